Source: an optimization exercise on an open RTL-to-GDS flow (aim: small area, a short achievable clock period and few clock cycles per item). Production flows keep margins and buffers that such runs may drop. RTL that was checked went through simulation tests only; none was proved equivalent to the original. Runs are listed by start time; runs that overlapped did not see each other's results, and the first one shown may already differ from the original design. The series may have gaps, and a smaller design here may also do less where the tests do not look. The RTL of runs 6 and 7 was laid out without a check of its function. Power and IR drop assume default switching activity.

<file path="design/flow/config.mk">
export PLATFORM = sky130hd
export DESIGN_NAME = discrete_pid_velocity_form
export DESIGN_NICKNAME = discrete_pid_velocity_form
export VERILOG_FILES = /design/flow/design.v
export SDC_FILE = /design/flow/constraint.sdc
export NUM_CORES = 4
export LEC_CHECK = 0
export ABC_CLOCK_PERIOD_IN_PS = 4000
export CAP_MARGIN = 20
export CORE_MARGIN = 2
export CORE_UTILIZATION = 40
export SLEW_MARGIN = 20
</file>
<file path="design/flow/constraint.sdc">
create_clock -name core_clock -period 12.0 [get_ports {i_clk}]
set_input_delay 2.4000 -clock core_clock [delete_from_list [all_inputs] [get_ports {i_clk}]]
set_output_delay 2.4000 -clock core_clock [all_outputs]
set_load 0.01 [all_outputs]
</file>
<file path="design/flow/design.v">
`default_nettype none
package dpvf_pkg;
    localparam int E_W        = 16;
    localparam int G_W        = 16;
    localparam int DT_W       = 16;
    localparam int OUT_W      = 32;
    localparam int CFG_ADDR_W = 2;
    localparam logic [CFG_ADDR_W-1:0] REG_KP = 2'd0;
    localparam logic [CFG_ADDR_W-1:0] REG_KI = 2'd1;
    localparam logic [CFG_ADDR_W-1:0] REG_KD = 2'd2;
    localparam logic CMD_STEP  = 1'b0;
    localparam logic CMD_CLEAR = 1'b1;
    localparam int Q_W        = 34;
    localparam int N_DIG      = Q_W / 2;
    localparam int DIG_FIRST  = 1;
    localparam int DIG_PER_STG = 2;
    localparam int N_DSTG     = 1 + (N_DIG - DIG_FIRST + DIG_PER_STG - 1) / DIG_PER_STG;
endpackage
`default_nettype wire
`default_nettype none
import dpvf_pkg::*;
module dpvf_r4step (
    input  wire [15:0] i_r,
    input  wire [1:0]  i_b,
    input  wire [15:0] i_d,
    input  wire [17:0] i_d3,
    output logic [15:0] o_r,
    output logic [1:0]  o_q
);
    logic [17:0] x;
    logic [18:0] t1, t2, t3;
    assign x  = {i_r, i_b};
    assign t1 = {1'b0, x} - {3'b0, i_d};
    assign t2 = {1'b0, x} - {2'b0, i_d, 1'b0};
    assign t3 = {1'b0, x} - {1'b0, i_d3};
    always_comb begin
        if (!t3[18]) begin
            o_q = 2'd3; o_r = t3[15:0];
        end else if (!t2[18]) begin
            o_q = 2'd2; o_r = t2[15:0];
        end else if (!t1[18]) begin
            o_q = 2'd1; o_r = t1[15:0];
        end else begin
            o_q = 2'd0; o_r = x[15:0];
        end
    end
endmodule
module discrete_pid_velocity_form (
    input  wire                                 i_clk,
    input  wire                                 i_rst_n,
    input  wire                                 i_cfg_we,
    input  wire [dpvf_pkg::CFG_ADDR_W-1:0]      i_cfg_addr,
    input  wire [dpvf_pkg::G_W-1:0]             i_cfg_wdata,
    input  wire                                 i_s_axis_tvalid,
    output logic                                o_s_axis_tready,
    input  wire [dpvf_pkg::E_W+dpvf_pkg::DT_W-1:0] i_s_axis_tdata,   
    input  wire                                 i_s_axis_tuser,   
    output logic                                o_m_axis_tvalid,
    input  wire                                 i_m_axis_tready,
    output logic [dpvf_pkg::OUT_W-1:0]          o_m_axis_tdata,   
    output logic                                o_m_axis_tuser    
);
    logic [G_W-1:0] r_kp, r_ki, r_kd;
    always_ff @(posedge i_clk) begin
        if (!i_rst_n) begin
            r_kp <= '0;
            r_ki <= '0;
            r_kd <= '0;
        end else if (i_cfg_we) begin
            case (i_cfg_addr)
                REG_KP:  r_kp <= i_cfg_wdata;
                REG_KI:  r_ki <= i_cfg_wdata;
                REG_KD:  r_kd <= i_cfg_wdata;
                default: ;
            endcase
        end
    end
    logic r_sk_v;               
    logic w_adv;
    assign w_adv           = !r_sk_v;
    assign o_s_axis_tready = !r_sk_v;
    logic                  r0_v, r0_cmd;
    logic signed [E_W-1:0] r0_e;
    logic [DT_W-1:0]       r0_dt;
    always_ff @(posedge i_clk) begin
        if (!i_rst_n) begin
            r0_v <= 1'b0;
        end else if (w_adv) begin
            r0_v <= i_s_axis_tvalid;
        end
    end
    always_ff @(posedge i_clk) begin
        if (w_adv) begin
            r0_cmd <= i_s_axis_tuser;
            r0_e   <= i_s_axis_tdata[E_W-1:0];
            r0_dt  <= i_s_axis_tdata[E_W+DT_W-1:E_W];
        end
    end
    logic signed [E_W-1:0] r_e1, r_e2;      
    logic signed [16:0]    w1_d1, w1_sm;
    logic signed [17:0]    w1_de;
    logic [DT_W-1:0]       w1_dt;
    assign w1_d1 = 17'(r0_e) - 17'(r_e1);
    assign w1_sm = 17'(r0_e) + 17'(r_e1);
    assign w1_de = 18'(r0_e) - (18'(r_e1) <<< 1) + 18'(r_e2);
    assign w1_dt = {r0_dt[DT_W-1:1], r0_dt[0] | (r0_dt == '0)};
    always_ff @(posedge i_clk) begin
        if (!i_rst_n) begin
            r_e1 <= '0;
            r_e2 <= '0;
        end else if (w_adv && r0_v) begin
            if (r0_cmd == CMD_CLEAR) begin
                r_e1 <= '0;
                r_e2 <= '0;
            end else begin
                r_e1 <= r0_e;
                r_e2 <= r_e1;
            end
        end
    end
    logic                  r1_v, r1_cmd, r1_sg;
    logic signed [16:0]    r1_d1, r1_sm;
    logic [16:0]           r1_ade;
    logic [DT_W-1:0]       r1_dt;
    logic [DT_W+1:0]       r1_dt3;
    always_ff @(posedge i_clk) begin
        if (!i_rst_n) begin
            r1_v <= 1'b0;
        end else if (w_adv) begin
            r1_v <= r0_v;
        end
    end
    always_ff @(posedge i_clk) begin
        if (w_adv) begin
            r1_cmd <= r0_cmd;
            r1_d1  <= w1_d1;
            r1_sm  <= w1_sm;
            r1_sg  <= w1_de[17];
            r1_ade <= w1_de[17] ? 17'(-(w1_de)) : 17'(w1_de);
            r1_dt  <= w1_dt;
            r1_dt3 <= 18'(w1_dt) + {1'b0, w1_dt, 1'b0};
        end
    end
    logic                  r2_v, r2_cmd, r2_sg;
    logic signed [33:0]    r2_p;        
    logic [31:0]           r2_kdt;      
    logic [32:0]           r2_m;        
    logic signed [16:0]    r2_sm;
    logic [DT_W-1:0]       r2_dt;
    logic [DT_W+1:0]       r2_dt3;
    always_ff @(posedge i_clk) begin
        if (!i_rst_n) begin
            r2_v <= 1'b0;
        end else if (w_adv) begin
            r2_v <= r1_v;
        end
    end
    always_ff @(posedge i_clk) begin
        if (w_adv) begin
            r2_cmd <= r1_cmd;
            r2_sg  <= r1_sg;
            r2_p   <= $signed({1'b0, r_kp}) * r1_d1;
            r2_kdt <= r_ki * r1_dt;
            r2_m   <= r_kd * r1_ade;
            r2_sm  <= r1_sm;
            r2_dt  <= r1_dt;
            r2_dt3 <= r1_dt3;
        end
    end
    logic               dv_v   [N_DSTG];
    logic               dv_cmd [N_DSTG];
    logic               dv_sg  [N_DSTG];
    logic               dv_ovf [N_DSTG];
    logic [15:0]        dv_r   [N_DSTG];
    logic [Q_W-1:0]     dv_nq  [N_DSTG];
    logic [DT_W-1:0]    dv_dt  [N_DSTG];
    logic [DT_W+1:0]    dv_dt3 [N_DSTG];
    logic signed [33:0] dv_pi  [N_DSTG];
    logic signed [50:0] w_pisum;
    assign w_pisum = (51'(r2_p) <<< 17) + 51'($signed({1'b0, r2_kdt}) * r2_sm)
                   + (r2_sm[16] ? 51'(17'h1ffff) : 51'(0));
    genvar gs, gd;
    generate
        for (gs = 0; gs < N_DSTG; gs++) begin : g_dstg
            localparam int D_LO = (gs == 0) ? 0 : DIG_FIRST + (gs - 1) * DIG_PER_STG;
            localparam int D_HI = (gs == 0) ? DIG_FIRST
                                : ((DIG_FIRST + gs * DIG_PER_STG < N_DIG) ? DIG_FIRST + gs * DIG_PER_STG : N_DIG);
            localparam int ND   = D_HI - D_LO;
            logic [15:0]    c_r  [ND+1];
            logic [Q_W-1:0] c_nq [ND+1];
            logic [DT_W-1:0]  c_dt;
            logic [DT_W+1:0]  c_dt3;
            logic           c_v, c_cmd, c_sg, c_ovf;
            logic signed [33:0] c_pi;
            if (gs == 0) begin : g_in0
                assign c_r[0]  = {1'b0, r2_m[32:18]};
                assign c_nq[0] = {r2_m[17:0], 16'b0};
                assign c_dt    = r2_dt;
                assign c_dt3   = r2_dt3;
                assign c_v     = r2_v;
                assign c_cmd   = r2_cmd;
                assign c_sg    = r2_sg;
                assign c_ovf   = ({1'b0, r2_m[32:18]} >= r2_dt);
                assign c_pi    = w_pisum[50:17];
            end else begin : g_inN
                assign c_r[0]  = dv_r[gs-1];
                assign c_nq[0] = dv_nq[gs-1];
                assign c_dt    = dv_dt[gs-1];
                assign c_dt3   = dv_dt3[gs-1];
                assign c_v     = dv_v[gs-1];
                assign c_cmd   = dv_cmd[gs-1];
                assign c_sg    = dv_sg[gs-1];
                assign c_ovf   = dv_ovf[gs-1];
                assign c_pi    = dv_pi[gs-1];
            end
            for (gd = 0; gd < ND; gd++) begin : g_dig
                logic [1:0] q;
                dpvf_r4step u_step (
                    .i_r  (c_r[gd]),
                    .i_b  (c_nq[gd][Q_W-1:Q_W-2]),
                    .i_d  (c_dt),
                    .i_d3 (c_dt3),
                    .o_r  (c_r[gd+1]),
                    .o_q  (q)
                );
                assign c_nq[gd+1] = {c_nq[gd][Q_W-3:0], q};
            end
            always_ff @(posedge i_clk) begin
                if (!i_rst_n) begin
                    dv_v[gs] <= 1'b0;
                end else if (w_adv) begin
                    dv_v[gs] <= c_v;
                end
            end
            always_ff @(posedge i_clk) begin
                if (w_adv) begin
                    dv_cmd[gs] <= c_cmd;
                    dv_sg[gs]  <= c_sg;
                    dv_ovf[gs] <= c_ovf;
                    dv_r[gs]   <= c_r[ND];
                    dv_nq[gs]  <= c_nq[ND];
                    dv_dt[gs]  <= c_dt;
                    dv_dt3[gs] <= c_dt3;
                    dv_pi[gs]  <= c_pi;
                end
            end
        end
    endgenerate
    localparam int L = N_DSTG - 1;
    logic signed [31:0] r_u1;
    logic [34:0]        w_mag;
    logic signed [36:0] w_dq, w_s;
    logic               w_hi, w_lo;
    logic [31:0]        w_res;
    logic               w_sat;
    assign w_mag = dv_ovf[L] ? 35'h4_0000_0000 : {1'b0, dv_nq[L]};
    assign w_dq  = dv_sg[L] ? -(37'(w_mag)) : 37'(w_mag);
    assign w_s   = 37'(r_u1) + 37'(dv_pi[L]) + w_dq;
    assign w_hi  = !w_s[36] && (w_s[35:31] != 5'b0);
    assign w_lo  =  w_s[36] && (w_s[35:31] != 5'b11111);
    always_comb begin
        if (dv_cmd[L] == CMD_CLEAR) begin
            w_res = '0;
            w_sat = 1'b0;
        end else if (w_hi) begin
            w_res = 32'h7fff_ffff;
            w_sat = 1'b1;
        end else if (w_lo) begin
            w_res = 32'h8000_0000;
            w_sat = 1'b1;
        end else begin
            w_res = w_s[31:0];
            w_sat = 1'b0;
        end
    end
    logic w_new;
    assign w_new = dv_v[L] && w_adv;
    always_ff @(posedge i_clk) begin
        if (!i_rst_n) begin
            r_u1 <= '0;
        end else if (w_new) begin
            r_u1 <= w_res;
        end
    end
    logic        r_or_v, r_or_sat, r_sk_sat;
    logic [31:0] r_or_d, r_sk_d;
    logic        w_or_free;
    assign w_or_free = !r_or_v || i_m_axis_tready;
    always_ff @(posedge i_clk) begin
        if (!i_rst_n) begin
            r_or_v <= 1'b0;
            r_sk_v <= 1'b0;
        end else begin
            if (r_sk_v) begin
                if (w_or_free) begin
                    r_sk_v <= 1'b0;
                end
            end else if (w_new) begin
                r_or_v <= 1'b1;
                if (!w_or_free) begin
                    r_sk_v <= 1'b1;
                end
            end else if (w_or_free) begin
                r_or_v <= 1'b0;
            end
        end
    end
    always_ff @(posedge i_clk) begin
        if (w_or_free) begin
            r_or_d   <= r_sk_v ? r_sk_d   : w_res;
            r_or_sat <= r_sk_v ? r_sk_sat : w_sat;
        end
        if (!r_sk_v) begin
            r_sk_d   <= w_res;
            r_sk_sat <= w_sat;
        end
    end
    assign o_m_axis_tvalid = r_or_v;
    assign o_m_axis_tdata  = r_or_d;
    assign o_m_axis_tuser  = r_or_sat;
endmodule
`default_nettype wire
</file>
<file path="design/flow/run.sh">
#!/bin/bash
# synth_recipe.tcl (not shown) runs the flow's synth.tcl, then flattens the netlist and writes it again
# the make line also repeats each setting of config.mk as NAME=value (left out here)
make -C /OpenROAD-flow-scripts/flow DESIGN_CONFIG=/design/flow/config.mk WORK_HOME=/design/flow/orfs CLKGATE_MAP_FILE= SYNTH_SCRIPT=/design/flow/synth_recipe.tcl finish
</file>
==> flow_summary.json, run 1 <==
{
  "delay_of_the_slowest_cell_on_the_worst_path_ns": 0.92,
  "die_w_um": 586.5,
  "fin_skew_ns": 0.06804,
  "worstSkewPairLatency_ns": 0.87,
  "synth_xor_xnor_area_share_pct": 5.149,
  "cts.hold.buffers_added": 0,
  "grt_max_degree": 168,
  "r2r_slack_ns": 2.04,
  "finalMaxSlewViolations": 0,
  "finalWorstSetupSlack_ns": 2.043,
  "floorplan.initialDensity_pct": 40.26,
  "buffer_ports.inserted": 90,
  "setup_viol": 0,
  "cts_sinks": 1388,
  "simple_gate_share_of_the_synthesized_area_pct": 13.21,
  "post_synth_mux_area_share_pct": 1.212,
  "flow.area_growth_from_synthesis_pct": 8.353,
  "clockRootBuffer": "clkbuf_16",
  "area_share_of_fa_ha_maj_cells_after_synthesis_pct": 30.54,
  "stdcell_count": 18550,
  "globalRouteOverflowTotal": 0,
  "postSynthCellCount": 13910,
  "area.sequential_mm2": 0.04009,
  "synthesis.area_mm2": 0.1357,
  "synth.avg_cell_area_um2": 9.759,
  "drt_first_pass_iters": 5,
  "slowest_library_cell_on_the_worst_path": "edfxtp_1",
  "nets": 16580,
  "floorplan.die.height_um": 586.5,
  "routed_via_density": 5.277,
  "seq_area_frac_synth_pct": 29.53,
  "synth-warning-count": 56,
  "layout.filler_cells": 32650,
  "post_synth_num_cell_types": 115,
  "timing.fmax_mhz": 100.4,
  "busiest_layer": "met2",
  "critPathArrivalTime_ns": 10.52,
  "dp_hpwl_um": 281300,
  "cap_violations": 0,
  "status": "timing/DRC/antenna clean",
  "combinational_family_with_the_most_area_after_synthesis": "adder cells",
  "finalCriticalPeriod_ns": 9.957,
  "drive_gt1_share_pct": 3.728,
  "grt_use_met2_pct": 33.06,
  "critPathMostFrequentCell": "fa_1",
  "grt_util_all_layers_pct": 20.21,
  "synth-edff-count": 1229,
  "compound_gate_fraction_of_synth_area_pct": 13.68,
  "pre_cts_slack_ns": 2.164,
  "final-hold-violation-count": 0,
  "min-delay-path-class": "reg -> reg",
  "path_class": "reg -> reg",
  "route.detailed.drc": 0,
  "endpoint_kind": "flip-flop",
  "cts-buffers-inserted": 161,
  "cp.required_ns": 12.57,
  "multi_input_area_mm2": 0.08663,
  "detail_route.wirelength_um": 350300,
  "number_of_antenna_violations_at_the_first_check_in_global_routing": 14,
  "synthesis.nets": 16590,
  "transition_time_at_the_pin_with_the_least_slew_margin_ns": 1.066,
  "tritoncts": "done",
  "row_count": 213,
  "final.period_utilization_pct": 82.98,
  "drt.antenna.violating_nets": 0,
  "globalRouteMet3Util_pct": 2.210,
  "finalSetupTns_ns": 0,
  "worst_case_clock_buffer_depth": 4,
  "first_global_vias": 96880,
  "die_area_mm2": 0.3440,
  "floorplan.core_area_mm2": 0.3371,
  "cts.clk_slew.worst_paths_ns": 0.07,
  "crit_path_start_kind": "flip-flop",
  "vias": 97870,
  "total_of_flip_flops_plus_latches_after_synthesis": 1388,
  "synth-async-reset-ratio_pct": 0,
  "unrepaired_setup_endpoints_after_global_routing": "false",
  "gp_congestion": 0.9069,
  "dpl.cell_count": 18250,
  "cts-resized-gates": 0,
  "post_cts_buffers": 0,
  "htree_levels": 4,
  "drt_iter0_markers": 6888,
  "critical_path.max_fanout": 19,
  "floorplan.io_pins": 91,
  "grt_first_pass_wirelength_um": 553500,
  "route.detailed.wl_per_inst_um": 18.89,
  "synth_top_flop_cell": "edfxtp_1",
  "globalRouteMet1Util_pct": 28.51,
  "worst_slew_margin_rel_pct": 27.11
}
[Yosys cell counts (all sizes together), types with 22 or more instances]
master,instances,share of area (%)
a211o,36,0.23
o21bai,96,0.53
a41oi,22,0.14
nor2,643,1.8
o31a,22,0.14
a211oi,94,0.53
buf,61,0.25
nand4,52,0.24
and2,561,2.6
a31oi,101,0.47
a31o,28,0.18
a2111oi,28,0.20
inv,1996,5.5
o21ai,586,2.2
o31ai,43,0.25
nor3b,27,0.15
o221ai,65,0.48
a21o,329,1.8
a21boi,115,0.64
or3,71,0.33
xnor2,540,3.5
o41ai,33,0.23
nor2b,182,0.84
nand2b,172,0.79
nand2,1443,4.0
o21a,161,0.89
dfxtp,159,2.3
nand3,165,0.61
o211ai,80,0.44
ha,1478,14
nor4,28,0.13
xor2,258,1.7
fa,1147,17
o22ai,33,0.16
a21oi,743,2.8
nor3,210,0.79
or2,35,0.16
mux2i,152,1.1
edfxtp,1229,27
and3,66,0.30
a2bb2oi,38,0.25
clkbuf,326,0.90
[worst max-delay path: cells and delay by family, from the launching register on]
family                   cells  cell delay (ns)
XOR/XNOR                     2             0.29
buffers and inverters        6             0.62
AO/OA/AOI/OAI               12             3.25
AND/OR/NAND/NOR              6             1.15
flip-flops                   1             0.92
adder cells (fa/ha/maj)      8             3.48
[stage by stage]
stage	hold WS (ns)	util [%]	area (µm²)
floorplan	0.4003	-	135700
global placement	0.4006	42.04	141700
detailed placement	0.4045	42.04	141700
CTS	0.3997	43.62	147000
global route	0.4082	43.62	147100
finish	0.3951	43.63	147100
[per-layer routing]
layer	vias up	wire length, µm
met5	-	0
met4	0	8764
met3	375	16630
met2	2093	161100
met1	47930	163800
li1	47480	-
[final cells by class]
class                   count  area share, %
multi-input cells       10140          58.90
flip-flops and latches   1388          27.26
inverters                2000          5.109
well taps                4515          3.841
clock buffers             192          2.883
repair buffers            214          1.277
clock inverters            99         0.7265
diodes                      5       0.008507
[kinds of logic after synthesis]
group,count (synthesis)
AND/OR/NAND/NOR,3733
AO/OA/AOI/OAI,2816
adder cells (fa/ha/maj),2625
buffers and inverters,2387
flip-flops,1388
XOR/XNOR,798
multiplexers,163
[path summary, 6_finish.rpt]
check / from / to / cells past startpoint
setup reg to reg: r2_sm[5]$_DFFE_PN_ / dv_pi[0][32]$_DFFE_PN_ / 34
setup / recovery: r2_sm[5]$_DFFE_PN_ / dv_pi[0][32]$_DFFE_PN_ / 34
hold / removal: dv_pi[0][21]$_DFFE_PN_ / dv_pi[1][21]$_DFFE_PN_ / 0
hold reg to reg: dv_pi[0][21]$_DFFE_PN_ / dv_pi[1][21]$_DFFE_PN_ / 0
[cell usage in the layout, fill, tap and decap left out, types with 160 or more instances in the layout]
cell type  count
a21o_1       329
o21ai_0      542
nor3_1       206
a21oi_1      736
clkbuf_16    165
nor2_1       638
o21a_1       160
nand3_1      165
xnor2_1      540
xor2_1       258
and2_1       560
nand2b_1     172
edfxtp_1    1229
inv_1       1993
ha_1        1478
nor2b_1      181
fa_1        1147
nand2_1     1441
[state kept, by name (all words and copies together), names as in the netlist, 33 cells and up]
register and cells:
dv_dt 128, dv_pi 306, r2_m 33, dv_r 128, dv_nq 202, dv_dt3 136
r2_p 34
Testbench counts, summed over its fixed seeds: cycles 1,304, items 1,200.
Power of run 1 is not shown: default switching activity piles up to over one toggle a cycle in this logic, so the estimate is an artifact.
==> inputs of run 2 (changes only) <==
==> design/flow/design.v (replaced) <==
`default_nettype none
package dpvf_pkg;
    localparam int E_W        = 16;
    localparam int G_W        = 16;
    localparam int DT_W       = 16;
    localparam int OUT_W      = 32;
    localparam int CFG_ADDR_W = 2;
    localparam logic [CFG_ADDR_W-1:0] REG_KP = 2'd0;
    localparam logic [CFG_ADDR_W-1:0] REG_KI = 2'd1;
    localparam logic [CFG_ADDR_W-1:0] REG_KD = 2'd2;
    localparam logic CMD_STEP  = 1'b0;
    localparam logic CMD_CLEAR = 1'b1;
    localparam int Q_W        = 34;
    localparam int R_W        = 17;
    localparam int N_DSTG     = 17;
    localparam int PI_STG     = N_DSTG - 4;
endpackage
`default_nettype wire
`default_nettype none
import dpvf_pkg::*;
module dpvf_nr_step (
    input  wire [R_W-1:0]  i_r,
    input  wire            i_b,
    input  wire [15:0]     i_d,
    output logic [R_W-1:0] o_r,
    output logic           o_q
);
    logic [R_W:0]   v, addend;
    logic [R_W+1:0] sum;
    assign v      = {i_r, i_b};
    assign addend = i_r[R_W-1] ? {{(R_W-15){1'b0}}, i_d} : ~{{(R_W-15){1'b0}}, i_d};
    assign sum    = {v, 1'b1} + {addend, !i_r[R_W-1]};
    assign o_r    = sum[R_W:1];
    assign o_q    = !sum[R_W];
endmodule
module discrete_pid_velocity_form (
    input  wire                                 i_clk,
    input  wire                                 i_rst_n,
    input  wire                                 i_cfg_we,
    input  wire [dpvf_pkg::CFG_ADDR_W-1:0]      i_cfg_addr,
    input  wire [dpvf_pkg::G_W-1:0]             i_cfg_wdata,
    input  wire                                 i_s_axis_tvalid,
    output logic                                o_s_axis_tready,
    input  wire [dpvf_pkg::E_W+dpvf_pkg::DT_W-1:0] i_s_axis_tdata,   
    input  wire                                 i_s_axis_tuser,   
    output logic                                o_m_axis_tvalid,
    input  wire                                 i_m_axis_tready,
    output logic [dpvf_pkg::OUT_W-1:0]          o_m_axis_tdata,   
    output logic                                o_m_axis_tuser    
);
    logic [G_W-1:0] r_kp, r_ki, r_kd;
    always_ff @(posedge i_clk) begin
        if (!i_rst_n) begin
            r_kp <= '0;
            r_ki <= '0;
            r_kd <= '0;
        end else if (i_cfg_we) begin
            case (i_cfg_addr)
                REG_KP:  r_kp <= i_cfg_wdata;
                REG_KI:  r_ki <= i_cfg_wdata;
                REG_KD:  r_kd <= i_cfg_wdata;
                default: ;
            endcase
        end
    end
    logic r_sk_v;               
    logic w_adv;
    assign w_adv           = !r_sk_v;
    assign o_s_axis_tready = !r_sk_v;
    logic                  r0_v, r0_cmd;
    logic signed [E_W-1:0] r0_e;
    logic [DT_W-1:0]       r0_dt;
    always_ff @(posedge i_clk) begin
        if (!i_rst_n) begin
            r0_v <= 1'b0;
        end else if (w_adv) begin
            r0_v <= i_s_axis_tvalid;
        end
    end
    always_ff @(posedge i_clk) begin
        if (w_adv) begin
            r0_cmd <= i_s_axis_tuser;
            r0_e   <= i_s_axis_tdata[E_W-1:0];
            r0_dt  <= i_s_axis_tdata[E_W+DT_W-1:E_W];
        end
    end
    logic signed [E_W-1:0] r_e1;
    logic signed [17:0]    r_h, r_nh;
    logic signed [17:0]    w1_de, w1_nde;
    assign w1_de  = 18'(r0_e) + r_h;
    assign w1_nde = r_nh - 18'(r0_e);
    always_ff @(posedge i_clk) begin
        if (!i_rst_n) begin
            r_e1 <= '0;
            r_h  <= '0;
            r_nh <= '0;
        end else if (w_adv && r0_v) begin
            if (r0_cmd == CMD_CLEAR) begin
                r_e1 <= '0;
                r_h  <= '0;
                r_nh <= '0;
            end else begin
                r_e1 <= r0_e;
                r_h  <= 18'(r_e1) - (18'(r0_e) <<< 1);
                r_nh <= (18'(r0_e) <<< 1) - 18'(r_e1);
            end
        end
    end
    logic                  r1_v, r1_cmd, r1_sg;
    logic signed [E_W-1:0] r1_e;
    logic [16:0]           r1_ade;
    logic [DT_W-1:0]       r1_dt;
    always_ff @(posedge i_clk) begin
        if (!i_rst_n) begin
            r1_v <= 1'b0;
        end else if (w_adv) begin
            r1_v <= r0_v;
        end
    end
    always_ff @(posedge i_clk) begin
        if (w_adv) begin
            r1_cmd <= r0_cmd;
            r1_e   <= r0_e;
            r1_sg  <= w1_de[17];
            r1_ade <= w1_de[17] ? w1_nde[16:0] : w1_de[16:0];
            r1_dt  <= {r0_dt[DT_W-1:1], r0_dt[0] | (r0_dt == '0)};
        end
    end
    logic                  r2_v, r2_cmd, r2_sg;
    logic signed [E_W-1:0] r2_e;
    logic [24:0]           r2_mlo;      
    logic [23:0]           r2_mhi;      
    logic [DT_W-1:0]       r2_dt;
    always_ff @(posedge i_clk) begin
        if (!i_rst_n) begin
            r2_v <= 1'b0;
        end else if (w_adv) begin
            r2_v <= r1_v;
        end
    end
    always_ff @(posedge i_clk) begin
        if (w_adv) begin
            r2_cmd <= r1_cmd;
            r2_e   <= r1_e;
            r2_sg  <= r1_sg;
            r2_mlo <= r_kd * r1_ade[8:0];
            r2_mhi <= r_kd * r1_ade[16:9];
            r2_dt  <= r1_dt;
        end
    end
    logic                  dv_v   [N_DSTG];
    logic                  dv_cmd [N_DSTG];
    logic                  dv_sg  [N_DSTG];
    logic                  dv_ovf [N_DSTG];
    logic [R_W-1:0]        dv_r   [N_DSTG];
    logic [Q_W-1:0]        dv_nq  [N_DSTG];
    logic [DT_W-1:0]       dv_dt  [N_DSTG];
    logic signed [E_W-1:0] dv_e   [N_DSTG];
    logic [32:0] w_m;
    assign w_m = 33'(r2_mlo) + {r2_mhi, 9'b0};
    genvar gs, gd;
    generate
        for (gs = 0; gs < N_DSTG; gs++) begin : g_dstg
            localparam int NS = (gs == 0) ? 1 : 2;
            logic [R_W-1:0]  c_r  [NS+1];
            logic [Q_W-1:0]  c_nq [NS+1];
            logic [DT_W-1:0] c_dt;
            logic            c_v, c_cmd, c_sg, c_ovf;
            logic signed [E_W-1:0] c_e;
            if (gs == 0) begin : g_in0
                assign c_r[0]  = {2'b0, w_m[32:18]};
                assign c_nq[0] = {w_m[17:0], 16'b0};
                assign c_dt    = r2_dt;
                assign c_v     = r2_v;
                assign c_cmd   = r2_cmd;
                assign c_sg    = r2_sg;
                assign c_ovf   = ({1'b0, w_m[32:18]} >= r2_dt);
                assign c_e     = r2_e;
            end else begin : g_inN
                assign c_r[0]  = dv_r[gs-1];
                assign c_nq[0] = dv_nq[gs-1];
                assign c_dt    = dv_dt[gs-1];
                assign c_v     = dv_v[gs-1];
                assign c_cmd   = dv_cmd[gs-1];
                assign c_sg    = dv_sg[gs-1];
                assign c_ovf   = dv_ovf[gs-1];
                assign c_e     = dv_e[gs-1];
            end
            for (gd = 0; gd < NS; gd++) begin : g_step
                logic q;
                dpvf_nr_step u_step (
                    .i_r (c_r[gd]),
                    .i_b (c_nq[gd][Q_W-1]),
                    .i_d (c_dt),
                    .o_r (c_r[gd+1]),
                    .o_q (q)
                );
                assign c_nq[gd+1] = {c_nq[gd][Q_W-2:0], q};
            end
            always_ff @(posedge i_clk) begin
                if (!i_rst_n) begin
                    dv_v[gs] <= 1'b0;
                end else if (w_adv) begin
                    dv_v[gs] <= c_v;
                end
            end
            always_ff @(posedge i_clk) begin
                if (w_adv) begin
                    dv_cmd[gs] <= c_cmd;
                    dv_sg[gs]  <= c_sg;
                    dv_ovf[gs] <= c_ovf;
                    dv_r[gs]   <= c_r[NS];
                    dv_nq[gs]  <= c_nq[NS];
                    dv_dt[gs]  <= c_dt;
                    dv_e[gs]   <= c_e;
                end
            end
        end
    endgenerate
    localparam int PB = PI_STG - 1;
    logic signed [E_W-1:0] r_le1;
    logic signed [16:0]    l1_d1, l1_sm;
    logic [23:0]           l1_kdlo, l1_kdhi;
    logic [24:0]           l2_plo;
    logic signed [23:0]    l2_phi;
    logic [31:0]           l2_kdt;
    logic signed [16:0]    l2_sm;
    logic signed [38:0]    l3_xa, l3_xb, l3_xc;
    logic signed [33:0]    l3_p;
    logic                  l3_xneg;
    logic signed [33:0]    l4_pi;
    logic signed [51:0]    w_pisum;
    always_ff @(posedge i_clk) begin
        if (!i_rst_n) begin
            r_le1 <= '0;
        end else if (w_adv && dv_v[PB]) begin
            r_le1 <= (dv_cmd[PB] == CMD_CLEAR) ? '0 : dv_e[PB];
        end
    end
    assign w_pisum = (52'(l3_p) <<< 17) + 52'(l3_xa) + (52'(l3_xb) <<< 6) + (52'(l3_xc) <<< 12)
                   + (l3_xneg ? 52'(17'h1ffff) : 52'(0));
    always_ff @(posedge i_clk) begin
        if (w_adv) begin
            l1_d1   <= 17'(dv_e[PB]) - 17'(r_le1);
            l1_sm   <= 17'(dv_e[PB]) + 17'(r_le1);
            l1_kdlo <= r_ki * dv_dt[PB][7:0];
            l1_kdhi <= r_ki * dv_dt[PB][15:8];
            l2_plo  <= r_kp * l1_d1[8:0];
            l2_phi  <= $signed({1'b0, r_kp}) * $signed(l1_d1[16:9]);
            l2_kdt  <= 32'(l1_kdlo) + {l1_kdhi, 8'b0};
            l2_sm   <= l1_sm;
            l3_xa   <= $signed({1'b0, l2_kdt}) * $signed({1'b0, l2_sm[5:0]});
            l3_xb   <= $signed({1'b0, l2_kdt}) * $signed({1'b0, l2_sm[11:6]});
            l3_xc   <= $signed({1'b0, l2_kdt}) * $signed(l2_sm[16:12]);
            l3_p    <= 34'(l2_plo) + (34'(l2_phi) <<< 9);
            l3_xneg <= l2_sm[16];
            l4_pi   <= w_pisum[50:17];
        end
    end
    localparam int L = N_DSTG - 1;
    logic [R_W-1:0]     w_rl;
    logic               w_q0, w_cin;
    logic [35:0]        w_opnd;
    logic signed [35:0] w_w0, w_w1;
    logic               rf_v, rf_cmd, rf_sg, rf_ovf;
    logic signed [35:0] rf_w;
    dpvf_nr_step u_last (
        .i_r (dv_r[L]),
        .i_b (dv_nq[L][Q_W-1]),
        .i_d (dv_dt[L]),
        .o_r (w_rl),
        .o_q (w_q0)
    );
    assign w_opnd = dv_sg[L] ? ~{2'b0, dv_nq[L][Q_W-2:0], 1'b0} : {2'b0, dv_nq[L][Q_W-2:0], 1'b0};
    assign w_cin  = dv_sg[L] ^ w_q0;
    assign w_w0   = 36'(l4_pi) + w_opnd;
    assign w_w1   = 36'(l4_pi) + w_opnd + 36'd1;
    always_ff @(posedge i_clk) begin
        if (!i_rst_n) begin
            rf_v <= 1'b0;
        end else if (w_adv) begin
            rf_v <= dv_v[L];
        end
    end
    always_ff @(posedge i_clk) begin
        if (w_adv) begin
            rf_cmd <= dv_cmd[L];
            rf_sg  <= dv_sg[L];
            rf_ovf <= dv_ovf[L];
            rf_w   <= w_cin ? w_w1 : w_w0;
        end
    end
    logic signed [31:0] r_u1;
    logic signed [36:0] w_s;
    logic               w_hi, w_lo;
    logic [31:0]        w_res;
    logic               w_sat;
    assign w_s  = 37'(r_u1) + 37'(rf_w);
    assign w_hi = !w_s[36] && (w_s[35:31] != 5'b0);
    assign w_lo =  w_s[36] && (w_s[35:31] != 5'b11111);
    always_comb begin
        if (rf_cmd == CMD_CLEAR) begin
            w_res = '0;
            w_sat = 1'b0;
        end else if (rf_ovf) begin
            w_res = rf_sg ? 32'h8000_0000 : 32'h7fff_ffff;
            w_sat = 1'b1;
        end else if (w_hi) begin
            w_res = 32'h7fff_ffff;
            w_sat = 1'b1;
        end else if (w_lo) begin
            w_res = 32'h8000_0000;
            w_sat = 1'b1;
        end else begin
            w_res = w_s[31:0];
            w_sat = 1'b0;
        end
    end
    logic w_new;
    assign w_new = rf_v && w_adv;
    always_ff @(posedge i_clk) begin
        if (!i_rst_n) begin
            r_u1 <= '0;
        end else if (w_new) begin
            r_u1 <= w_res;
        end
    end
    logic        r_or_v, r_or_sat, r_sk_sat;
    logic [31:0] r_or_d, r_sk_d;
    logic        w_or_free;
    assign w_or_free = !r_or_v || i_m_axis_tready;
    always_ff @(posedge i_clk) begin
        if (!i_rst_n) begin
            r_or_v <= 1'b0;
            r_sk_v <= 1'b0;
        end else begin
            if (r_sk_v) begin
                if (w_or_free) begin
                    r_sk_v <= 1'b0;
                end
            end else if (w_new) begin
                r_or_v <= 1'b1;
                if (!w_or_free) begin
                    r_sk_v <= 1'b1;
                end
            end else if (w_or_free) begin
                r_or_v <= 1'b0;
            end
        end
    end
    always_ff @(posedge i_clk) begin
        if (w_or_free) begin
            r_or_d   <= r_sk_v ? r_sk_d   : w_res;
            r_or_sat <= r_sk_v ? r_sk_sat : w_sat;
        end
        if (!r_sk_v) begin
            r_sk_d   <= w_res;
            r_sk_sat <= w_sat;
        end
    end
    assign o_m_axis_tvalid = r_or_v;
    assign o_m_axis_tdata  = r_or_d;
    assign o_m_axis_tuser  = r_or_sat;
endmodule
`default_nettype wire
==> flow_summary.json, run 2 <==
{
  "status": "timing/DRC/antenna clean",
  "reg.largest.list": "dv_nq (370), dv_r (289), dv_dt (272)",
  "unrepaired_setup_endpoints_after_global_routing": "false",
  "globalRouteMet1Util_pct": 23.60,
  "route.detailed.wl_per_inst_um": 17.04,
  "buffer_ports.inserted": 90,
  "crit_path_start": "dv_dt[4][0]$_DFFE_PN_",
  "endpoint_kind": "flip-flop",
  "finalSetupTns_ns": 0,
  "crit_path_start_kind": "flip-flop",
  "post_synth_num_cell_types": 104,
  "worstSkewPairLatency_ns": 0.94,
  "die_w_um": 611.1,
  "clockRootBuffer": "clkbuf_16",
  "gp_congestion": 0.8593,
  "synth_top_flop_cell": "edfxtp_1",
  "floorplan.initialDensity_pct": 40.24,
  "vias": 93940,
  "cts.clk_slew.worst_paths_ns": 0.06,
  "globalRouteOverflowTotal": 0,
  "max_flop_register": "dv_nq",
  "post_synth_top_cells": "1,791 x edfxtp_1, 1,448 x inv_1, 1,300 x ha_1",
  "synth.top_cell.area_share_pct": 36.48,
  "detail_route.wirelength_um": 316300,
  "design_area_mm2": 0.1611,
  "min-delay-path-class": "reg -> reg",
  "tritoncts": "done",
  "seq_area_frac_synth_pct": 39.22,
  "worst_slew_margin_rel_pct": 24.77,
  "busiest_layer": "met2",
  "htree_levels": 4,
  "row_count": 222,
  "timing.fmax_mhz": 153.4,
  "grt_max_degree": 184,
  "critical_path.reg2reg.startpoint": "dv_dt[4][0]$_DFFE_PN_",
  "finalWorstSetupSlack_ns": 5.479,
  "synth-edff-count": 1791,
  "cts_sinks": 1993,
  "drt_iter0_markers": 5351,
  "post-synth-top-count-cell": "edfxtp_1",
  "total_of_flip_flops_plus_latches_after_synthesis": 1993,
  "drt.antenna.violating_nets": 0,
  "floorplan.die.height_um": 611.1,
  "die_area_mm2": 0.3735,
  "dp_hpwl_um": 243000,
  "cts-buffers-inserted": 222,
  "fin_skew_ns": 0.1281,
  "synth-warning-count": 85,
  "route.detailed.drc": 0,
  "layout.cells.most_common_list": "1,791 x edfxtp_1, 1,447 x inv_1, 1,300 x ha_1",
  "setup_viol": 0,
  "cap_violations": 0,
  "postSynthCellCount": 13520,
  "synth_top_area_cell": "edfxtp_1",
  "hold_start": "dv_nq[2][23]$_DFFE_PN_",
  "pre_cts_slack_ns": 5.538,
  "cts-resized-gates": 0,
  "globalRouteMet3Util_pct": 1.968,
  "synthTopCellsByArea": "edfxtp_1 36%, fa_1 13%, ha_1 11%, xnor2_1 7.0%, and2_1 3.8%",
  "routed_via_density": 5.060,
  "final-hold-violation-count": 0,
  "grt_first_pass_wirelength_um": 507600,
  "post_dp_cell_area_mm2": 0.1538,
  "cp.required_ns": 12.69,
  "drt_first_pass_iters": 6,
  "finalCriticalPeriod_ns": 6.521,
  "drive_gt1_share_pct": 4.182,
  "synth.avg_cell_area_um2": 10.90,
  "nets": 15860,
  "synthesis.nets": 15820,
  "path_class": "reg -> reg",
  "grt_use_met2_pct": 27.75,
  "synth-async-reset-ratio_pct": 0,
  "number_of_antenna_violations_at_the_first_check_in_global_routing": 13,
  "floorplan.core_area_mm2": 0.3664,
  "final.period_utilization_pct": 54.34,
  "critPathArrivalTime_ns": 7.21,
  "max_ffs_per_register": 370,
  "leading_cell_type_in_the_layout_fill_and_taps_excluded": "edfxtp_1",
  "worst_case_clock_buffer_depth": 4,
  "first_global_vias": 92830,
  "cts.hold.buffers_added": 0,
  "synthesis.area_mm2": 0.1474,
  "finalMaxSlewViolations": 0,
  "grt_util_all_layers_pct": 16.79,
  "floorplan.io_pins": 91,
  "transition_time_at_the_pin_with_the_least_slew_margin_ns": 1.119,
  "flow.area_growth_from_synthesis_pct": 9.265,
  "post_cts_buffers": 0,
  "critical_path.max_fanout": 18
}
## run 2: cell count changes after synthesis, sizes merged, moves of 176 or more
cell | previous run | this run
and2 | 561 | 885
nand2 | 1443 | 961
o21ai | 586 | 410
fa | 1147 | 944
inv | 1996 | 1450
edfxtp | 1229 | 1791
ha | 1478 | 1300
xnor2 | 540 | 1183
## run 2: worst max-delay path: stages, from the launching register on
cell	delay, ns
edfxtp_1	0.76
xnor2_1	0.19
ha_1	0.24
nor2b_1	0.14
o21ai_1	0.23
a31oi_1	0.20
o211a_1	0.31
or2_2	0.37
a31oi_1	0.28
xnor2_2	0.14
buf_4	0.31
xnor2_1	0.10
ha_1	0.38
inv_1	0.08
a2111oi_0	0.06
a31oi_1	0.19
o311ai_1	0.21
o41a_1	0.38
a221o_1	0.37
o22a_1	0.28
a221o_1	0.33
a21oi_1	0.26
xor2_1	0.42
## run 2: final cells by class
class                           count  area (µm²)
Fill cell                       34250      205300
Multi-Input combinational cell   9705       82770
Sequential cell                  1993       57830
Tap cell                         4816        6026
Clock buffer                      268        5874
Inverter                         1450        5446
Timing Repair Buffer              189        1687
Clock inverter                    143        1458
Antenna cell                        2       5.005
## run 2: logic make-up (layout without fill, tap and decap cells)
group	count (synthesis)	in the layout	share of synthesized area, %
AOI/OAI and AO/OA	2359	2359	10.56
muxes	31	31	0.2113
buffers and inverters	1826	2050	4.695
xor gates and xnor gates	1539	1539	9.188
DFF	1993	1993	39.22
and+or+nand+nor	3532	3532	12.28
adders and majority gates	2244	2244	23.85
other	0	2	0
## run 2: stage by stage
| stage | util, % | std cells | hold slack [ns] |
|---|---|---|---|
| 3_5_place_dp | 41.97 | 18150 | 0.4045 |
| 2_1_floorplan | - | 13520 | 0.4003 |
| 5_1_grt | 43.97 | 18570 | 0.3955 |
| 3_3_place_gp | 41.97 | 18150 | 0.4001 |
| 4_1_cts | 43.97 | 18560 | 0.3798 |
| 6_report | 43.97 | 18570 | 0.3905 |
## run 2: final timing paths
check | endpoint | slack (ns) | depth (start not counted)
worst max-delay path | dv_nq[5][0]$_DFFE_PN_ | 5.48 | 22
worst min-delay path | dv_nq[3][25]$_DFFE_PN_ | 0.39 | 0
worst max register to register | dv_nq[5][0]$_DFFE_PN_ | 5.48 | 22
worst min register to register | dv_nq[3][25]$_DFFE_PN_ | 0.39 | 0
## run 2: per-layer routing
metal  part of all wire (%)  up-vias
li1                       -    46630
met1                     47    45560
met2                     46     1393
met3                    4.0      359
met4                    2.3        0
met5                      0        -
Testbench counts for the RTL of run 2, summed over its fixed seeds: cycles 1,376, items 1,200.
Power of run 2 is left out for the same reason.
==> inputs of run 3 (changes only) <==
==> design/flow/design.v (replaced) <==
`default_nettype none
package dpvf_pkg;
    localparam int E_W        = 16;
    localparam int G_W        = 16;
    localparam int DT_W       = 16;
    localparam int OUT_W      = 32;
    localparam int CFG_ADDR_W = 2;
    localparam logic [CFG_ADDR_W-1:0] REG_KP = 2'd0;
    localparam logic [CFG_ADDR_W-1:0] REG_KI = 2'd1;
    localparam logic [CFG_ADDR_W-1:0] REG_KD = 2'd2;
    localparam logic CMD_STEP  = 1'b0;
    localparam logic CMD_CLEAR = 1'b1;
    localparam int Q_W        = 34;
    localparam int N_DSTG     = Q_W / 2;
    localparam int PI_STG     = N_DSTG - 4;
endpackage
`default_nettype wire
`default_nettype none
import dpvf_pkg::*;
module dpvf_r4step (
    input  wire [15:0] i_r,
    input  wire [1:0]  i_b,
    input  wire [15:0] i_d,
    input  wire [17:0] i_d3,
    output logic [15:0] o_r,
    output logic [1:0]  o_q
);
    logic [17:0] x;
    logic [18:0] t1, t2, t3;
    assign x  = {i_r, i_b};
    assign t1 = {1'b0, x} - {3'b0, i_d};
    assign t2 = {1'b0, x} - {2'b0, i_d, 1'b0};
    assign t3 = {1'b0, x} - {1'b0, i_d3};
    always_comb begin
        if (!t3[18]) begin
            o_q = 2'd3; o_r = t3[15:0];
        end else if (!t2[18]) begin
            o_q = 2'd2; o_r = t2[15:0];
        end else if (!t1[18]) begin
            o_q = 2'd1; o_r = t1[15:0];
        end else begin
            o_q = 2'd0; o_r = x[15:0];
        end
    end
endmodule
module dpvf_csa_tree #(
    parameter int N = 3,
    parameter int W = 8
) (
    input  wire [N*W-1:0] i_rows,
    output logic [W-1:0]  o_s,
    output logic [W-1:0]  o_c
);
    function automatic integer rows_after(input integer n, input integer k);
        integer m, j;
        begin
            m = n;
            for (j = 0; j < k; j = j + 1) begin
                if (m > 2) m = (m / 3) * 2 + (m % 3);
            end
            rows_after = m;
        end
    endfunction
    function automatic integer n_levels(input integer n);
        integer m, k, j;
        begin
            m = n;
            k = 0;
            for (j = 0; j < 64; j = j + 1) begin
                if (m > 2) begin
                    m = (m / 3) * 2 + (m % 3);
                    k = k + 1;
                end
            end
            n_levels = k;
        end
    endfunction
    localparam int NL = n_levels(N);
    logic [W-1:0] lv [NL+1][N];
    genvar gk, gi;
    generate
        for (gi = 0; gi < N; gi++) begin : g_in
            assign lv[0][gi] = i_rows[gi*W +: W];
        end
        for (gk = 0; gk < NL; gk++) begin : g_lvl
            localparam int NK = rows_after(N, gk);
            localparam int NG = NK / 3;
            for (gi = 0; gi < NG; gi++) begin : g_fa
                logic [W-1:0] a, b, c;
                assign a = lv[gk][3*gi];
                assign b = lv[gk][3*gi+1];
                assign c = lv[gk][3*gi+2];
                assign lv[gk+1][2*gi]   = a ^ b ^ c;
                assign lv[gk+1][2*gi+1] = {((a[W-2:0] & b[W-2:0]) | (a[W-2:0] & c[W-2:0]) | (b[W-2:0] & c[W-2:0])), 1'b0};
            end
            for (gi = 3 * NG; gi < NK; gi++) begin : g_pass
                assign lv[gk+1][gi - NG] = lv[gk][gi];
            end
        end
        if (rows_after(N, NL) == 2) begin : g_two
            assign o_s = lv[NL][0];
            assign o_c = lv[NL][1];
        end else begin : g_one
            assign o_s = lv[NL][0];
            assign o_c = '0;
        end
    endgenerate
endmodule
module discrete_pid_velocity_form (
    input  wire                                 i_clk,
    input  wire                                 i_rst_n,
    input  wire                                 i_cfg_we,
    input  wire [dpvf_pkg::CFG_ADDR_W-1:0]      i_cfg_addr,
    input  wire [dpvf_pkg::G_W-1:0]             i_cfg_wdata,
    input  wire                                 i_s_axis_tvalid,
    output logic                                o_s_axis_tready,
    input  wire [dpvf_pkg::E_W+dpvf_pkg::DT_W-1:0] i_s_axis_tdata,   
    input  wire                                 i_s_axis_tuser,   
    output logic                                o_m_axis_tvalid,
    input  wire                                 i_m_axis_tready,
    output logic [dpvf_pkg::OUT_W-1:0]          o_m_axis_tdata,   
    output logic                                o_m_axis_tuser    
);
    logic r_rst;                
    always_ff @(posedge i_clk) begin
        r_rst <= !i_rst_n;
    end
    logic [G_W-1:0] r_kp, r_ki, r_kd;
    always_ff @(posedge i_clk) begin
        if (i_cfg_we && i_cfg_addr == REG_KP) begin
            r_kp <= i_cfg_wdata;
        end else if (r_rst) begin
            r_kp <= '0;
        end
        if (i_cfg_we && i_cfg_addr == REG_KI) begin
            r_ki <= i_cfg_wdata;
        end else if (r_rst) begin
            r_ki <= '0;
        end
        if (i_cfg_we && i_cfg_addr == REG_KD) begin
            r_kd <= i_cfg_wdata;
        end else if (r_rst) begin
            r_kd <= '0;
        end
    end
    logic r_sk_v, r_adv;
    logic w_adv, w_adv_d;
    assign w_adv           = !r_sk_v;
    assign w_adv_d         = r_adv;
    assign o_s_axis_tready = !r_sk_v;
    logic                  r0_v, r0_cmd;
    logic signed [E_W-1:0] r0_e;
    logic [DT_W-1:0]       r0_dt;
    always_ff @(posedge i_clk) begin
        if (!i_rst_n) begin
            r0_v <= 1'b0;
        end else if (w_adv) begin
            r0_v <= i_s_axis_tvalid;
        end
    end
    always_ff @(posedge i_clk) begin
        if (w_adv) begin
            r0_cmd <= i_s_axis_tuser;
            r0_e   <= i_s_axis_tdata[E_W-1:0];
            r0_dt  <= i_s_axis_tdata[E_W+DT_W-1:E_W];
        end
    end
    logic signed [E_W-1:0] r_e1;
    logic signed [17:0]    r_h, r_nh;
    logic signed [17:0]    w1_de, w1_nde;
    assign w1_de  = 18'(r0_e) + r_h;
    assign w1_nde = r_nh - 18'(r0_e);
    always_ff @(posedge i_clk) begin
        if (r_rst) begin
            r_e1 <= '0;
            r_h  <= '0;
            r_nh <= '0;
        end else if (w_adv && r0_v) begin
            if (r0_cmd == CMD_CLEAR) begin
                r_e1 <= '0;
                r_h  <= '0;
                r_nh <= '0;
            end else begin
                r_e1 <= r0_e;
                r_h  <= 18'(r_e1) - (18'(r0_e) <<< 1);
                r_nh <= (18'(r0_e) <<< 1) - 18'(r_e1);
            end
        end
    end
    logic                  r1_v, r1_cmd, r1_sg;
    logic signed [E_W-1:0] r1_e;
    logic [16:0]           r1_ade;
    logic [DT_W-1:0]       r1_dt;
    logic [DT_W+1:0]       r1_dt3;
    logic [DT_W-1:0]       w1_dt;
    assign w1_dt = {r0_dt[DT_W-1:1], r0_dt[0] | (r0_dt == '0)};
    always_ff @(posedge i_clk) begin
        if (r_rst) begin
            r1_v <= 1'b0;
        end else if (w_adv) begin
            r1_v <= r0_v;
        end
    end
    always_ff @(posedge i_clk) begin
        if (w_adv) begin
            r1_cmd <= r0_cmd;
            r1_e   <= r0_e;
            r1_sg  <= w1_de[17];
            r1_ade <= w1_de[17] ? w1_nde[16:0] : w1_de[16:0];
            r1_dt  <= w1_dt;
            r1_dt3 <= 18'(w1_dt) + {1'b0, w1_dt, 1'b0};
        end
    end
    logic [17*33-1:0]      w2_rows;
    logic [32:0]           w2_s, w2_c;
    genvar gr;
    generate
        for (gr = 0; gr < 17; gr++) begin : g_mrow
            assign w2_rows[gr*33 +: 33] = r1_ade[gr] ? (33'(r_kd) << gr) : 33'd0;
        end
    endgenerate
    dpvf_csa_tree #(.N(17), .W(33)) u_mtree (.i_rows(w2_rows), .o_s(w2_s), .o_c(w2_c));
    logic                  r2_v, r2_cmd, r2_sg;
    logic signed [E_W-1:0] r2_e;
    logic [32:0]           r2_ms, r2_mc;
    logic [DT_W-1:0]       r2_dt;
    logic [DT_W+1:0]       r2_dt3;
    always_ff @(posedge i_clk) begin
        if (r_rst) begin
            r2_v <= 1'b0;
        end else if (w_adv) begin
            r2_v <= r1_v;
        end
    end
    always_ff @(posedge i_clk) begin
        if (w_adv) begin
            r2_cmd <= r1_cmd;
            r2_e   <= r1_e;
            r2_sg  <= r1_sg;
            r2_ms  <= w2_s;
            r2_mc  <= w2_c;
            r2_dt  <= r1_dt;
            r2_dt3 <= r1_dt3;
        end
    end
    logic                  r3_v, r3_cmd, r3_sg;
    logic signed [E_W-1:0] r3_e;
    logic [32:0]           r3_m;
    logic [DT_W-1:0]       r3_dt;
    logic [DT_W+1:0]       r3_dt3;
    always_ff @(posedge i_clk) begin
        if (r_rst) begin
            r3_v <= 1'b0;
        end else if (w_adv) begin
            r3_v <= r2_v;
        end
    end
    always_ff @(posedge i_clk) begin
        if (w_adv) begin
            r3_cmd <= r2_cmd;
            r3_e   <= r2_e;
            r3_sg  <= r2_sg;
            r3_m   <= r2_ms + r2_mc;
            r3_dt  <= r2_dt;
            r3_dt3 <= r2_dt3;
        end
    end
    logic                  dv_v   [N_DSTG];
    logic                  dv_cmd [N_DSTG];
    logic                  dv_sg  [N_DSTG];
    logic                  dv_ovf [N_DSTG];
    logic [15:0]           dv_r   [N_DSTG];
    logic [Q_W-1:0]        dv_nq  [N_DSTG];
    logic [DT_W-1:0]       dv_dt  [N_DSTG];
    logic [DT_W+1:0]       dv_dt3 [N_DSTG];
    logic signed [E_W-1:0] dv_e   [N_DSTG];
    genvar gs;
    generate
        for (gs = 0; gs < N_DSTG; gs++) begin : g_dstg
            logic [15:0]     c_r;
            logic [Q_W-1:0]  c_nq;
            logic [DT_W-1:0] c_dt;
            logic [DT_W+1:0] c_dt3;
            logic            c_v, c_cmd, c_sg, c_ovf;
            logic signed [E_W-1:0] c_e;
            logic [15:0]     n_r;
            logic [1:0]      n_q;
            if (gs == 0) begin : g_in0
                assign c_r   = {1'b0, r3_m[32:18]};
                assign c_nq  = {r3_m[17:0], 16'b0};
                assign c_dt  = r3_dt;
                assign c_dt3 = r3_dt3;
                assign c_v   = r3_v;
                assign c_cmd = r3_cmd;
                assign c_sg  = r3_sg;
                assign c_ovf = ({1'b0, r3_m[32:18]} >= r3_dt);
                assign c_e   = r3_e;
            end else begin : g_inN
                assign c_r   = dv_r[gs-1];
                assign c_nq  = dv_nq[gs-1];
                assign c_dt  = dv_dt[gs-1];
                assign c_dt3 = dv_dt3[gs-1];
                assign c_v   = dv_v[gs-1];
                assign c_cmd = dv_cmd[gs-1];
                assign c_sg  = dv_sg[gs-1];
                assign c_ovf = dv_ovf[gs-1];
                assign c_e   = dv_e[gs-1];
            end
            dpvf_r4step u_step (
                .i_r  (c_r),
                .i_b  (c_nq[Q_W-1:Q_W-2]),
                .i_d  (c_dt),
                .i_d3 (c_dt3),
                .o_r  (n_r),
                .o_q  (n_q)
            );
            always_ff @(posedge i_clk) begin
                if (r_rst) begin
                    dv_v[gs] <= 1'b0;
                end else if (w_adv_d) begin
                    dv_v[gs] <= c_v;
                end
            end
            always_ff @(posedge i_clk) begin
                if (w_adv_d) begin
                    dv_cmd[gs] <= c_cmd;
                    dv_sg[gs]  <= c_sg;
                    dv_ovf[gs] <= c_ovf;
                    dv_r[gs]   <= n_r;
                    dv_nq[gs]  <= {c_nq[Q_W-3:0], n_q};
                    dv_dt[gs]  <= c_dt;
                    dv_dt3[gs] <= c_dt3;
                    dv_e[gs]   <= c_e;
                end
            end
        end
    endgenerate
    localparam int PB = PI_STG - 1;
    logic signed [E_W-1:0] r_le1;
    always_ff @(posedge i_clk) begin
        if (r_rst) begin
            r_le1 <= '0;
        end else if (w_adv && dv_v[PB]) begin
            r_le1 <= (dv_cmd[PB] == CMD_CLEAR) ? '0 : dv_e[PB];
        end
    end
    logic [16*32-1:0]      w_krows;
    logic [31:0]           w_ks, w_kc;
    generate
        for (gr = 0; gr < 16; gr++) begin : g_krow
            assign w_krows[gr*32 +: 32] = dv_dt[PB][gr] ? (32'(r_ki) << gr) : 32'd0;
        end
    endgenerate
    dpvf_csa_tree #(.N(16), .W(32)) u_ktree (.i_rows(w_krows), .o_s(w_ks), .o_c(w_kc));
    logic signed [16:0]    l1_d1, l1_sm;
    logic [31:0]           l1_ks, l1_kc;
    logic [18*34-1:0]      w_prows;
    logic [33:0]           w_ps, w_pc;
    generate
        for (gr = 0; gr < 16; gr++) begin : g_prow
            assign w_prows[gr*34 +: 34] = l1_d1[gr] ? (34'(r_kp) << gr) : 34'd0;
        end
    endgenerate
    assign w_prows[16*34 +: 34] = l1_d1[16] ? ~(34'(r_kp) << 16) : 34'd0;
    assign w_prows[17*34 +: 34] = 34'(l1_d1[16]);
    dpvf_csa_tree #(.N(18), .W(34)) u_ptree (.i_rows(w_prows), .o_s(w_ps), .o_c(w_pc));
    logic [31:0]           l2_kdt;
    logic [33:0]           l2_ps, l2_pc;
    logic signed [16:0]    l2_sm;
    logic [18*51-1:0]      w_xrows;
    logic [50:0]           w_xs, w_xc;
    generate
        for (gr = 0; gr < 16; gr++) begin : g_xrow
            assign w_xrows[gr*51 +: 51] = l2_sm[gr] ? (51'(l2_kdt) << gr) : 51'd0;
        end
    endgenerate
    assign w_xrows[16*51 +: 51] = l2_sm[16] ? ~(51'(l2_kdt) << 16) : 51'd0;
    assign w_xrows[17*51 +: 51] = l2_sm[16] ? 51'h1ffff + 51'd1 : 51'd0;
    dpvf_csa_tree #(.N(18), .W(51)) u_xtree (.i_rows(w_xrows), .o_s(w_xs), .o_c(w_xc));
    logic [50:0]           l3_xs, l3_xc;
    logic signed [33:0]    l3_p;
    logic [50:0]           w_pisum;
    logic signed [33:0]    l4_pi;
    assign w_pisum = {l3_p, 17'b0} + l3_xs + l3_xc;
    always_ff @(posedge i_clk) begin
        if (w_adv) begin
            l1_d1  <= 17'(dv_e[PB]) - 17'(r_le1);
            l1_sm  <= 17'(dv_e[PB]) + 17'(r_le1);
            l1_ks  <= w_ks;
            l1_kc  <= w_kc;
            l2_kdt <= l1_ks + l1_kc;
            l2_ps  <= w_ps;
            l2_pc  <= w_pc;
            l2_sm  <= l1_sm;
            l3_xs  <= w_xs;
            l3_xc  <= w_xc;
            l3_p   <= l2_ps + l2_pc;
            l4_pi  <= w_pisum[50:17];
        end
    end
    localparam int L = N_DSTG - 1;
    logic [35:0]        w_opnd;
    logic [36:0]        w_wsum;
    logic               rf_v, rf_cmd, rf_sg, rf_ovf;
    logic signed [35:0] rf_w;
    assign w_opnd = dv_sg[L] ? ~{2'b0, dv_nq[L]} : {2'b0, dv_nq[L]};
    assign w_wsum = {36'(l4_pi), 1'b1} + {w_opnd, dv_sg[L]};
    always_ff @(posedge i_clk) begin
        if (r_rst) begin
            rf_v <= 1'b0;
        end else if (w_adv) begin
            rf_v <= dv_v[L];
        end
    end
    always_ff @(posedge i_clk) begin
        if (w_adv) begin
            rf_cmd <= dv_cmd[L];
            rf_sg  <= dv_sg[L];
            rf_ovf <= dv_ovf[L];
            rf_w   <= w_wsum[36:1];
        end
    end
    logic signed [31:0] r_u1;
    logic signed [36:0] w_s;
    logic               w_hi, w_lo;
    logic [31:0]        w_res;
    logic               w_sat;
    assign w_s  = 37'(r_u1) + 37'(rf_w);
    assign w_hi = !w_s[36] && (w_s[35:31] != 5'b0);
    assign w_lo =  w_s[36] && (w_s[35:31] != 5'b11111);
    always_comb begin
        if (rf_cmd == CMD_CLEAR) begin
            w_res = '0;
            w_sat = 1'b0;
        end else if (rf_ovf) begin
            w_res = rf_sg ? 32'h8000_0000 : 32'h7fff_ffff;
            w_sat = 1'b1;
        end else if (w_hi) begin
            w_res = 32'h7fff_ffff;
            w_sat = 1'b1;
        end else if (w_lo) begin
            w_res = 32'h8000_0000;
            w_sat = 1'b1;
        end else begin
            w_res = w_s[31:0];
            w_sat = 1'b0;
        end
    end
    logic w_new;
    assign w_new = rf_v && w_adv && !r_rst;
    always_ff @(posedge i_clk) begin
        if (r_rst) begin
            r_u1 <= '0;
        end else if (w_new) begin
            r_u1 <= w_res;
        end
    end
    logic        r_or_v, r_or_sat, r_sk_sat;
    logic [31:0] r_or_d, r_sk_d;
    logic        w_or_free, w_sk_nxt;
    assign w_or_free = !r_or_v || i_m_axis_tready;
    assign w_sk_nxt  = (r_sk_v || w_new) && !w_or_free;
    always_ff @(posedge i_clk) begin
        if (!i_rst_n) begin
            r_or_v <= 1'b0;
            r_sk_v <= 1'b0;
            r_adv  <= 1'b1;
        end else begin
            r_sk_v <= w_sk_nxt;
            r_adv  <= !w_sk_nxt;
            if (r_sk_v || w_new) begin
                r_or_v <= 1'b1;
            end else if (w_or_free) begin
                r_or_v <= 1'b0;
            end
        end
    end
    always_ff @(posedge i_clk) begin
        if (w_or_free) begin
            r_or_d   <= r_sk_v ? r_sk_d   : w_res;
            r_or_sat <= r_sk_v ? r_sk_sat : w_sat;
        end
        if (!r_sk_v) begin
            r_sk_d   <= w_res;
            r_sk_sat <= w_sat;
        end
    end
    assign o_m_axis_tvalid = r_or_v;
    assign o_m_axis_tdata  = r_or_d;
    assign o_m_axis_tuser  = r_or_sat;
endmodule
`default_nettype wire
==> flow_summary.json, run 3 <==
{
  "synthesis.area_mm2": 0.1674,
  "tritoncts": "done",
  "detail_route.wirelength_um": 393100,
  "finalMaxSlewViolations": 0,
  "worst_case_clock_buffer_depth": 4,
  "max_flop_register": "dv_nq",
  "cts_sinks": 2361,
  "timing.fmax_mhz": 214.0,
  "globalRouteOverflowTotal": 0,
  "synth_top_area_cell": "edfxtp_1",
  "globalRouteMet3Util_pct": 1.991,
  "cts-buffers-inserted": 281,
  "floorplan.io_pins": 91,
  "floorplan.die.height_um": 650.8,
  "die_area_mm2": 0.4236,
  "critical_path.reg2reg.startpoint": "l2_sm[14]$_DFFE_PN_",
  "flow.area_growth_from_synthesis_pct": 10.05,
  "hold_start": "dv_nq[7][0]$_SDFFCE_PN1P_",
  "whs_path_depth": 0,
  "seq_area_frac_synth_pct": 41.42,
  "unrepaired_setup_endpoints_after_global_routing": "false",
  "grt_max_degree": 186,
  "power_leakage_nw": 78.87,
  "grt_util_all_layers_pct": 18.44,
  "buffer_ports.inserted": 90,
  "worst_slew_margin_rel_pct": 27.51,
  "number_of_antenna_violations_at_the_first_check_in_global_routing": 15,
  "cts-resized-gates": 0,
  "transition_time_at_the_pin_with_the_least_slew_margin_ns": 1.084,
  "worstHoldEndpoint": "dv_nq[8][2]$_DFFE_PP_",
  "leading_cell_type_in_the_layout_fill_and_taps_excluded": "edfxtp_1",
  "critical_path.max_fanout": 17,
  "max_ffs_per_register": 378,
  "final.period_utilization_pct": 38.95,
  "post_synth_top_cells": "2,204 x edfxtp_1, 1,924 x inv_1, 1,445 x ha_1",
  "drt_iter0_markers": 7092,
  "min-delay-path-class": "reg -> reg",
  "post_cts_buffers": 0,
  "vias": 108600,
  "finalCriticalPeriod_ns": 4.674,
  "cp.required_ns": 12.63,
  "post_synth_num_cell_types": 101,
  "layout.cells.most_common_list": "2,204 x edfxtp_1, 1,923 x inv_1, 1,445 x ha_1",
  "synth-warning-count": 19,
  "total_of_flip_flops_plus_latches_after_synthesis": 2361,
  "route.detailed.drc": 0,
  "grt_first_pass_wirelength_um": 623600,
  "setup_viol": 0,
  "worst_hold_slack_ns": 0.3757,
  "r2r_slack_ns": 7.33,
  "postSynthCellCount": 15080,
  "r2r_end": "l3_xs[29]$_DFFE_PN_",
  "clockRootBuffer": "clkbuf_16",
  "vdd_drop_max_mv": 0.3974,
  "drt_first_pass_iters": 6,
  "nets": 17850,
  "critPathArrivalTime_ns": 5.30,
  "final_util_pct": 44.21,
  "worstSkewPairLatency_ns": 0.92,
  "endpoint_kind": "flip-flop",
  "gp_congestion": 0.8906,
  "final-hold-violation-count": 0,
  "cts.clk_slew.worst_paths_ns": 0.07,
  "finalPower_mw": 50.24,
  "synth_top_flop_cell": "edfxtp_1",
  "synthesis.nets": 17760,
  "floorplan.initialDensity_pct": 40.17,
  "first_global_vias": 109600,
  "synth-async-reset-ratio_pct": 0,
  "synth.avg_cell_area_um2": 11.10,
  "row_count": 237,
  "fin_skew_ns": 0.05953,
  "synthTopCellsByArea": "edfxtp_1 40%, fa_1 14%, ha_1 11%, inv_1 4.3%, and2_1 3.2%",
  "finalSetupTns_ns": 0,
  "busiest_layer": "met2",
  "globalRouteMet1Util_pct": 25.05,
  "synth-edff-count": 2204,
  "routed_via_density": 5.197,
  "drive_gt1_share_pct": 5.207,
  "p_per_area_mw_per_mm2": 272.8,
  "rr_worst_depth": 12,
  "cts.hold.buffers_added": 0,
  "die_w_um": 650.8,
  "crit_path_start_kind": "flip-flop",
  "status": "timing/DRC/antenna clean",
  "htree_levels": 5,
  "cap_violations": 0,
  "floorplan.core_area_mm2": 0.4166,
  "post-synth-top-count-cell": "edfxtp_1",
  "dp_hpwl_um": 299500,
  "reg.largest.list": "dv_nq (378), dv_dt3 (274), dv_r (256)",
  "grt_use_met2_pct": 31.16,
  "drt.antenna.violating_nets": 0,
  "route.detailed.wl_per_inst_um": 18.80,
  "path_class": "reg -> reg",
  "synth.top_cell.area_share_pct": 39.55
}
## run 3: cell types whose count changed in the layout (fill, tap and decap cells not counted), moves of 145 or more
cell	before	now
xnor2_1	1170	509
inv_1	1447	1923
edfxtp_1	1791	2204
fa_1	944	1177
nor2_1	587	813
nand2_1	960	1169
mux2i_1	30	201
ha_1	1300	1445
## run 3: per-stage QoR
step,cell area [µm²],instances,worst slack (ns)
finish,184200,20900,7.326
global route,184200,20900,7.060
CTS,184100,20900,7.201
detailed placement,174600,20390,7.233
global placement,174600,20390,7.202
floorplan,167400,15080,-5.088
## run 3: final cells by class
type | instances | area (µm²)
clock buffers | 334 | 7386
inverters | 1927 | 7241
diodes | 4 | 10.01
well taps | 5497 | 6878
flip-flops and latches | 2361 | 69340
clock inverters | 175 | 2125
fillers | 38490 | 232500
repair buffers | 188 | 1798
multi-input cells | 10420 | 89410
## run 3: kinds of logic after synthesis
logic type	share of synthesized area [%]
buffers and inverters	5.227
DFF	41.42
AOI/OAI and AO/OA	10.40
xor gates and xnor gates	4.171
and+or+nand+nor	11.99
adders and majority gates	24.88
muxes	1.909
## run 3: worst max-delay path, stage by stage, from the launching register on
cell	delay, ns
edfxtp_1	0.69
buf_8	0.30
and2_1	0.16
fa_1	0.54
inv_1	0.07
fa_1	0.53
inv_1	0.05
fa_1	0.49
inv_1	0.05
fa_1	0.53
fa_1	0.52
inv_1	0.05
fa_1	0.42
## run 3: how the worst max path moves through the flow
stage,start,end,slack [ns],depth (start not counted)
2_1_floorplan,r_sk_v$_SDFF_PN0_,r_h[14]$_SDFFE_PP0P_,-5.09,5
3_3_place_gp,l2_sm[14]$_DFFE_PN_,l3_xs[29]$_DFFE_PN_,7.20,11
3_5_place_dp,l2_sm[13]$_DFFE_PN_,l3_xs[18]$_DFFE_PN_,7.23,11
4_1_cts,l2_sm[13]$_DFFE_PN_,l3_xs[29]$_DFFE_PN_,7.20,11
5_1_grt,rf_w[0]$_DFFE_PN_,r_or_d[28]$_DFFE_PP_,7.06,14
6_report,l2_sm[14]$_DFFE_PN_,l3_xs[29]$_DFFE_PN_,7.33,12
## run 3: layer usage
metal,share of wire (%),wire length [µm],vias up
met5,0.0028,11,-
met4,3.0,11950,2
met3,4.0,15750,547
met2,48,187400,2161
met1,45,178000,53440
li1,-,-,52470
## run 3: where the power goes
| group | switching [mW] | internal [mW] |
|---|---|---|
| Clock | 3.57 | 5.19 |
| Sequential | 1.94 | 12.8 |
| Combinational | 15.1 | 11.6 |
| Total | 20.6 | 29.6 |
Testbench counts for the RTL of run 3, summed over its fixed seeds: cycles 1,384, items 1,200.
==> inputs of run 4 (changes only) <==
--- a/design/flow/config.mk
+++ b/design/flow/config.mk
@@ -10,3 +10,3 @@
 export CORE_MARGIN = 2
-export CORE_UTILIZATION = 40
+export CORE_UTILIZATION = 60
 export SLEW_MARGIN = 20
==> flow_summary.json, run 4 <==
{
  "cp.required_ns": 12.64,
  "synth-async-reset-ratio_pct": 0,
  "floorplan.die.height_um": 532.1,
  "synth_top_flop_cell": "edfxtp_1",
  "route.detailed.wl_per_inst_um": 21.27,
  "post_synth_num_cell_types": 101,
  "buffer_ports.inserted": 90,
  "finalCriticalPeriod_ns": 4.762,
  "vias": 111700,
  "cts.clk_slew.worst_paths_ns": 0.06,
  "internal_power_mw": 29.33,
  "htree_levels": 5,
  "flow.area_growth_from_synthesis_pct": 8.238,
  "crit_path_start_kind": "flip-flop",
  "floorplan.core_area_mm2": 0.2770,
  "crit_path_start": "l2_sm[14]$_DFFE_PN_",
  "slowest_library_cell_on_the_worst_path": "edfxtp_1",
  "worst_hold_slack_ns": 0.3901,
  "routed_via_density": 5.855,
  "first_global_vias": 115600,
  "cp_top_family": "adder cells",
  "transition_time_at_the_pin_with_the_least_slew_margin_ns": 1.191,
  "synth-warning-count": 19,
  "clockRootBuffer": "clkbuf_16",
  "setup_viol": 0,
  "worstPathCellList": "and2_1 > fa_1 > inv_1 > fa_1 > inv_1 > fa_1 > inv_1 > fa_1 > fa_1 > inv_1 > fa_1",
  "min-delay-path-class": "reg -> reg",
  "vdd_drop_max_mv": 0.3679,
  "critical_path.max_fanout": 32,
  "status": "timing/DRC/antenna clean",
  "post_cts_buffers": 0,
  "worstSkewPairLatency_ns": 0.89,
  "nets": 17830,
  "tritoncts": "done",
  "synth.top_cell.area_share_pct": 39.55,
  "layout.cells.most_common_list": "2,204 x edfxtp_1, 1,923 x inv_1, 1,445 x ha_1",
  "timing.fmax_mhz": 210.0,
  "path_buf_inv": 4,
  "critical_path.reg2reg.startpoint": "l2_sm[14]$_DFFE_PN_",
  "row_count": 193,
  "finalSetupTns_ns": 0,
  "synthTopCellsByArea": "edfxtp_1 40%, fa_1 14%, ha_1 11%, inv_1 4.3%, and2_1 3.2%",
  "clock_power_share_pct": 16.4,
  "critPathArrivalTime_ns": 5.40,
  "synthesis.nets": 17760,
  "p_sw_mw": 20.95,
  "post-synth-top-count-cell": "edfxtp_1",
  "combPwrFrac_pct": 54.3,
  "part_of_the_power_in_registers_pct": 29.3,
  "max_ffs_per_register": 378,
  "globalRouteOverflowTotal": 0,
  "reg.largest.list": "dv_nq (378), dv_dt3 (274), dv_r (256)",
  "path_class": "reg -> reg",
  "drt_first_pass_iters": 5,
  "r2r_end": "l3_xs[30]$_DFFE_PN_",
  "timing.critical_path.to": "l3_xs[30]$_DFFE_PN_",
  "cts_sinks": 2361,
  "route.detailed.drc": 0,
  "unrepaired_setup_endpoints_after_global_routing": "false",
  "p_per_area_mw_per_mm2": 277.6,
  "cts-buffers-inserted": 271,
  "cap_violations": 0,
  "finalPower_mw": 50.28,
  "total_of_flip_flops_plus_latches_after_synthesis": 2361,
  "synth.avg_cell_area_um2": 11.10,
  "delay_of_the_slowest_cell_on_the_worst_path_ns": 0.83,
  "floorplan.initialDensity_pct": 60.42,
  "endpoint_kind": "flip-flop",
  "grt_first_pass_wirelength_um": 641600,
  "leading_cell_type_in_the_layout_fill_and_taps_excluded": "edfxtp_1",
  "critical_path_depth": 11,
  "cts-resized-gates": 0,
  "gp_congestion": 0.9165,
  "power_leakage_nw": 78.47,
  "layout.filler_cells": 21370,
  "grt_max_degree": 189,
  "fin_skew_ns": 0.04192,
  "drt_iter0_markers": 9024,
  "number_of_antenna_violations_at_the_first_check_in_global_routing": 17,
  "drt.antenna.violating_nets": 0,
  "synthesis.area_mm2": 0.1674,
  "worst_case_clock_buffer_depth": 4,
  "rr_worst_depth": 11,
  "max_flop_register": "dv_nq",
  "worst_slew_margin_rel_pct": 18.54,
  "pre_cts_slack_ns": 7.316,
  "finalWorstSetupSlack_ns": 7.238,
  "final-hold-violation-count": 0,
  "r2r_slack_ns": 7.24,
  "dp_hpwl_um": 312200,
  "finalMaxSlewViolations": 0,
  "drive_gt1_share_pct": 4.973,
  "grt_util_all_layers_pct": 28.63,
  "postSynthCellCount": 15080,
  "critPathMostFrequentCell": "fa_1",
  "final_util_pct": 65.40,
  "floorplan.io_pins": 91,
  "cts.hold.buffers_added": 0,
  "synth_top_area_cell": "edfxtp_1",
  "final.period_utilization_pct": 39.69,
  "die_w_um": 532.1,
  "seq_area_frac_synth_pct": 41.42,
  "synth-edff-count": 2204,
  "switching_share_pct": 41.66,
  "detail_route.wirelength_um": 405800,
  "post_synth_top_cells": "2,204 x edfxtp_1, 1,924 x inv_1, 1,445 x ha_1",
  "die_area_mm2": 0.2832
}
==> run 4: how the worst min path moves through the flow <==
stage / from / endpoint / slack (ns) / cells past startpoint
floorplan: r3_cmd$_DFFE_PN_ / dv_cmd[0]$_DFFE_PP_ / 0.40 / 0
global placement: r2_dt3[15]$_DFFE_PN_ / r3_dt3[15]$_DFFE_PN_ / 0.40 / 0
detailed placement: dv_cmd[0]$_DFFE_PP_ / dv_cmd[1]$_DFFE_PP_ / 0.40 / 0
CTS: dv_e[8][14]$_DFFE_PP_ / dv_e[9][14]$_DFFE_PP_ / 0.38 / 0
global route: dv_e[9][8]$_DFFE_PP_ / dv_e[10][8]$_DFFE_PP_ / 0.39 / 0
finish: dv_e[8][14]$_DFFE_PP_ / dv_e[9][14]$_DFFE_PP_ / 0.39 / 0
==> run 4: worst register-to-register path, stage by stage (launching register included) <==
cell and delay (ns):
edfxtp_1 0.83, and2_1 0.36, fa_1 0.54, inv_1 0.07, fa_1 0.54, inv_1 0.06
fa_1 0.52, inv_1 0.07, fa_1 0.52, fa_1 0.53, inv_1 0.06, fa_1 0.43
==> run 4: logic make-up after synthesis <==
| logic type | synth area share, % |
|---|---|
| flip-flops | 41.42 |
| AO/OA/AOI/OAI | 10.40 |
| XOR/XNOR | 4.171 |
| buffers and inverters | 5.227 |
| AND/OR/NAND/NOR | 11.99 |
| adder cells (fa/ha/maj) | 24.88 |
| multiplexers | 1.909 |
==> run 4: power by group through the flow <==
stage	Sequential, mW	Clock [mW]	Combinational (mW)
finish	14.7	8.25	27.3
global route	15.0	8.74	30.8
CTS	14.7	8.43	27.2
detailed placement	14.9	0	27.0
global placement	14.9	0	26.0
floorplan	13.7	0	20.4
==> run 4: metrics by stage <==
step | cells | instance area (µm²)
6_report | 19080 | 181100
5_1_grt | 19070 | 181100
3_3_place_gp | 18590 | 172200
4_1_cts | 19070 | 181100
3_5_place_dp | 18590 | 172300
2_1_floorplan | 15080 | 167400
==> run 4: routing by layer <==
| metal | vias to the layer above | GRT usage, % | share of wire [%] |
|---|---|---|---|
| met5 | - | 0 | 0.018 |
| met4 | 8 | 11.88 | 4.5 |
| met3 | 721 | 3.502 | 5.3 |
| met2 | 3184 | 48.65 | 49 |
| met1 | 55310 | 37.21 | 42 |
| li1 | 52460 | - | - |
==> run 4: layout make-up <==
type                       count  area [µm²]  share of cell area (%)
clock buffer                 329        7156                   3.950
multi-input combinational  10420       89410                   49.36
antenna                        7       17.52                0.009670
tap                         3705        4636                   2.559
inverter                    1927        7241                   3.997
clock inverter               152        1678                  0.9262
timing repair buffer         179        1679                  0.9269
sequential                  2361       69340                   38.28
==> inputs of run 5 (changes only) <==
--- a/design/flow/config.mk
+++ b/design/flow/config.mk
@@ -7,2 +7,3 @@
 export LEC_CHECK = 0
+export ABC_AREA = 1
 export ABC_CLOCK_PERIOD_IN_PS = 4000
@@ -10,3 +11,3 @@
 export CORE_MARGIN = 2
-export CORE_UTILIZATION = 60
+export CORE_UTILIZATION = 40
 export SLEW_MARGIN = 20
==> flow_summary.json, run 5 <==
{
  "post-synth-top-count-cell": "nand2_1",
  "finalCriticalPeriod_ns": 4.947,
  "synth.top_cell.area_share_pct": 38.31,
  "layout.filler_cells": 41380,
  "grt_first_pass_wirelength_um": 710800,
  "synthTopCellsByArea": "edfxtp_1 38%, fa_1 14%, ha_1 10%, nand2_1 8.3%, inv_1 7.4%",
  "floorplan.io_pins": 91,
  "first_global_vias": 123500,
  "cts.hold.buffers_added": 0,
  "status": "timing/DRC/antenna clean",
  "synth-async-reset-ratio_pct": 0,
  "dpl.cell_count": 23670,
  "final.period_utilization_pct": 41.22,
  "detail_route.wirelength_um": 453400,
  "critPathArrivalTime_ns": 2.55,
  "total_of_flip_flops_plus_latches_after_synthesis": 2361,
  "buffer_ports.inserted": 90,
  "finalMaxSlewViolations": 0,
  "htree_levels": 5,
  "grt_max_degree": 174,
  "whs_path_depth": 0,
  "post_synth_num_cell_types": 70,
  "fin_skew_ns": 0.1006,
  "min-delay-path-class": "reg -> reg",
  "synth.avg_cell_area_um2": 9.449,
  "dp_hpwl_um": 354700,
  "grt_util_all_layers_pct": 20.70,
  "route.detailed.drc": 0,
  "unrepaired_setup_endpoints_after_global_routing": "false",
  "r2r_end": "l3_xs[13]$_DFFE_PN_",
  "cap_violations": 0,
  "worst_hold_slack_ns": 0.3531,
  "cts.clk_slew.worst_paths_ns": 0.06,
  "path_class": "reg -> out",
  "synth_top_area_cell": "edfxtp_1",
  "floorplan.initialDensity_pct": 40.12,
  "synth_top_flop_cell": "edfxtp_1",
  "r2r_slack_ns": 7.34,
  "cts-buffers-inserted": 279,
  "synthesis.nets": 20960,
  "drt.antenna.violating_nets": 0,
  "worstHoldEndpoint": "dv_nq[1][20]$_DFFE_PP_",
  "crit_path_start_kind": "flip-flop",
  "drive_gt1_share_pct": 3.580,
  "post_synth_top_cells": "3,823 x nand2_1, 3,398 x inv_1, 2,204 x edfxtp_1",
  "tritoncts": "done",
  "timing.fmax_mhz": 202.2,
  "route.detailed.wl_per_inst_um": 18.75,
  "globalRouteOverflowTotal": 0,
  "endpoint_kind": "output port",
  "synthesis.area_mm2": 0.1728,
  "leading_cell_type_in_the_layout_fill_and_taps_excluded": "nand2_1",
  "clockRootBuffer": "clkbuf_16",
  "worstSkewPairLatency_ns": 0.96,
  "gp_congestion": 0.9278,
  "hold_start": "dv_nq[0][18]$_DFFE_PP_",
  "reg.largest.list": "dv_nq (378), dv_dt3 (274), dv_r (256)",
  "final_util_pct": 43.91,
  "drt_first_pass_iters": 9,
  "critical_path.max_fanout": 43,
  "critical_path.reg2reg.startpoint": "l2_sm[10]$_DFFE_PN_",
  "transition_time_at_the_pin_with_the_least_slew_margin_ns": 1.136,
  "final-hold-violation-count": 0,
  "setup_viol": 0,
  "floorplan.die.height_um": 661.2,
  "nets": 20920,
  "postSynthCellCount": 18280,
  "stdcell_count": 24180,
  "cp.required_ns": 9.60,
  "die_w_um": 661.2,
  "post_cts_buffers": 0,
  "cts_sinks": 2361,
  "cts-resized-gates": 0,
  "drt_iter0_markers": 9407,
  "area.sequential_mm2": 0.06933,
  "number_of_antenna_violations_at_the_first_check_in_global_routing": 17,
  "multi_input_area_mm2": 0.08874,
  "flow.area_growth_from_synthesis_pct": 9.446,
  "max_ffs_per_register": 378,
  "max_flop_register": "dv_nq",
  "synth-edff-count": 2204,
  "layout.cells.most_common_list": "3,822 x nand2_1, 3,397 x inv_1, 2,204 x edfxtp_1",
  "worst_slew_margin_rel_pct": 24.04,
  "finalSetupTns_ns": 0,
  "die_area_mm2": 0.4372,
  "rr_worst_depth": 11,
  "worst_case_clock_buffer_depth": 4,
  "seq_area_frac_synth_pct": 40.13,
  "row_count": 241,
  "floorplan.core_area_mm2": 0.4306,
  "synth-warning-count": 19,
  "vias": 123400,
  "routed_via_density": 5.105
}
run 5: cell type report:
cell class / count / area share [%]
Antenna cell: 7 / 0.009265
Clock buffer: 347 / 3.960
Clock inverter: 156 / 0.9986
Inverter: 3410 / 6.774
Multi-Input combinational cell: 12020 / 46.93
Sequential cell: 2361 / 36.67
Tap cell: 5710 / 3.779
Timing Repair Buffer: 176 / 0.8775
run 5: worst max-delay path, cell delays in order, from the launching register on:
cell and delay, ns:
dfxtp_2 0.46, inv_8 0.35, clkdlybuf4s50_1 0.71
run 5: cell families after synthesis:
family | share of synthesized area, %
xor gates and xnor gates | 4.218
buffers and inverters | 8.528
DFF | 40.13
AOI/OAI and AO/OA | 9.340
and+or+nand+nor | 13.54
adders and majority gates | 24.10
muxes | 0.1340
run 5: per-layer routing:
metal / routed length [µm] / vias up / share of wire (%) / GRT usage (%)
li1: - / 59880 / - / -
met1: 202500 / 59690 / 45 / 28.20
met2: 211000 / 3215 / 47 / 34.33
met3: 24170 / 655 / 5.3 / 2.541
met4: 15710 / 2 / 3.5 / 6.598
met5: 13 / - / 0.0029 / 0
run 5: stage by stage:
stage / cell area, µm² / setup WS [ns]
3_5_place_dp: 179700 / 7.228
5_1_grt: 189100 / 6.989
4_1_cts: 189100 / 6.966
3_3_place_gp: 179700 / 7.241
2_1_floorplan: 172800 / 0.1130
6_report: 189100 / 7.053
run 5: how the worst max path moves through the flow:
| stage | startpoint | endpoint | slack, ns |
|---|---|---|---|
| 5_1_grt | r_sk_v$_SDFF_PN0_ | o_s_axis_tready | 6.99 |
| 4_1_cts | r_sk_v$_SDFF_PN0_ | o_s_axis_tready | 6.97 |
| 3_3_place_gp | i_cfg_addr[0] | r_kd[0]$_SDFFCE_PN0P_ | 7.24 |
| 2_1_floorplan | r_sk_v$_SDFF_PN0_ | o_s_axis_tready | 0.11 |
| 6_report | r_sk_v$_SDFF_PN0_ | o_s_axis_tready | 7.05 |
| 3_5_place_dp | i_cfg_we | r_ki[5]$_SDFFCE_PN0P_ | 7.23 |
Power of run 5 is not shown: the default activity estimate is doubtful for this run.
==> inputs of run 6 (changes only) <==
--- a/design/flow/design.v
+++ b/design/flow/design.v
@@ -22,4 +22,4 @@
     input  wire [1:0]  i_b,
-    input  wire [15:0] i_d,
-    input  wire [17:0] i_d3,
+    input  wire [15:0] i_nd,
+    input  wire [17:0] i_nd3,
     output logic [15:0] o_r,
@@ -29,6 +29,10 @@
     logic [18:0] t1, t2, t3;
+    logic [19:0] u1, u2, u3;
     assign x  = {i_r, i_b};
-    assign t1 = {1'b0, x} - {3'b0, i_d};
-    assign t2 = {1'b0, x} - {2'b0, i_d, 1'b0};
-    assign t3 = {1'b0, x} - {1'b0, i_d3};
+    assign u1 = {1'b0, x, 1'b1} + {3'b111, i_nd, 1'b1};
+    assign u2 = {1'b0, x, 1'b1} + {2'b11, i_nd, 2'b11};
+    assign u3 = {1'b0, x, 1'b1} + {1'b1, i_nd3, 1'b1};
+    assign t1 = u1[19:1];
+    assign t2 = u2[19:1];
+    assign t3 = u3[19:1];
     always_comb begin
@@ -192,4 +196,4 @@
     logic [16:0]           r1_ade;
-    logic [DT_W-1:0]       r1_dt;
-    logic [DT_W+1:0]       r1_dt3;
+    logic [DT_W-1:0]       r1_nd;
+    logic [DT_W+1:0]       r1_nd3;
     logic [DT_W-1:0]       w1_dt;
@@ -209,4 +213,4 @@
             r1_ade <= w1_de[17] ? w1_nde[16:0] : w1_de[16:0];
-            r1_dt  <= w1_dt;
-            r1_dt3 <= 18'(w1_dt) + {1'b0, w1_dt, 1'b0};
+            r1_nd  <= ~w1_dt;
+            r1_nd3 <= ~(18'(w1_dt) + {1'b0, w1_dt, 1'b0});
         end
@@ -225,4 +229,4 @@
     logic [32:0]           r2_ms, r2_mc;
-    logic [DT_W-1:0]       r2_dt;
-    logic [DT_W+1:0]       r2_dt3;
+    logic [DT_W-1:0]       r2_nd;
+    logic [DT_W+1:0]       r2_nd3;
     always_ff @(posedge i_clk) begin
@@ -241,4 +245,4 @@
             r2_mc  <= w2_c;
-            r2_dt  <= r1_dt;
-            r2_dt3 <= r1_dt3;
+            r2_nd  <= r1_nd;
+            r2_nd3 <= r1_nd3;
         end
@@ -248,4 +252,4 @@
     logic [32:0]           r3_m;
-    logic [DT_W-1:0]       r3_dt;
-    logic [DT_W+1:0]       r3_dt3;
+    logic [DT_W-1:0]       r3_nd;
+    logic [DT_W+1:0]       r3_nd3;
     always_ff @(posedge i_clk) begin
@@ -263,4 +267,4 @@
             r3_m   <= r2_ms + r2_mc;
-            r3_dt  <= r2_dt;
-            r3_dt3 <= r2_dt3;
+            r3_nd  <= r2_nd;
+            r3_nd3 <= r2_nd3;
         end
@@ -273,5 +277,7 @@
     logic [Q_W-1:0]        dv_nq  [N_DSTG];
-    logic [DT_W-1:0]       dv_dt  [N_DSTG];
-    logic [DT_W+1:0]       dv_dt3 [N_DSTG];
+    logic [DT_W-1:0]       dv_nd  [N_DSTG];
+    logic [DT_W+1:0]       dv_nd3 [N_DSTG];
     logic signed [E_W-1:0] dv_e   [N_DSTG];
+    logic [17:0] w_ovf0;
+    assign w_ovf0 = {2'b0, r3_m[32:18], 1'b1} + {1'b0, r3_nd, 1'b1};
     genvar gs;
@@ -281,4 +287,4 @@
             logic [Q_W-1:0]  c_nq;
-            logic [DT_W-1:0] c_dt;
-            logic [DT_W+1:0] c_dt3;
+            logic [DT_W-1:0] c_nd;
+            logic [DT_W+1:0] c_nd3;
             logic            c_v, c_cmd, c_sg, c_ovf;
@@ -290,4 +296,4 @@
                 assign c_nq  = {r3_m[17:0], 16'b0};
-                assign c_dt  = r3_dt;
-                assign c_dt3 = r3_dt3;
+                assign c_nd  = r3_nd;
+                assign c_nd3 = r3_nd3;
                 assign c_v   = r3_v;
@@ -295,3 +301,3 @@
                 assign c_sg  = r3_sg;
-                assign c_ovf = ({1'b0, r3_m[32:18]} >= r3_dt);
+                assign c_ovf = w_ovf0[17];
                 assign c_e   = r3_e;
@@ -300,4 +306,4 @@
                 assign c_nq  = dv_nq[gs-1];
-                assign c_dt  = dv_dt[gs-1];
-                assign c_dt3 = dv_dt3[gs-1];
+                assign c_nd  = dv_nd[gs-1];
+                assign c_nd3 = dv_nd3[gs-1];
                 assign c_v   = dv_v[gs-1];
@@ -311,4 +317,4 @@
                 .i_b  (c_nq[Q_W-1:Q_W-2]),
-                .i_d  (c_dt),
-                .i_d3 (c_dt3),
+                .i_nd (c_nd),
+                .i_nd3(c_nd3),
                 .o_r  (n_r),
@@ -330,4 +336,4 @@
                     dv_nq[gs]  <= {c_nq[Q_W-3:0], n_q};
-                    dv_dt[gs]  <= c_dt;
-                    dv_dt3[gs] <= c_dt3;
+                    dv_nd[gs]  <= c_nd;
+                    dv_nd3[gs] <= c_nd3;
                     dv_e[gs]   <= c_e;
@@ -350,3 +356,3 @@
         for (gr = 0; gr < 16; gr++) begin : g_krow
-            assign w_krows[gr*32 +: 32] = dv_dt[PB][gr] ? (32'(r_ki) << gr) : 32'd0;
+            assign w_krows[gr*32 +: 32] = dv_nd[PB][gr] ? 32'd0 : (32'(r_ki) << gr);
         end
--- a/design/flow/config.mk
+++ b/design/flow/config.mk
@@ -7,3 +7,2 @@
 export LEC_CHECK = 0
-export ABC_AREA = 1
 export ABC_CLOCK_PERIOD_IN_PS = 4000
==> flow_summary.json, run 6 <==
{
  "r2r_slack_ns": 6.72,
  "synthTopCellsByArea": "edfxtp_1 41%, fa_1 15%, ha_1 11%, inv_1 3.3%, xnor2_1 2.7%",
  "grt_util_all_layers_pct": 18.09,
  "finalMaxSlewViolations": 0,
  "grt_first_pass_wirelength_um": 587400,
  "drt.antenna.violating_nets": 0,
  "clockRootBuffer": "clkbuf_16",
  "power_leakage_nw": 74.19,
  "critPathArrivalTime_ns": 2.94,
  "post_synth_num_cell_types": 91,
  "cts-resized-gates": 0,
  "cts_sinks": 2361,
  "design_area_mm2": 0.1781,
  "synth-edff-count": 2204,
  "globalRouteOverflowTotal": 0,
  "synth-async-reset-ratio_pct": 0,
  "r2r_end": "dv_r[2][1]$_DFFE_PP_",
  "floorplan.core_area_mm2": 0.4023,
  "timing.critical_path.to": "o_s_axis_tready",
  "max_flop_register": "dv_nq",
  "floorplan.die.height_um": 639.5,
  "max_ffs_per_register": 378,
  "cts-buffers-inserted": 277,
  "routed_via_density": 5.183,
  "grt_max_degree": 158,
  "detail_route.wirelength_um": 370400,
  "route.detailed.wl_per_inst_um": 18.87,
  "postSynthCellCount": 14000,
  "dpl.cell_count": 19110,
  "critical_path.max_fanout": 37,
  "vdd_drop_max_mv": 0.2897,
  "status": "timing/DRC/antenna clean",
  "die_w_um": 639.5,
  "crit_path_start": "r_sk_v$_SDFF_PN0_",
  "timing.fmax_mhz": 187.2,
  "first_global_vias": 103700,
  "worst_hold_slack_ns": 0.3521,
  "setup_viol": 0,
  "die_area_mm2": 0.4089,
  "min-delay-path-class": "reg -> reg",
  "final.period_utilization_pct": 44.52,
  "drt_iter0_markers": 6477,
  "synth-warning-count": 19,
  "synth_top_flop_cell": "edfxtp_1",
  "final-hold-violation-count": 0,
  "vias": 101700,
  "drive_gt1_share_pct": 4.992,
  "transition_time_at_the_pin_with_the_least_slew_margin_ns": 1.103,
  "tritoncts": "done",
  "row_count": 233,
  "post-synth-top-count-cell": "edfxtp_1",
  "p_per_area_mw_per_mm2": 269.2,
  "fin_skew_ns": 0.1151,
  "worst_slew_margin_rel_pct": 26.46,
  "worstPathCellList": "buf_4 > inv_16 > clkdlybuf4s50_1",
  "number_of_antenna_violations_at_the_first_check_in_global_routing": 20,
  "finalSetupTns_ns": 0,
  "synth_top_area_cell": "edfxtp_1",
  "finalPower_mw": 47.94,
  "synthesis.area_mm2": 0.1615,
  "unrepaired_setup_endpoints_after_global_routing": "false",
  "post_dp_cell_area_mm2": 0.1687,
  "cap_violations": 0,
  "cp.required_ns": 9.60,
  "floorplan.io_pins": 91,
  "floorplan.initialDensity_pct": 40.15,
  "leading_cell_type_in_the_layout_fill_and_taps_excluded": "edfxtp_1",
  "finalCriticalPeriod_ns": 5.343,
  "nets": 16780,
  "buffer_ports.inserted": 90,
  "worstSkewPairLatency_ns": 0.94,
  "layout.cells.most_common_list": "2,204 x edfxtp_1, 1,443 x ha_1, 1,413 x inv_1",
  "crit_path_start_kind": "flip-flop",
  "flow.area_growth_from_synthesis_pct": 10.26,
  "worst_case_clock_buffer_depth": 4,
  "synth.top_cell.area_share_pct": 40.97,
  "critical_path.reg2reg.startpoint": "dv_nd3[1][0]$_DFFE_PP_",
  "synth.avg_cell_area_um2": 11.54,
  "route.detailed.drc": 0,
  "path_class": "reg -> out",
  "htree_levels": 5,
  "dp_hpwl_um": 279900,
  "gp_congestion": 0.8590,
  "stdcell_count": 19620,
  "endpoint_kind": "output port",
  "synthesis.nets": 16680,
  "post_synth_top_cells": "2,204 x edfxtp_1, 1,443 x ha_1, 1,414 x inv_1",
  "reg.largest.list": "dv_nq (378), dv_nd3 (274), dv_r (256)",
  "rr_worst_depth": 15,
  "cts.clk_slew.worst_paths_ns": 0.06,
  "slowest_library_cell_on_the_worst_path": "dfxtp_2",
  "total_of_flip_flops_plus_latches_after_synthesis": 2361,
  "seq_area_frac_synth_pct": 42.92,
  "drt_first_pass_iters": 5,
  "post_cts_buffers": 0,
  "delay_of_the_slowest_cell_on_the_worst_path_ns": 0.85,
  "cts.hold.buffers_added": 0
}
[run 6: cells by family (layout without fill, tap and decap cells)]
logic type / count (synthesis) / after routing / synth area share (%)
flops: 2361 / 2361 / 42.92
xor+xnor: 834 / 834 / 4.522
simple gates: 3598 / 3598 / 11.01
other cells: 0 / 14 / 0
fa+ha+maj: 2620 / 2620 / 25.76
buf+inv: 1791 / 2113 / 4.194
mux: 147 / 147 / 0.9465
compound gates: 2649 / 2649 / 10.65
[run 6: area by class of cell]
type	count	area [µm²]
clock buffer	323	7323
timing repair buffer	200	1823
fill	37150	224200
sequential	2361	69340
multi-input combinational	9848	85620
tap	5287	6615
clock inverter	173	2013
inverter	1417	5335
antenna	14	35.03
[run 6: worst min-delay path by stage]
stage | startpoint | to | slack [ns] | cells after the start
3_3_place_gp | dv_sg[6]$_DFFE_PP_ | dv_sg[7]$_DFFE_PP_ | 0.40 | 0
3_5_place_dp | dv_cmd[14]$_DFFE_PP_ | dv_cmd[15]$_DFFE_PP_ | 0.40 | 0
2_1_floorplan | r3_cmd$_DFFE_PN_ | dv_cmd[0]$_DFFE_PP_ | 0.40 | 0
6_report | dv_sg[12]$_DFFE_PP_ | dv_sg[13]$_DFFE_PP_ | 0.35 | 0
5_1_grt | dv_sg[12]$_DFFE_PP_ | dv_sg[13]$_DFFE_PP_ | 0.37 | 0
4_1_cts | dv_sg[12]$_DFFE_PP_ | dv_sg[13]$_DFFE_PP_ | 0.35 | 0
[run 6: per-layer routing]
| metal | share of wire [%] | GRT usage [%] |
|---|---|---|
| met2 | 48 | 30.65 |
| met4 | 2.8 | 5.119 |
| met5 | 0.0092 | 0 |
| met1 | 45 | 24.12 |
| met3 | 4.7 | 2.604 |
[run 6: per-stage QoR]
step	utilization, %	worst slack, ns
6_report	44.27	6.657
5_1_grt	44.26	6.345
4_1_cts	44.25	6.622
3_5_place_dp	41.93	6.828
3_3_place_gp	41.93	6.935
2_1_floorplan	-	0.8328
[run 6: power breakdown]
group          total (mW)  leakage [nW]  switching, mW  internal (mW)
Clock                8.63          4.48           3.59           5.04
Combinational        24.6          44.8           13.8           10.8
Sequential           14.7          24.9           1.96           12.7
Total                47.9          74.2           19.3           28.6
[run 6: worst max-delay path, delay by kind of cell, from the launching register on]
family / cells / cell delay [ns]
buf+inv: 3 / 1.08
flops: 1 / 0.85
==> inputs of run 7 (changes only) <==
--- a/design/flow/design.v
+++ b/design/flow/design.v
@@ -37,13 +37,10 @@
     assign t3 = u3[19:1];
-    always_comb begin
-        if (!t3[18]) begin
-            o_q = 2'd3; o_r = t3[15:0];
-        end else if (!t2[18]) begin
-            o_q = 2'd2; o_r = t2[15:0];
-        end else if (!t1[18]) begin
-            o_q = 2'd1; o_r = t1[15:0];
-        end else begin
-            o_q = 2'd0; o_r = x[15:0];
-        end
-    end
+    logic s3, s2, s1, s0;
+    assign s3  = !t3[18];
+    assign s2  = t3[18] && !t2[18];
+    assign s1  = t2[18] && !t1[18];
+    assign s0  = t1[18];
+    assign o_q = {s3 | s2, s3 | s1};
+    assign o_r = ({16{s3}} & t3[15:0]) | ({16{s2}} & t2[15:0])
+               | ({16{s1}} & t1[15:0]) | ({16{s0}} & x[15:0]);
 endmodule
==> flow_summary.json, run 7 <==
{
  "power_leakage_nw": 73.96,
  "floorplan.die.height_um": 638.8,
  "cap_violations": 0,
  "first_global_vias": 104500,
  "transition_time_at_the_pin_with_the_least_slew_margin_ns": 1.126,
  "finalWorstSetupSlack_ns": 6.812,
  "total_of_flip_flops_plus_latches_after_synthesis": 2361,
  "routed_via_density": 5.241,
  "final-hold-violation-count": 0,
  "setup_viol": 0,
  "finalCriticalPeriod_ns": 5.188,
  "vdd_drop_max_mv": 0.3093,
  "synth-async-reset-ratio_pct": 0,
  "pre_cts_slack_ns": 7.028,
  "synth_top_flop_cell": "edfxtp_1",
  "synth.avg_cell_area_um2": 11.61,
  "cts.hold.buffers_added": 0,
  "cts-resized-gates": 0,
  "p_per_area_mw_per_mm2": 269.6,
  "status": "timing/DRC/antenna clean",
  "die_area_mm2": 0.4081,
  "post_synth_num_cell_types": 97,
  "finalMaxSlewViolations": 0,
  "crit_path_start_kind": "flip-flop",
  "flow.area_growth_from_synthesis_pct": 9.819,
  "post_cts_buffers": 0,
  "critPathArrivalTime_ns": 2.79,
  "max_ffs_per_register": 378,
  "cts-buffers-inserted": 270,
  "final.period_utilization_pct": 43.24,
  "path_class": "reg -> out",
  "synthesis.nets": 16560,
  "postSynthCellCount": 13890,
  "synth.top_cell.area_share_pct": 41.06,
  "grt_first_pass_wirelength_um": 592200,
  "clockRootBuffer": "clkbuf_16",
  "floorplan.initialDensity_pct": 40.10,
  "globalRouteOverflowTotal": 0,
  "reg.largest.list": "dv_nq (378), dv_nd3 (274), dv_r (256)",
  "drt.antenna.violating_nets": 0,
  "synth_top_area_cell": "edfxtp_1",
  "max_flop_register": "dv_nq",
  "fin_skew_ns": 0.07015,
  "detail_route.wirelength_um": 369700,
  "design_area_mm2": 0.1770,
  "drt_iter0_markers": 7099,
  "gp_congestion": 0.8583,
  "endpoint_kind": "output port",
  "worst_case_clock_buffer_depth": 4,
  "die_w_um": 638.8,
  "post-synth-top-count-cell": "edfxtp_1",
  "tritoncts": "done",
  "worst_hold_slack_ns": 0.3904,
  "cp.required_ns": 9.60,
  "layout.cells.most_common_list": "2,204 x edfxtp_1, 1,443 x ha_1, 1,402 x inv_1",
  "finalSetupTns_ns": 0,
  "synthesis.area_mm2": 0.1612,
  "synthTopCellsByArea": "edfxtp_1 41%, fa_1 15%, ha_1 11%, inv_1 3.3%, xnor2_1 2.8%",
  "number_of_antenna_violations_at_the_first_check_in_global_routing": 8,
  "drt_first_pass_iters": 8,
  "cts_sinks": 2361,
  "buffer_ports.inserted": 90,
  "cts.clk_slew.worst_paths_ns": 0.06,
  "htree_levels": 5,
  "leading_cell_type_in_the_layout_fill_and_taps_excluded": "edfxtp_1",
  "route.detailed.drc": 0,
  "worst_slew_margin_rel_pct": 24.26,
  "post_synth_top_cells": "2,204 x edfxtp_1, 1,443 x ha_1, 1,403 x inv_1",
  "route.detailed.wl_per_inst_um": 18.95,
  "floorplan.io_pins": 91,
  "grt_max_degree": 188,
  "post_dp_cell_area_mm2": 0.1683,
  "synth-edff-count": 2204,
  "row_count": 233,
  "floorplan.core_area_mm2": 0.4020,
  "min-delay-path-class": "reg -> reg",
  "drive_gt1_share_pct": 4.686,
  "grt_util_all_layers_pct": 18.16,
  "unrepaired_setup_endpoints_after_global_routing": "false",
  "worstSkewPairLatency_ns": 0.94,
  "nets": 16680,
  "critical_path.max_fanout": 64,
  "vias": 102200,
  "synth-warning-count": 18,
  "seq_area_frac_synth_pct": 43.01,
  "dp_hpwl_um": 279500,
  "timing.fmax_mhz": 192.7,
  "final_util_pct": 44.03
}
## run 7: worst max-delay path: stages, from the launching register on
cell and delay, ns:
dfxtp_2 0.31, buf_4 0.50, inv_16 0.19, clkdlybuf4s50_1 0.84
## run 7: stage by stage
step                cells  total power, mW
floorplan           13890            32.65
global placement    19020            39.28
detailed placement  19020            39.73
CTS                 19500            48.14
finish              19510            47.73
global route        19500            52.18
## run 7: path summary, 6_finish.rpt
path,endpoint,depth (start not counted),slack [ns],start
worst max-delay path,o_s_axis_tready,3,6.81,r_sk_v$_SDFF_PN0_
worst min-delay path,dv_ovf[16]$_DFFE_PP_,0,0.39,dv_ovf[15]$_DFFE_PP_
worst max register to register,l4_pi[32]$_DFFE_PN_,13,7.20,l3_xs[20]$_DFFE_PN_
worst min register to register,dv_ovf[16]$_DFFE_PP_,0,0.39,dv_ovf[15]$_DFFE_PP_
## run 7: cells by family after synthesis
family | share of synthesized area, %
compound gates | 11.03
xor+xnor | 4.455
fa+ha+maj | 25.82
buf+inv | 4.087
flops | 43.01
mux | 0.2329
simple gates | 11.37
## run 7: layer usage
layer | wire, µm | vias to the layer above | part of all wire [%] | global-route usage [%]
li1 | - | 49160 | - | -
met2 | 176800 | 1949 | 48 | 30.79
met4 | 9008 | 0 | 2.4 | 4.537
met5 | 0 | - | 0 | 0
met1 | 168600 | 50630 | 46 | 24.82
met3 | 15280 | 484 | 4.1 | 2.017
## run 7: where the power goes
group	internal [mW]	switching (mW)	leakage (nW)
Combinational	10.8	14.1	44.8
Clock	4.70	3.46	4.23
Sequential	12.8	1.98	24.9
Total	28.2	19.5	74.0
## run 7: layout make-up
| class | instances | area (µm²) |
|---|---|---|
| well taps | 5287 | 6615 |
| clock inverters | 166 | 1659 |
| multi-input cells | 9779 | 85350 |
| inverters | 1407 | 5298 |
| clock buffers | 316 | 7012 |
| fillers | 37120 | 225000 |
| flip-flops and latches | 2361 | 69340 |
| repair buffers | 185 | 1744 |
| diodes | 4 | 10.01 |

port drivers added, routing unchanged:
How much do the figures lean on ideal ports? The routed layouts below were timed once more, with nothing changed but the port constraints.
Step 1 sets driving cells, clkbuf_16 on the clock port and buf_2 on the other inputs (assumed; they add their load-dependent delay and slew).
Step 2 moves the port delays by t, midway between the first and last clock arrival at a register: inputs arrive t later, outputs are due t later. That takes back most of the time a late clock gives input paths.
Three values: no drivers, after step 1, after step 2; two values: the first two.
run	t, ns	slack for setup (ns)	worst setup path after step 2
run 1	0.932	2.043 / 2.043 / 2.043	register to register
run 2	0.981	5.479 / 5.479 / 5.479	register to register
run 3	0.994	7.326 / 7.326 / 7.326	register to register
run 4	0.991	7.238 / 7.235 / 7.238	register to register
run 5	1.030	7.053 / 6.940 / 7.295	input to register
run 6	0.993	6.657 / 6.551 / 6.717	register to register
run 7	1.015	6.812 / 6.694 / 7.199	register to register
After both steps every run listed still meets setup and hold.
